Context: an optimization exercise on an open-source flow, tuned for small area. The choices shown serve that exercise and are no tape-out recipe.
In this exercise RTL edits were held to simulation tests only and were not proved equivalent to the original.
Order is by start time. A run may have started before the one above it ended, and the first run may already hold edits.
Some runs may be left out. An edit can pass the tests and still lose a function that they never use.
Power and IR drop assume default switching activity.

==> flow/run.sh <==
#!/bin/bash
# synth_recipe.tcl (not shown) runs the flow's synth.tcl, then flattens the netlist and writes it again
# the make line also repeats each setting of config.mk as NAME=value (left out here)
make -C /OpenROAD-flow-scripts/flow DESIGN_CONFIG=/design/flow/config.mk WORK_HOME=/design/flow/orfs CLKGATE_MAP_FILE= SYNTH_SCRIPT=/design/flow/synth_recipe.tcl finish
==> flow/config.mk <==
export PLATFORM = sky130hd
export DESIGN_NAME = xi_ext_req_queue
export DESIGN_NICKNAME = xi_ext_req_queue
export VERILOG_FILES = /design/flow/design.v
export SDC_FILE = /design/flow/constraint.sdc
export NUM_CORES = 4
export LEC_CHECK = 0
export CAP_MARGIN = 20
export CORE_MARGIN = 2
export CORE_UTILIZATION = 40
export SLEW_MARGIN = 20
==> flow/constraint.sdc <==
create_clock -name core_clock -period 6.0 [get_ports {clk}]
set_input_delay 1.2000 -clock core_clock [delete_from_list [all_inputs] [get_ports {clk}]]
set_output_delay 1.2000 -clock core_clock [all_outputs]
set_load 0.01 [all_outputs]
==> flow/design.v <==
module xi_ext_req_queue #(
  parameter int ADDR_W       = 20,
  parameter int DATA_W       = 160,
  parameter int DEPTH        = 8,
  parameter int AFULL_THRESH = 6
) (
  input  logic                       clk,
  input  logic                       rst_n,
  input  logic                       i_flush,
  input  logic                       i_clr_err,
  input  logic                       i_ext_rd_en,
  input  logic [ADDR_W-1:0]          i_ext_rd_addr,
  input  logic                       i_ext_wr_en,
  input  logic [ADDR_W-1:0]          i_ext_wr_addr,
  input  logic [DATA_W-1:0]          i_ext_wr_data,
  output logic [DATA_W-1:0]          o_ext_rd_data,
  output logic                       o_ext_rd_valid,
  output logic                       o_almost_full,
  output logic [$clog2(DEPTH):0]     o_occupancy,
  output logic                       o_overflow,
  output logic                       o_unexpected_rsp,
  output logic                       bus_req_valid,
  input  logic                       bus_req_ready,
  output logic                       bus_req_is_wr,
  output logic [ADDR_W-1:0]          bus_req_addr,
  output logic [DATA_W-1:0]          bus_req_wdata,
  input  logic                       bus_rsp_valid,
  input  logic [DATA_W-1:0]          bus_rsp_data
);
  localparam int AW = $clog2(DEPTH);
  localparam int OW = AW + 1;
  localparam int CW = AW + 2;
  logic              r_is_wr [DEPTH];
  logic [ADDR_W-1:0] r_addr  [DEPTH];
  logic [DATA_W-1:0] r_wdata [DEPTH];
  logic [AW-1:0]     r_rd_ptr, r_wr_ptr;
  logic [OW-1:0]     r_occ;
  logic [CW-1:0]     r_outst;
  logic              r_ovf, r_unexp, r_rd_valid;
  logic [DATA_W-1:0] r_rd_data;
  logic              w_valid, w_pop, w_rd_pop, w_push_wr, w_push_rd;
  logic              w_ovf_set, w_unexp_set;
  logic [OW-1:0]     w_free;
  logic [AW-1:0]     w_rd_slot;
  assign w_valid     = r_occ != '0;
  assign w_pop       = w_valid && bus_req_ready && !i_flush;
  assign w_rd_pop    = w_pop && !r_is_wr[r_rd_ptr];
  assign w_free      = OW'(DEPTH) - r_occ + OW'(w_pop);
  assign w_push_wr   = i_ext_wr_en && !i_flush && w_free != '0;
  assign w_push_rd   = i_ext_rd_en && !i_flush && w_free > OW'(w_push_wr);
  assign w_rd_slot   = r_wr_ptr + AW'(w_push_wr);
  assign w_ovf_set   = !i_flush && ((i_ext_wr_en && !w_push_wr) || (i_ext_rd_en && !w_push_rd));
  assign w_unexp_set = bus_rsp_valid && !w_rd_pop && r_outst == '0;
  assign bus_req_valid    = w_valid && !i_flush;
  assign bus_req_is_wr    = w_valid ? r_is_wr[r_rd_ptr] : 1'b0;
  assign bus_req_addr     = w_valid ? r_addr[r_rd_ptr]  : '0;
  assign bus_req_wdata    = w_valid ? r_wdata[r_rd_ptr] : '0;
  assign o_occupancy      = r_occ;
  assign o_almost_full    = r_occ >= OW'(AFULL_THRESH);
  assign o_overflow       = r_ovf;
  assign o_unexpected_rsp = r_unexp;
  assign o_ext_rd_data    = r_rd_data;
  assign o_ext_rd_valid   = r_rd_valid;
  always_ff @(posedge clk) begin
    if (w_push_wr) begin
      r_is_wr[r_wr_ptr] <= 1'b1;
      r_addr[r_wr_ptr]  <= i_ext_wr_addr;
      r_wdata[r_wr_ptr] <= i_ext_wr_data;
    end
    if (w_push_rd) begin
      r_is_wr[w_rd_slot] <= 1'b0;
      r_addr[w_rd_slot]  <= i_ext_rd_addr;
      r_wdata[w_rd_slot] <= '0;
    end
  end
  always_ff @(posedge clk or negedge rst_n) begin
    if (!rst_n) begin
      r_rd_ptr <= '0;
      r_wr_ptr <= '0;
      r_occ    <= '0;
    end else if (i_flush) begin
      r_rd_ptr <= '0;
      r_wr_ptr <= '0;
      r_occ    <= '0;
    end else begin
      r_rd_ptr <= r_rd_ptr + AW'(w_pop);
      r_wr_ptr <= r_wr_ptr + AW'(w_push_wr) + AW'(w_push_rd);
      r_occ    <= r_occ + OW'(w_push_wr) + OW'(w_push_rd) - OW'(w_pop);
    end
  end
  always_ff @(posedge clk or negedge rst_n) begin
    if (!rst_n) r_outst <= '0;
    else if (w_rd_pop && !bus_rsp_valid) r_outst <= r_outst + 1'b1;
    else if (!w_rd_pop && bus_rsp_valid && r_outst != '0) r_outst <= r_outst - 1'b1;
  end
  always_ff @(posedge clk or negedge rst_n) begin
    if (!rst_n) begin
      r_rd_data  <= '0;
      r_rd_valid <= 1'b0;
    end else begin
      r_rd_valid <= bus_rsp_valid;
      if (bus_rsp_valid) r_rd_data <= bus_rsp_data;
    end
  end
  always_ff @(posedge clk or negedge rst_n) begin
    if (!rst_n) begin
      r_ovf   <= 1'b0;
      r_unexp <= 1'b0;
    end else begin
      r_ovf   <= w_ovf_set   || (r_ovf   && !i_clr_err);
      r_unexp <= w_unexp_set || (r_unexp && !i_clr_err);
    end
  end
endmodule
==> metrics.md, run 1 <==
| Metric | Value |
|---|---|
| Count of boundary I/O pins | 718 |
| Fmax | about 200 MHz |
| Worst-path maximum fanout | approximately 60 |
| XOR/XNOR share of the synthesized area | 0.00142 |
| RR Endpoint | r_wdata[6][88]$_SDFFE_PP0P_ |
| Worst setup SP type | flip-flop |
| Compound-Gate Fraction of Synth Area | 0.176 |
| # DRC | 0 |
| Largest family of logic cells by synthesized area | multiplexers |
| Post-synthesis sequential area ratio | 0.472 |
| Die area | ~190000 um2 |
| Yosys warns | 1 |
| Overflow after GRT | 0 |
| Critical-path cell list | inv_1 > ha_1 > or3b_2 > nand2_1 > ha_1 > inv_1 > ha_1 > xor2_1 > nor2b_2 > nand2_1 > o21ai_0 > inv_1 > ha_1 > or2_0 > a311o_1 > buf_4 > nor4b_4 > buf_12 > buf_12 > a21oi_1 |
| R2R cell count | 20 |
| Top-count cell post-synth | a21oi_1 |
| Post-synth cell types | slightly above 50 |
| Row cnt | 158 |
| Synth area leader | dfxtp_1 |
| First-pass GRT wire length | roughly 400000 um |
| Worst-Margin Slew | roughly 1.2 ns |
| Post-synthesis adder-cell area fraction | 0.00385 |
| Busiest metal layer after global routing | met2 |
| Synth Instances | 7715 |
| PD cells | 446 nW/um2 |
| Critical path required time | about 6.7 ns |
| Multiplexer share of the synthesized area | 0.184 |
| Max cap viols | 0 |
| FF/Latch Area | about 35000 um2 |
| Htree depth | 4 |
| Setup Fix Bufs, Post-CTS | 0 |
| Clock Pin Slew Worst Setup and Hold Paths | approximately 0.060 ns |
| Crit path top cell by count | ha_1 |
| Multi-input gate area | between 30000 and 40000 um2 |
| Clock skew | just under 0.04 ns |
| Initial antenna violation count | roughly 60 |
| Cts bufs inserted | 181 |
| CP bufs+invs | 6 |
| CP max-delay cell | dfrtp_1 |
| Status | complete, no violations |
| Die Ht | between 400 and 500 um |
| Post-route ant nets | 0 |
| Max-slew violation count | 0 |
| CP arrival | just under 6 ns |
| Tmin final | approximately 5.1 ns |
| Avg WL per Cell | roughly 26 um |
| Largest net degree at the start of global routing | around 220 |
| Ys flop type | dfxtp_1 |
| Area Overhead vs Synth | 20.1% |
| Cts hold-fix bufs | 0 |
| GRT Util Overall | 0.279 |
| R2r startpoint | r_occ[2]$_DFF_PN0_ |
| Critical path type | reg -> reg |
| Post-CTS resize count | 0 |
| IO buf count | 717 |
| Die Span X | 435 um |
| Grt met3 use | 0.0459 |
| Simple-gate area share of the yosys netlist | 0.101 |
| M2 GR Usage | 0.446 |
| #FFs+latches synth | 1626 |
| Drt via density | approximately 6.2 |
| Critical path capture point type | flip-flop |
| Routability cong. | approximately 0.94 |
| Syn_area_per_cell | 9.61 um2 |
| First-pass iteration count of the detailed router | 7 |
| CP peak stage delay | ~0.48 ns |
| Flop-to-flop setup slack | approximately 0.92 ns |
| Overall power | 39.8 mW |
| Main area contributors after synthesis | dfxtp_1 (35%), mux4_2 (11%), a21oi_1 (8.7%) |
| FILL cells | between 15000 and 20000 |
| Post-synth ARST share | 0.109 |
| Vias in the first global route | approximately 62000 |
| Relative slew margins | 0.209 |
| Starting Density | 0.401 |
| CTS tree | built |
| TNS Setup | 0 ns |
| Crit path max-delay family | simple AND/OR/NAND/NOR gates |
| VDD IR max | ~350 uV |
| Met1 Use GR | 0.377 |
| CORE AREA | between 150000 and 200000 um2 |
| Worst-skew pair later-pin latency | about 0.83 ns |
| Clock root cell | clkbuf_16 |
| Final nets | 8144 |
| Final hold vios | 0 |
| Syn_nets | ~8100 |
| Max Root-Sink Buffers | 3 |
| Total wire length | 273000 um |
| Detailed placer's ending HPWL | between 150000 and 200000 um |
| Hold Crit Class | in -> async |
| Post-synth EDFFs | between 150 and 200 |
| Synthesized area | between 70000 and 80000 um2 |
| Via count | 64155 |
| Final-report setup violation count | 0 |
| RSZ-0062 raised after global routing | no |
| Commonest cells post-synth | a21oi_1 (1291), dfxtp_1 (1288), nand3_1 (1285), o21ai_0 (1283), clkbuf_1 (649) |
| Initial DRC count | between 7000 and 8000 |
| Static leakage | around 30 nW |
| Clk sink count | approximately 1600 |
| Share of post-route cells with drive strength above 1 | 0.149 |
| Tcrit/Tclk final | 0.846 |
| Synth top area share | 0.348 |
-- worst max-delay path by stage --
| stage | start | endpoint | slack, ns | cells past startpoint |
|---|---|---|---|---|
| floorplan | bus_req_ready | r_addr[6][0]$_DFFE_PP_ | 1.08 | 18 |
| global placement | bus_req_ready | r_addr[6][4]$_DFFE_PP_ | 0.28 | 19 |
| detailed placement | bus_req_ready | r_addr[2][16]$_DFFE_PP_ | 0.34 | 19 |
| CTS | r_rd_ptr[0]$_DFF_PN0_ | bus_req_wdata[17] | 0.82 | 5 |
| global route | r_occ[2]$_DFF_PN0_ | r_wdata[6][80]$_SDFFE_PP0P_ | 0.62 | 20 |
| finish | r_occ[2]$_DFF_PN0_ | r_wdata[6][88]$_SDFFE_PP0P_ | 0.92 | 20 |
-- worst register-to-register path: stages (launching register included) --
cell     delay (ns)
dfrtp_1        0.48
inv_1          0.16
ha_1           0.19
or3b_2         0.47
nand2_1        0.12
ha_1           0.20
inv_1          0.05
ha_1           0.18
xor2_1         0.17
nor2b_2        0.18
nand2_1        0.08
o21ai_0        0.27
inv_1          0.12
ha_1           0.30
or2_0          0.23
a311o_1        0.37
buf_4          0.21
nor4b_4        0.30
buf_12         0.27
buf_12         0.35
a21oi_1        0.24
-- placed cells by master (no fill, tap or decap), types with 6 or more instances in the layout --
cell type,count
clkinvlp_4,7
inv_6,6
o21ai_0,1283
nand3_1,1285
clkdlybuf4s50_1,715
ha_1,18
nand2_1,8
nor2_1,200
clkbuf_8,39
diode_2,33
clkbuf_1,34
clkbuf_16,185
a21oi_1,1291
buf_12,107
mux2_2,315
inv_1,19
mux2_1,8
a21o_1,9
bufinv_16,13
nor2b_1,8
mux2i_1,188
xnor2_1,8
dfrtp_1,175
dfxtp_1,1288
mux4_2,360
clkinv_2,33
buf_4,69
edfxtp_1,160
-- per-stage QoR --
| stage | setup slack [ns] | utilization | instance area (um2) | instances | hold slack (ns) |
|---|---|---|---|---|---|
| 6_report | 0.922 | 0.482 | 89100 | 10419 | 0.396 |
| 3_5_place_dp | 0.338 | 0.448 | 82800 | 10052 | 0.453 |
| 5_1_grt | 0.616 | 0.482 | 89100 | 10412 | 0.418 |
| 3_3_place_gp | 0.284 | 0.448 | 82800 | 10052 | 0.447 |
| 2_1_floorplan | 1.08 | - | 74200 | 7715 | 0.436 |
| 4_1_cts | 0.816 | 0.481 | 89000 | 10386 | 0.363 |
-- per-layer routing --
metal  vias to the layer above  routed length (um)
li1                      28248                   -
met1                     32404              113000
met3                       440               20500
met5                         -                  93
met2                      3047              131000
met4                        16                8810
-- registers in the layout, summed over array words and instances, names as in the netlist --
register / count
r_wdata: 1280
r_addr: 160
r_rd_data: 160
r_is_wr: 8
r_outst: 5
r_occ: 4
r_rd_ptr: 3
r_wr_ptr: 3
r_ovf: 1
r_rd_valid: 1
r_unexp: 1
-- cells by family (layout without fill, tap and decap cells) --
| kind of cell | after synthesis | in the layout |
|---|---|---|
| AO/OA/AOI/OAI | 2597 | 2597 |
| flip-flops | 1626 | 1626 |
| AND/OR/NAND/NOR | 1533 | 1533 |
| buffers and inverters | 1055 | 1246 |
| multiplexers | 871 | 871 |
| adder cells (fa/ha/maj) | 21 | 21 |
| XOR/XNOR | 12 | 12 |
| other | 0 | 33 |
-- area by class of cell --
type | instances | share of cell area
multi-input cells | 5034 | 0.390
clock inverters | 75 | 0.00983
clock buffers | 259 | 0.0595
diodes | 33 | 0.000927
flip-flops and latches | 1626 | 0.394
well taps | 2480 | 0.0348
inverters | 19 | 0.000801
repair buffers | 893 | 0.110
-- report_power, final --
group          leakage (nW)  internal, mW  switching [mW]
clock                  3.04          6.73            4.82
sequential             14.1          13.7            1.25
combinational          12.4          5.41            7.86
==> run 2: changes to the inputs <==
--- a/flow/design.v
+++ b/flow/design.v
@@ -28,7 +28,7 @@
   input  logic [DATA_W-1:0]          bus_rsp_data
 );
-  localparam int AW = $clog2(DEPTH);
-  localparam int OW = AW + 1;
-  localparam int CW = AW + 2;
+  localparam int AW = 3;
+  localparam int OW = 4;
+  localparam int CW = 5;
   logic              r_is_wr [DEPTH];
   logic [ADDR_W-1:0] r_addr  [DEPTH];
@@ -39,21 +39,41 @@
   logic              r_ovf, r_unexp, r_rd_valid;
   logic [DATA_W-1:0] r_rd_data;
-  logic              w_valid, w_pop, w_rd_pop, w_push_wr, w_push_rd;
-  logic              w_ovf_set, w_unexp_set;
-  logic [OW-1:0]     w_free;
-  logic [AW-1:0]     w_rd_slot;
-  assign w_valid     = r_occ != '0;
-  assign w_pop       = w_valid && bus_req_ready && !i_flush;
-  assign w_rd_pop    = w_pop && !r_is_wr[r_rd_ptr];
-  assign w_free      = OW'(DEPTH) - r_occ + OW'(w_pop);
-  assign w_push_wr   = i_ext_wr_en && !i_flush && w_free != '0;
-  assign w_push_rd   = i_ext_rd_en && !i_flush && w_free > OW'(w_push_wr);
-  assign w_rd_slot   = r_wr_ptr + AW'(w_push_wr);
-  assign w_ovf_set   = !i_flush && ((i_ext_wr_en && !w_push_wr) || (i_ext_rd_en && !w_push_rd));
+  logic              w_valid, w_full, w_pop, w_rd_pop, w_push_wr, w_push_rd;
+  logic              w_ovf_set, w_unexp_set, w_head_wr;
+  logic [AW-1:0]     w_wr_nxt;
+  logic [DEPTH-1:0]  w_en, w_hsel, w_wsel;
+  logic [ADDR_W-1:0] w_lane_addr [2];
+  logic              w_lane_wr   [2];
+  logic [ADDR_W-1:0] w_head_addr;
+  logic [DATA_W-1:0] w_head_wdata;
+  assign w_valid   = r_occ != '0;
+  assign w_full    = r_occ[3];
+  assign w_pop     = w_valid && bus_req_ready && !i_flush;
+  assign w_push_wr = i_ext_wr_en && !i_flush && (!w_full || w_pop);
+  assign w_push_rd = i_ext_rd_en && !i_flush &&
+                     (w_push_wr ? (r_occ <= 4'd6 || (r_occ == 4'd7 && w_pop)) : (!w_full || w_pop));
+  assign w_ovf_set = !i_flush && ((i_ext_wr_en && !w_push_wr) || (i_ext_rd_en && !w_push_rd));
+  always_comb begin
+    for (int i = 0; i < DEPTH; i++) begin
+      w_hsel[i] = w_valid && (r_rd_ptr == AW'(i));
+      w_wsel[i] = w_hsel[i] && r_is_wr[i];
+    end
+  end
+  always_comb begin
+    w_head_wr    = 1'b0;
+    w_head_addr  = '0;
+    w_head_wdata = '0;
+    for (int i = 0; i < DEPTH; i++) begin
+      w_head_wr    = w_head_wr    | w_wsel[i];
+      w_head_addr  = w_head_addr  | ({ADDR_W{w_hsel[i]}} & r_addr[i]);
+      w_head_wdata = w_head_wdata | ({DATA_W{w_wsel[i]}} & r_wdata[i]);
+    end
+  end
+  assign w_rd_pop    = w_pop && !w_head_wr;
   assign w_unexp_set = bus_rsp_valid && !w_rd_pop && r_outst == '0;
   assign bus_req_valid    = w_valid && !i_flush;
-  assign bus_req_is_wr    = w_valid ? r_is_wr[r_rd_ptr] : 1'b0;
-  assign bus_req_addr     = w_valid ? r_addr[r_rd_ptr]  : '0;
-  assign bus_req_wdata    = w_valid ? r_wdata[r_rd_ptr] : '0;
+  assign bus_req_is_wr    = w_head_wr;
+  assign bus_req_addr     = w_head_addr;
+  assign bus_req_wdata    = w_head_wdata;
   assign o_occupancy      = r_occ;
   assign o_almost_full    = r_occ >= OW'(AFULL_THRESH);
@@ -62,14 +82,23 @@
   assign o_ext_rd_data    = r_rd_data;
   assign o_ext_rd_valid   = r_rd_valid;
+  assign w_wr_nxt = r_wr_ptr + 1'b1;
+  always_comb begin
+    for (int i = 0; i < DEPTH; i++)
+      w_en[i] = ((w_push_wr || w_push_rd) && r_wr_ptr == AW'(i)) ||
+                (w_push_wr && w_push_rd && w_wr_nxt == AW'(i));
+  end
+  always_comb begin
+    for (int b = 0; b < 2; b++) begin
+      w_lane_wr[b]   = w_push_wr && (r_wr_ptr[0] == b[0]);
+      w_lane_addr[b] = w_lane_wr[b] ? i_ext_wr_addr : i_ext_rd_addr;
+    end
+  end
   always_ff @(posedge clk) begin
-    if (w_push_wr) begin
-      r_is_wr[r_wr_ptr] <= 1'b1;
-      r_addr[r_wr_ptr]  <= i_ext_wr_addr;
-      r_wdata[r_wr_ptr] <= i_ext_wr_data;
-    end
-    if (w_push_rd) begin
-      r_is_wr[w_rd_slot] <= 1'b0;
-      r_addr[w_rd_slot]  <= i_ext_rd_addr;
-      r_wdata[w_rd_slot] <= '0;
+    for (int i = 0; i < DEPTH; i++) begin
+      if (w_en[i]) begin
+        r_is_wr[i] <= w_lane_wr[i % 2];
+        r_addr[i]  <= w_lane_addr[i % 2];
+        r_wdata[i] <= i_ext_wr_data;
+      end
     end
   end
==> flow/flow/run.sh (new file) <==
#!/bin/bash
# Standard ORFS layout, with the smallest buffer on the ports and a leaner clock tree.
set -euo pipefail
cd "$(dirname "$0")/.."
bash standard.sh \
  BUFFER_PORTS_ARGS="-buffer_cell sky130_fd_sc_hd__buf_1" \
  CTS_ARGS="-sink_clustering_enable -repair_clock_nets -dont_use_dummy_load" \
  finish > standard_flow.log 2>&1
==> flow/standard.sh (new file) <==
#!/bin/bash
# synth_recipe.tcl (not shown) runs the flow's synth.tcl, then flattens the netlist and writes it again
# the make line also repeats each setting of config.mk as NAME=value (left out here)
make -C /OpenROAD-flow-scripts/flow DESIGN_CONFIG=/design/flow/config.mk WORK_HOME=/design/flow/orfs CLKGATE_MAP_FILE= SYNTH_SCRIPT=/design/flow/synth_recipe.tcl "${@:-finish}"
--- a/flow/config.mk
+++ b/flow/config.mk
@@ -8,4 +8,6 @@
 export CAP_MARGIN = 20
 export CORE_MARGIN = 2
-export CORE_UTILIZATION = 40
+export CORE_UTILIZATION = 65
+export CTS_BUF_LIST = sky130_fd_sc_hd__clkbuf_8 sky130_fd_sc_hd__clkbuf_4
+export PLACE_DENSITY = 0.72
 export SLEW_MARGIN = 20
removed: flow/run.sh
==> run 2 against run 1 <==
Against the previous run: still clean; combinational power down about 70%; register-to-register slack improved by 0.54 ns; first-iteration DRC count down 34%; power decreased by 35%; utilization grew 27 points; sequential power shrank 9%; maximum frequency fell by 8.0%; critical path type is now reg -> out; largest power group unchanged.
==> metrics.md, run 2 <==
| Metric | Value |
|---|---|
| DP Area | about 63000 um2 |
| CORE AREA | approximately 90000 um2 |
| Post-route design area | 67400 um2 |
| Starting Density | 0.656 |
| Syn_nets | 3564 |
| Clk sink count | about 1600 |
| Worst-path maximum fanout | between 50 and 60 |
| Worst setup SP type | flip-flop |
| R2r startpoint | r_rd_ptr[0]$_DFF_PN0_ |
| Final-report setup violation count | 0 |
| Max-slew violation count | 0 |
| Sequential share of power | 0.526 |
| FILL cells | approximately 5300 |
| Final hold vios | 0 |
| Regs by FF count | r_wdata x1280, r_addr x160, r_rd_data x160 |
| CP peak stage delay | between 0.9 and 1 ns |
| CP max-delay cell | and4_4 |
| Largest Register | r_wdata |
| # DRC | 0 |
| Via count | between 30000 and 40000 |
| Relative slew margins | 0.312 |
| Share of total power in the clock network | 0.319 |
| Synth top area share | 0.738 |
| Post-synth EDFFs | roughly 1400 |
| Post-synth ARST share | 0.109 |
| Routability cong. | 0.938 |
| Cts hold-fix bufs | 0 |
| Final nets | 4316 |
| Critical-path cell list | nor2b_1 > and4_4 > buf_4 > a222oi_1 > nand3_1 > buf_1 |
| VDD IR max | between 300 and 400 uV |
| Final worst slack | roughly 0.48 ns |
| Die area | about 93000 um2 |
| Die Ht | 305 um |
| Logic pwr share | 0.155 |
| Pre-CTS WS | 1.28 ns |
| Syn_area_per_cell | 18.5 um2 |
| Psw | 6.68 mW |
| Ys flop type | edfxtp_1 |
| Vias in the first global route | between 30000 and 40000 |
| Status | complete, no violations |
| Max cap viols | 0 |
| Crit path max-delay family | simple AND/OR/NAND/NOR gates |
| Clock Pin Slew Worst Setup and Hold Paths | around 0.060 ns |
| Commonest cells post-synth | edfxtp_1 (1448), a22oi_1 (255), a222oi_1 (225), mux2_2 (205), dfrtp_1 (178) |
| IO buf count | just over 700 |
| #FFs+latches synth | ~1600 |
| RSZ-0062 raised after global routing | no |
| Tcrit/Tclk final | 0.920 |
| Overflow after GRT | 0 |
| Initial DRC count | slightly below 5000 |
| Synthesized area | roughly 60000 um2 |
| CTS tree | built |
| Yosys warns | 6 |
| Static leakage | 21.8 nW |
| Post-synth cell types | between 50 and 60 |
| Commonest non-fill, non-tap cells in the layout | edfxtp_1 (1448), buf_1 (715), a22oi_1 (255), a222oi_1 (225), mux2_2 (205) |
| Tmin final | ~5.5 ns |
| Die Span X | approximately 310 um |
| Top-count cell post-synth | edfxtp_1 |
| Row cnt | 110 |
| Critical path type | reg -> out |
| Hold path start | r_rd_data[44]$_DFFE_PN0P_ |
| Worst-skew pair later-pin latency | 0.75 ns |
| FF/Latch Area | 47900 um2 |
| Hold Crit Class | reg -> reg |
| Cell internal pwr | approximately 19 mW |
| Overall power | between 20 and 30 mW |
| Fmax | around 180 MHz |
| Critical path required time | approximately 4.8 ns |
| CP bufs+invs | 2 |
| Synth Instances | 3179 |
| Cts bufs inserted | 156 |
| Detailed placer's ending HPWL | 95000 um |
| Clock root cell | clkbuf_16 |
| Htree depth | 4 |
| Post-CTS resize count | 0 |
| Max Root-Sink Buffers | 3 |
| Largest register FFs | 1280 |
| Count of boundary I/O pins | a little over 700 |
| Main area contributors after synthesis | edfxtp_1 (74%), dfrtp_1 (7.6%), mux2_2 (3.9%) |
| Avg WL per Cell | 30.6 um |
| First-pass iteration count of the detailed router | 14 |
| PD cells | 381 nW/um2 |
| Flop-to-flop setup slack | roughly 1.5 ns |
| Switching Share | 0.260 |
| Share of post-route cells with drive strength above 1 | 0.121 |
| Most common cell after layout, fill and taps aside | edfxtp_1 |
| Total wire length | ~160000 um |
| Largest net degree at the start of global routing | approximately 140 |
| Post-route ant nets | 0 |
| Critical path capture point type | primary output |
| Share of the core filled with cells | 0.750 |
| CP arrival | 4.32 ns |
| First-pass GRT wire length | about 230000 um |
| Area Overhead vs Synth | 14.4% |
| Worst-Margin Slew | 1.03 ns |
| Setup Fix Bufs, Post-CTS | 0 |
| Multi-input gate area | roughly 10000 um2 |
| Drt via density | 6.76 |
| Synth area leader | edfxtp_1 |
| Initial antenna violation count | 52 |
| Clock skew | between 0.03 and 0.04 ns |
| GRT Util Overall | 0.336 |
| Post-synthesis sequential area ratio | 0.814 |
| Critical Path Start | r_rd_ptr[0]$_DFF_PN0_ |
## run 2: cell types whose count changed in the layout (fill, tap and decap cells not counted), moves of 355 or more
| cell | delta |
|---|---|
| mux4_2 | -355 |
| edfxtp_1 | +1288 |
| clkdlybuf4s50_1 | -715 |
| o21ai_0 | -1277 |
| dfxtp_1 | -1288 |
| buf_1 | +715 |
| nand3_1 | -1144 |
| a21oi_1 | -1178 |
## run 2: path summary, 6_finish.rpt
path / end / cells past startpoint
max in group asynchronous: r_rd_data[14]$_DFFE_PN0P_ / 2
worst max register to register: r_outst[4]$_DFFE_PN0P_ / 12
worst min-delay path: r_rd_data[44]$_DFFE_PN0P_ / 1
worst min register to register: r_rd_data[44]$_DFFE_PN0P_ / 1
min in group asynchronous: r_rd_data[94]$_DFFE_PN0P_ / 1
worst max-delay path: bus_req_wdata[38] / 6
## run 2: metrics by stage
step                instances   TNS, ns  hold WS (ns)
finish                   5131         0         0.501
detailed placement       4949         0         0.493
CTS                      5105         0         0.504
global route             5124         0         0.514
floorplan                3179  -1678.87         0.503
global placement         4948         0         0.487
## run 2: cell type report
class                      instances  share of cell area
multi-input combinational       1334               0.153
timing repair buffer             795              0.0548
inverter                          18             0.00100
clock buffer                     156              0.0579
antenna                           26            0.000965
tap                             1176              0.0218
sequential                      1626               0.711
## run 2: logic make-up after synthesis
| group | share of synthesized area |
|---|---|
| mux | 0.0436 |
| fa+ha+maj | 0.00412 |
| compound gates | 0.0916 |
| buf+inv | 0.0145 |
| xor+xnor | 0.00119 |
| flops | 0.814 |
| simple gates | 0.0314 |
## run 2: power groups by stage
stage | sequential, mW | clock [mW] | combinational [mW]
after floorplan | 13.8 | 0 | 2.01
after global placement | 13.7 | 0 | 3.87
after detailed placement | 13.7 | 0 | 3.96
after CTS | 13.5 | 8.28 | 3.97
after global routing | 13.5 | 8.71 | 4.22
final | 13.5 | 8.20 | 3.99
## run 2: metal layers
metal  part of all wire  wire, um  GRT usage
met5             0.0020       306          0
met4              0.041      6430      0.153
met3               0.11     16900     0.0885
met2               0.49     76800      0.536
met1               0.36     56400      0.438
==> run 3: changes to the inputs <==
==> flow/flow/run.sh (replaced) <==
#!/bin/bash
# Standard ORFS layout, with the smallest buffer on the ports and a leaner clock tree:
# small clock buffers in clusters of up to 10 flip-flops and no dummy loads.
set -euo pipefail
cd "$(dirname "$0")/.."
bash standard.sh \
  BUFFER_PORTS_ARGS="-buffer_cell sky130_fd_sc_hd__buf_1" \
  CTS_ARGS="-sink_clustering_enable -repair_clock_nets -dont_use_dummy_load -buf_list sky130_fd_sc_hd__clkbuf_4 -sink_clustering_size 10 -sink_clustering_max_diameter 40" \
  finish > standard_flow.log 2>&1
--- a/flow/config.mk
+++ b/flow/config.mk
@@ -9,5 +9,4 @@
 export CORE_MARGIN = 2
 export CORE_UTILIZATION = 65
-export CTS_BUF_LIST = sky130_fd_sc_hd__clkbuf_8 sky130_fd_sc_hd__clkbuf_4
 export PLACE_DENSITY = 0.72
 export SLEW_MARGIN = 20
==> run 3 against run 2 <==
Against the previous run: clock power shrank 42%; final cell count grew 0.74%; maximum frequency shrank 1.0%; die area is the same; count of clock-buffer cells in the layout grew 38; cell area shrank 3.6%; wire length shrank 0.16%; critical path depth is the same; synthesized cell count is the same; power shrank 14%; utilization shrank 2.7 points.
==> metrics.md, run 3 <==
| Metric | Value |
|---|---|
| Status | complete, no violations |
| Starting Density | 0.656 |
| DP Area | 63500 um2 |
| # DRC | 0 |
| Post-synth cell types | 56 |
| Largest Register | r_wdata |
| Avg WL per Cell | 30.3 um |
| Max-slew violation count | 0 |
| Max Root-Sink Buffers | 3 |
| Cts bufs inserted | a little under 200 |
| Final-report setup violation count | 0 |
| TNS Setup | 0 ns |
| Simple-gate area share of the yosys netlist | 0.0314 |
| Count of boundary I/O pins | between 700 and 800 |
| Ys flop type | edfxtp_1 |
| Worst-path maximum fanout | 47 |
| Tmin final | 5.58 ns |
| Clock root cell | clkbuf_4 |
| CP arrival | 4.38 ns |
| Commonest cells post-synth | edfxtp_1 (1448), a22oi_1 (255), a222oi_1 (225), mux2_2 (205), dfrtp_1 (178) |
| Initial DRC count | between 4000 and 5000 |
| XOR/XNOR share of the synthesized area | 0.00119 |
| Commonest non-fill, non-tap cells in the layout | edfxtp_1 (1448), buf_1 (715), a22oi_1 (255), a222oi_1 (225), mux2_2 (205) |
| M2 GR Usage | 0.533 |
| Compound-Gate Fraction of Synth Area | 0.0916 |
| Worst-skew pair later-pin latency | approximately 1.1 ns |
| Post-synthesis sequential area ratio | 0.814 |
| Yosys warns | 6 |
| Top-count cell post-synth | edfxtp_1 |
| Multiplexer share of the synthesized area | 0.0436 |
| Post-synthesis adder-cell area fraction | 0.00412 |
| Die area | around 93000 um2 |
| Synth area leader | edfxtp_1 |
| Share of post-route cells with drive strength above 1 | 0.130 |
| Largest net degree at the start of global routing | roughly 140 |
| Via count | about 35000 |
| Clock Pin Slew Worst Setup and Hold Paths | approximately 0.11 ns |
| Syn_area_per_cell | 18.5 um2 |
| Share of the core filled with cells | 0.723 |
| Worst setup SP type | flip-flop |
| Die Ht | slightly above 300 um |
| Initial antenna violation count | 50 |
| Clk sink count | between 1500 and 2000 |
| Die Span X | approximately 310 um |
| Final hold vios | 0 |
| Busiest metal layer after global routing | met2 |
| Overflow after GRT | 0 |
| Clock skew | slightly above 0.08 ns |
| Row cnt | 110 |
| Met1 Use GR | 0.438 |
| PD cells | 341 nW/um2 |
| Hold Crit Class | in -> async |
| Total wire length | 157000 um |
| Post-synth ARST share | 0.109 |
| CTS tree | built |
| Htree depth | 4 |
| First-pass GRT wire length | 228000 um |
| Vias in the first global route | 35075 |
| Synth top area share | 0.738 |
| First-pass iteration count of the detailed router | 12 |
| Static leakage | slightly above 20 nW |
| Main area contributors after synthesis | edfxtp_1 (74%), dfrtp_1 (7.6%), mux2_2 (3.9%) |
| Critical path required time | between 4 and 5 ns |
| Post-route design area | about 65000 um2 |
| RSZ-0062 raised after global routing | no |
| Relative slew margins | 0.322 |
| #FFs+latches synth | approximately 1600 |
| Most common cell after layout, fill and taps aside | edfxtp_1 |
| Routability cong. | approximately 0.94 |
| Critical path capture point type | primary output |
| Post-synth EDFFs | between 1000 and 1500 |
| Max cap viols | 0 |
| VDD IR max | about 240 uV |
| Synthesized area | 58900 um2 |
| Syn_nets | 3564 |
| Largest family of logic cells by synthesized area | compound AO/OA/AOI/OAI gates |
| Detailed placer's ending HPWL | 95000 um |
| Drt via density | between 6 and 7 |
| Area Overhead vs Synth | 10.3% |
| Fmax | approximately 180 MHz |
| Largest register FFs | about 1300 |
| Regs by FF count | r_wdata x1280, r_addr x160, r_rd_data x160 |
| IO buf count | between 700 and 800 |
| Final nets | around 4400 |
| Tcrit/Tclk final | 0.930 |
| FILL cells | 5693 |
| GRT Util Overall | 0.334 |
| Flop-to-flop setup slack | approximately 1.5 ns |
| Worst-Margin Slew | ~1 ns |
| Grt met3 use | 0.0931 |
| CORE AREA | between 80000 and 90000 um2 |
| Critical path type | reg -> out |
| Post-route ant nets | 0 |
| Synth Instances | between 3000 and 4000 |
| Hold_ws | roughly 0.18 ns |
## run 3: cell counts after synthesis
Identical to the previous run, type by type.
## run 3: timing repair
item	in CTS	in global routing
resized for setup	0	1
endpoints found under the setup margin	0	64
setup buffers	0	0
hold buffers	0	0
## run 3: metal layers
layer,vias to the layer above,share of wire
li1,14691,-
met1,17598,0.36
met2,2163,0.49
met3,359,0.11
met4,42,0.037
met5,-,0.0017
## run 3: cell families after synthesis
| family | count (synthesis) |
|---|---|
| flip-flops | 1626 |
| AO/OA/AOI/OAI | 677 |
| AND/OR/NAND/NOR | 407 |
| multiplexers | 225 |
| buffers and inverters | 219 |
| adder cells (fa/ha/maj) | 17 |
| XOR/XNOR | 8 |
## run 3: path summary, 6_finish.rpt
| path | end | start | cells past startpoint |
|---|---|---|---|
| worst max-delay path | bus_req_wdata[7] | r_rd_ptr[2]$_DFF_PN0_ | 6 |
| worst max register to register | r_outst[4]$_DFFE_PN0P_ | r_occ[3]$_DFF_PN0_ | 12 |
| max in group asynchronous | r_rd_data[156]$_DFFE_PN0P_ | rst_n | 2 |
| worst min-delay path | r_rd_data[94]$_DFFE_PN0P_ | rst_n | 1 |
| min in group core_clock | r_rd_data[81]$_DFFE_PN0P_ | bus_rsp_data[81] | 2 |
| worst min register to register | r_rd_data[44]$_DFFE_PN0P_ | r_rd_data[44]$_DFFE_PN0P_ | 1 |
## run 3: final cells by class
| cell class | count | area, um2 | share of cell area |
|---|---|---|---|
| sequential | 1626 | 47900 | 0.738 |
| multi-input combinational | 1335 | 10300 | 0.159 |
| timing repair buffer | 795 | 3690 | 0.0568 |
| tap | 1176 | 1470 | 0.0226 |
| clock buffer | 194 | 1460 | 0.0224 |
| inverter | 18 | 67.6 | 0.00104 |
| antenna | 25 | 62.6 | 0.000963 |
## run 3: worst max-delay path: stages, from the launching register on
cell and delay (ns):
dfrtp_1 0.76, and3b_2 0.47, and3_4 0.75, buf_4 0.51, a222oi_1 0.18, nand3_1 0.33
buf_1 0.20
## run 3: power by group
group	internal, mW	leakage (nW)	switching, mW
logic	1.23	4.63	2.75
registers	13.2	15.2	0.266
clock network	1.48	0.893	3.24
## run 3: per-stage QoR
stage	std cells	worst slack, ns	total power, mW
6_report	5169	0.421	22.2
5_1_grt	5163	0.185	23.0
4_1_cts	5143	0.0551	22.2
3_5_place_dp	4949	1.28	17.7
3_3_place_gp	4948	1.36	17.5
2_1_floorplan	3179	-1.19	15.8
==> run 4: changes to the inputs <==
--- a/flow/design.v
+++ b/flow/design.v
@@ -60,13 +60,22 @@
     end
   end
-  always_comb begin
-    w_head_wr    = 1'b0;
-    w_head_addr  = '0;
-    w_head_wdata = '0;
-    for (int i = 0; i < DEPTH; i++) begin
-      w_head_wr    = w_head_wr    | w_wsel[i];
-      w_head_addr  = w_head_addr  | ({ADDR_W{w_hsel[i]}} & r_addr[i]);
-      w_head_wdata = w_head_wdata | ({DATA_W{w_wsel[i]}} & r_wdata[i]);
-    end
+  assign w_head_wr = |w_wsel;
+  for (genvar k = 0; k < ADDR_W; k++) begin : g_addr_out
+    logic n0, n1;
+    xq_aoi222 u0 (.a1(w_hsel[0]), .a2(r_addr[0][k]), .b1(w_hsel[1]), .b2(r_addr[1][k]),
+                  .c1(w_hsel[2]), .c2(r_addr[2][k]), .y(n0));
+    xq_aoi222 u1 (.a1(w_hsel[3]), .a2(r_addr[3][k]), .b1(w_hsel[4]), .b2(r_addr[4][k]),
+                  .c1(w_hsel[5]), .c2(r_addr[5][k]), .y(n1));
+    xq_or8_last u2 (.a1(w_hsel[6]), .a2(r_addr[6][k]), .b1(w_hsel[7]), .b2(r_addr[7][k]),
+                    .n0(n0), .n1(n1), .y(w_head_addr[k]));
+  end
+  for (genvar k = 0; k < DATA_W; k++) begin : g_data_out
+    logic n0, n1;
+    xq_aoi222 u0 (.a1(w_wsel[0]), .a2(r_wdata[0][k]), .b1(w_wsel[1]), .b2(r_wdata[1][k]),
+                  .c1(w_wsel[2]), .c2(r_wdata[2][k]), .y(n0));
+    xq_aoi222 u1 (.a1(w_wsel[3]), .a2(r_wdata[3][k]), .b1(w_wsel[4]), .b2(r_wdata[4][k]),
+                  .c1(w_wsel[5]), .c2(r_wdata[5][k]), .y(n1));
+    xq_or8_last u2 (.a1(w_wsel[6]), .a2(r_wdata[6][k]), .b1(w_wsel[7]), .b2(r_wdata[7][k]),
+                    .n0(n0), .n1(n1), .y(w_head_wdata[k]));
   end
   assign w_rd_pop    = w_pop && !w_head_wr;
@@ -142,2 +151,14 @@
   end
 endmodule
+module xq_aoi222 (
+  input  logic a1, a2, b1, b2, c1, c2,
+  output logic y
+);
+  assign y = ~((a1 & a2) | (b1 & b2) | (c1 & c2));
+endmodule
+module xq_or8_last (
+  input  logic a1, a2, b1, b2, n0, n1,
+  output logic y
+);
+  assign y = ~(n0 & n1 & ~((a1 & a2) | (b1 & b2)));
+endmodule
--- a/flow/config.mk
+++ b/flow/config.mk
@@ -11,2 +11,4 @@
 export PLACE_DENSITY = 0.72
 export SLEW_MARGIN = 20
+export SYNTH_HIERARCHICAL = 1
+export SYNTH_MINIMUM_KEEP_SIZE = 0
==> run 4 against run 3 <==
Against the previous run: maximum frequency fell by 2.7%; first-iteration DRC count fell by 1.9%; combinational power fell by 8.8%; sequential cell count did not move; final cell count fell by 5.6%; critical path depth rose by 5; synthesized area fell by 2.6%; synthesized cell count fell by 14%; register-to-register slack improved by 0.76 ns; clock skew fell by 0.0027 ns; via count fell by 4.8%; critical path type unchanged; highest routed layer unchanged.
==> metrics.md, run 4 <==
| Metric | Value |
|---|---|
| Status | complete, no violations |
| Cell internal pwr | around 16 mW |
| PD cells | approximately 340 nW/um2 |
| Post-route ant nets | 0 |
| Met1 Use GR | 0.442 |
| # DRC | 0 |
| DP Area | ~63000 um2 |
| Htree depth | 4 |
| Tmin final | around 5.7 ns |
| Routability cong. | a little under 1 |
| Worst-Margin Slew | ~1.1 ns |
| #FFs+latches synth | 1626 |
| Worst-path maximum fanout | 64 |
| Static leakage | between 20 and 25 nW |
| Syn_area_per_cell | between 20 and 25 um2 |
| Clock skew | 0.0799 ns |
| Final-report setup violation count | 0 |
| Busiest metal layer after global routing | met2 |
| Critical path required time | approximately 4.8 ns |
| Die Ht | 301 um |
| First-pass GRT wire length | ~220000 um |
| Syn_nets | approximately 3100 |
| Overall power | roughly 22 mW |
| CTS tree | built |
| Regs by FF count | r_wdata x1280, r_addr x160, r_rd_data x160 |
| Worst-skew pair later-pin latency | 1.11 ns |
| CP arrival | between 4 and 5 ns |
| Largest net degree at the start of global routing | 168 |
| Post-synth ARST share | 0.109 |
| Count of boundary I/O pins | around 720 |
| Share of the core filled with cells | 0.737 |
| Die Span X | around 300 um |
| Vias in the first global route | about 33000 |
| RSZ-0062 raised after global routing | no |
| M2 GR Usage | 0.519 |
| Synth area leader | edfxtp_1 |
| Critical path capture point type | primary output |
| Via count | between 30000 and 40000 |
| CP peak stage delay | roughly 0.67 ns |
| Largest Register | r_wdata |
| Tcrit/Tclk final | 0.956 |
| Detailed placer's ending HPWL | approximately 90000 um |
| Yosys warns | 17 |
| Max-slew violation count | 0 |
| Area Overhead vs Synth | 11.9% |
| Cts bufs inserted | 190 |
| Critical-path cell list | inv_1 > ha_1 > or3b_4 > nand2_1 > nor2_1 > buf_4 > and2_4 > buf_12 > a222oi_1 > nand3_1 > buf_1 |
| Commonest cells post-synth | edfxtp_1 (1448), a222oi_1 (360), nand3_1 (182), a22oi_1 (180), dfrtp_1 (178) |
| Post-synthesis sequential area ratio | 0.835 |
| Synth Instances | 2734 |
| Relative slew margins | 0.257 |
| Logic pwr share | 0.167 |
| Overflow after GRT | 0 |
| Fmax | about 170 MHz |
| Final worst slack | between 0.2 and 0.3 ns |
| Initial antenna violation count | 36 |
| Pre-CTS WS | around 1.5 ns |
| Clk sink count | 1626 |
| IO buf count | about 700 |
| Ys flop type | edfxtp_1 |
| Post-route design area | 64200 um2 |
| CP bufs+invs | 4 |
| Most common cell after layout, fill and taps aside | edfxtp_1 |
| Top-count cell post-synth | edfxtp_1 |
| Psw | just under 6 mW |
| Critical path type | reg -> out |
| Crit path max-delay family | simple AND/OR/NAND/NOR gates |
| Row cnt | 108 |
| GRT Util Overall | 0.330 |
| First-pass iteration count of the detailed router | 8 |
| Max Root-Sink Buffers | 3 |
| Main area contributors after synthesis | edfxtp_1 (76%), dfrtp_1 (7.8%), a222oi_1 (6.3%) |
| Avg WL per Cell | 30.8 um |
| Die area | around 91000 um2 |
| Grt met3 use | 0.0858 |
| Largest register FFs | between 1000 and 1500 |
| Worst setup SP type | flip-flop |
| Switching Share | 0.271 |
| Starting Density | 0.659 |
| Hold Crit Class | in -> reg |
| Clock root cell | clkbuf_4 |
| Total wire length | 150000 um |
| Share of post-route cells with drive strength above 1 | 0.136 |
| Initial DRC count | approximately 4800 |
| Share of total power in the clock network | 0.213 |
| Synthesized area | approximately 57000 um2 |
| Max cap viols | 0 |
| Post-synth EDFFs | 1448 |
| Commonest non-fill, non-tap cells in the layout | edfxtp_1 (1448), buf_1 (715), a222oi_1 (360), clkbuf_4 (192), nand3_1 (182) |
| Sequential share of power | 0.620 |
| Final nets | about 4100 |
| CORE AREA | 87200 um2 |
| Drt via density | 6.81 |
| Post-synth cell types | 54 |
| CP max-delay cell | and2_4 |
| VDD IR max | 238 uV |
| Clock Pin Slew Worst Setup and Hold Paths | ~0.10 ns |
| Synth top area share | 0.758 |
| Final hold vios | 0 |
-- run 4: layout make-up --
class	instances	area (um2)
Inverter	18	67.6
Sequential cell	1626	47900
Antenna cell	24	60.1
Multi-Input combinational cell	1060	9400
Fill cell	5255	22900
Tap cell	1155	1450
Timing Repair Buffer	804	3910
Clock buffer	190	1430
-- run 4: worst reg2reg max path, delay by kind of cell (launching register included) --
family / cells / cell delay [ns]
AOI/OAI and AO/OA: 2 / 1.07
adders and majority gates: 1 / 0.20
buffers and inverters: 2 / 0.57
DFF: 1 / 0.41
and+or+nand+nor: 3 / 1.17
-- run 4: cell families (layout without fill, tap and decap cells) --
logic type	after synthesis	after routing	synth area share
flops	1626	1626	0.835
buf+inv	48	1012	0.00381
compound gates	566	566	0.0899
fa+ha+maj	17	17	0.00423
mux	211	211	0.0426
simple gates	259	259	0.0233
other cells	0	24	0
xor+xnor	7	7	0.00107
-- run 4: metrics by stage --
stage / hold WS [ns] / cells / TNS (ns)
after detailed placement: 0.493 / 4662 / 0
after floorplan: 0.537 / 2734 / -2136.08
after global placement: 0.488 / 4662 / 0
final: 0.331 / 4877 / 0
after global routing: 0.256 / 4867 / 0
after CTS: 0.206 / 4853 / 0
-- run 4: worst paths after layout --
kind / depth (start not counted) / to / slack (ns) / startpoint
max: 11 / bus_req_wdata[17] / 0.27 / r_occ[3]$_DFF_PN0_
min: 2 / r_rd_data[77]$_DFFE_PN0P_ / 0.33 / bus_rsp_data[77]
max in group asynchronous: 3 / r_rd_data[56]$_DFFE_PN0P_ / 4.27 / rst_n
max reg2reg: 8 / r_wdata[5][36]$_DFFE_PP_ / 2.21 / r_occ[3]$_DFF_PN0_
min reg2reg: 1 / r_rd_data[76]$_DFFE_PN0P_ / 0.51 / r_rd_data[76]$_DFFE_PN0P_
min in group asynchronous: 2 / r_rd_data[147]$_DFFE_PN0P_ / 0.52 / rst_n
-- run 4: per-layer routing --
layer  wire, um  vias to the layer above
li1           -                    14010
met1      54000                    16708
met2      73100                     2119
met3      16600                      322
met4       6350                       32
met5        205                        -
-- run 4: timing repair --
action                    4_1_cts  5_1_grt
setup buffers                   0        0
hold buffers                    1        0
hold endpoints to repair       11        0
resized for setup               0        0
-- run 4: power by group through the flow --
stage,clock (mW),sequential (mW),combinational [mW]
after floorplan,0,13.8,1.83
after detailed placement,0,13.7,3.60
after global placement,0,13.7,3.55
after global routing,5.14,13.5,3.84
final,4.62,13.5,3.63
after CTS,4.73,13.5,3.62
-- run 4: per-module statistics from Yosys, one instance, submodules excluded --
| module | flip-flops and latches | cells inside | cell area (um2) |
|---|---|---|---|
| xq_or8_last | 0 | 2 | 12.5 |
| xi_ext_req_queue | 1626 | 2014 | 51500 |
| xq_aoi222 | 0 | 1 | 10.0 |
==> run 5: changes to the inputs <==
==> flow/flow/run.sh (replaced) <==
#!/bin/bash
# Standard ORFS layout with three changes after the standard synthesis:
#  - the smallest buffer (buf_1) on every port
#  - a lean clock tree: clkbuf_4 in clusters of up to 10 flip-flops, no dummy loads
#  - placement and repair may not use the big buffers and delay cells, so the
#    high-fanout enable and select nets are driven by trees of small buffers
set -euo pipefail
cd "$(dirname "$0")/.."
bash standard.sh synth > synth_make.log 2>&1
DONT_USE="sky130_fd_sc_hd__probe_p_8 sky130_fd_sc_hd__probec_p_8 sky130_fd_sc_hd__lpflow_bleeder_1 sky130_fd_sc_hd__lpflow_clkbufkapwr_1 sky130_fd_sc_hd__lpflow_clkbufkapwr_16 sky130_fd_sc_hd__lpflow_clkbufkapwr_2 sky130_fd_sc_hd__lpflow_clkbufkapwr_4 sky130_fd_sc_hd__lpflow_clkbufkapwr_8 sky130_fd_sc_hd__lpflow_clkinvkapwr_1 sky130_fd_sc_hd__lpflow_clkinvkapwr_16 sky130_fd_sc_hd__lpflow_clkinvkapwr_2 sky130_fd_sc_hd__lpflow_clkinvkapwr_4 sky130_fd_sc_hd__lpflow_clkinvkapwr_8 sky130_fd_sc_hd__lpflow_decapkapwr_12 sky130_fd_sc_hd__lpflow_decapkapwr_3 sky130_fd_sc_hd__lpflow_decapkapwr_4 sky130_fd_sc_hd__lpflow_decapkapwr_6 sky130_fd_sc_hd__lpflow_decapkapwr_8 sky130_fd_sc_hd__lpflow_inputiso0n_1 sky130_fd_sc_hd__lpflow_inputiso0p_1 sky130_fd_sc_hd__lpflow_inputiso1n_1 sky130_fd_sc_hd__lpflow_inputiso1p_1 sky130_fd_sc_hd__lpflow_inputisolatch_1 sky130_fd_sc_hd__lpflow_isobufsrc_1 sky130_fd_sc_hd__lpflow_isobufsrc_16 sky130_fd_sc_hd__lpflow_isobufsrc_2 sky130_fd_sc_hd__lpflow_isobufsrc_4 sky130_fd_sc_hd__lpflow_isobufsrc_8 sky130_fd_sc_hd__lpflow_isobufsrckapwr_16 sky130_fd_sc_hd__lpflow_lsbuf_lh_hl_isowell_tap_1 sky130_fd_sc_hd__lpflow_lsbuf_lh_hl_isowell_tap_2 sky130_fd_sc_hd__lpflow_lsbuf_lh_hl_isowell_tap_4 sky130_fd_sc_hd__lpflow_lsbuf_lh_isowell_4 sky130_fd_sc_hd__lpflow_lsbuf_lh_isowell_tap_1 sky130_fd_sc_hd__lpflow_lsbuf_lh_isowell_tap_2 sky130_fd_sc_hd__lpflow_lsbuf_lh_isowell_tap_4  sky130_fd_sc_hd__buf_6 sky130_fd_sc_hd__buf_8 sky130_fd_sc_hd__buf_12 sky130_fd_sc_hd__buf_16 sky130_fd_sc_hd__bufbuf_8 sky130_fd_sc_hd__bufbuf_16 sky130_fd_sc_hd__clkbuf_8 sky130_fd_sc_hd__clkbuf_16 sky130_fd_sc_hd__dlygate4sd1_1 sky130_fd_sc_hd__dlygate4sd2_1 sky130_fd_sc_hd__dlygate4sd3_1 sky130_fd_sc_hd__clkdlybuf4s15_1 sky130_fd_sc_hd__clkdlybuf4s15_2 sky130_fd_sc_hd__clkdlybuf4s18_1 sky130_fd_sc_hd__clkdlybuf4s18_2 sky130_fd_sc_hd__clkdlybuf4s25_1 sky130_fd_sc_hd__clkdlybuf4s25_2 sky130_fd_sc_hd__clkdlybuf4s50_1 sky130_fd_sc_hd__clkdlybuf4s50_2 sky130_fd_sc_hd__dlymetal6s2s_1 sky130_fd_sc_hd__dlymetal6s4s_1 sky130_fd_sc_hd__dlymetal6s6s_1"
bash standard.sh \
  DONT_USE_CELLS="$DONT_USE" \
  BUFFER_PORTS_ARGS="-buffer_cell sky130_fd_sc_hd__buf_1" \
  CTS_ARGS="-sink_clustering_enable -repair_clock_nets -dont_use_dummy_load -buf_list sky130_fd_sc_hd__clkbuf_4 -sink_clustering_size 10 -sink_clustering_max_diameter 40" \
  finish > layout_make.log 2>&1
==> run 5 against run 4 <==
Against the previous run: still clean; count of clock-buffer cells in the layout increased by 1; synthesized area did not move; critical path depth did not move; worst setup slack improved by 0.022 ns; largest cell class unchanged.
==> metrics.md, run 5 <==
| Metric | Value |
|---|---|
| CP peak stage delay | ~0.67 ns |
| Critical path type | reg -> out |
| Simple-gate area share of the yosys netlist | 0.0233 |
| Die area | between 90000 and 100000 um2 |
| Worst setup SP type | flip-flop |
| CP arrival | between 4 and 5 ns |
| Vias in the first global route | about 34000 |
| Syn_nets | around 3100 |
| IO buf count | 717 |
| Top-count cell post-synth | edfxtp_1 |
| Post-synthesis adder-cell area fraction | 0.00423 |
| Count of boundary I/O pins | just over 700 |
| Post-CTS resize count | 0 |
| Via count | about 33000 |
| Regs by FF count | r_wdata x1280, r_addr x160, r_rd_data x160 |
| #FFs+latches synth | 1626 |
| Worst-path maximum fanout | 36 |
| CTS tree | built |
| Yosys warns | 17 |
| Post-route design area | 63900 um2 |
| Ys flop type | edfxtp_1 |
| Clock Pin Slew Worst Setup and Hold Paths | approximately 0.10 ns |
| Synth area leader | edfxtp_1 |
| Critical-path cell list | inv_1 > ha_1 > or3b_4 > and2_0 > and3_1 > and2_4 > buf_4 > buf_4 > a22oi_1 > nand3_1 > buf_1 |
| Crit path top cell by count | buf_4 |
| Total wire length | 149000 um |
| Row cnt | 108 |
| Tmin final | ~5.7 ns |
| Static leakage | between 20 and 25 nW |
| Final nets | 4143 |
| Starting Density | 0.659 |
| Multiplexer share of the synthesized area | 0.0426 |
| Post-synth cell types | 54 |
| Post-route ant nets | 0 |
| Avg WL per Cell | 30.3 um |
| Largest register FFs | around 1300 |
| Final-report setup violation count | 0 |
| Largest net degree at the start of global routing | a little under 70 |
| GRT Util Overall | 0.329 |
| Initial DRC count | between 5000 and 6000 |
| Setup Fix Bufs, Post-CTS | 0 |
| Post-synth ARST share | 0.109 |
| CORE AREA | between 80000 and 90000 um2 |
| VDD IR max | 211 uV |
| Die Span X | between 300 and 400 um |
| Max Root-Sink Buffers | 3 |
| Post-synthesis sequential area ratio | 0.835 |
| Detailed placer's ending HPWL | 97800 um |
| Hold Crit Class | in -> async |
| Die Ht | 301 um |
| Most common cell after layout, fill and taps aside | edfxtp_1 |
| XOR/XNOR share of the synthesized area | 0.00107 |
| Syn_area_per_cell | 21.0 um2 |
| Pre-CTS WS | around 1.4 ns |
| Tcrit/Tclk final | 0.952 |
| Cts hold-fix bufs | 0 |
| Clk sink count | 1626 |
| Routability cong. | ~0.99 |
| # DRC | 0 |
| Critical path required time | approximately 4.8 ns |
| Largest family of logic cells by synthesized area | compound AO/OA/AOI/OAI gates |
| Max cap viols | 0 |
| Area Overhead vs Synth | 11.3% |
| Main area contributors after synthesis | edfxtp_1 (76%), dfrtp_1 (7.8%), a222oi_1 (6.3%) |
| Worst-Margin Slew | 1.09 ns |
| Largest Register | r_wdata |
| Max-slew violation count | 0 |
| Critical path capture point type | primary output |
| Post-synth EDFFs | 1448 |
| Initial antenna violation count | 28 |
| Status | complete, no violations |
| Overall power | approximately 22 mW |
| Synth top area share | 0.758 |
| Commonest cells post-synth | edfxtp_1 (1448), a222oi_1 (360), nand3_1 (182), a22oi_1 (180), dfrtp_1 (178) |
| Final worst slack | ~0.29 ns |
| TNS Setup | 0 ns |
| First-pass iteration count of the detailed router | 7 |
| Commonest non-fill, non-tap cells in the layout | edfxtp_1 (1448), buf_1 (733), a222oi_1 (360), clkbuf_4 (193), nand3_1 (182) |
| Final hold vios | 0 |
| Compound-Gate Fraction of Synth Area | 0.0899 |
| Fmax | about 180 MHz |
| FILL cells | about 5400 |
| Drt via density | ~6.8 |
| RSZ-0062 raised after global routing | no |
| Synth Instances | between 2000 and 3000 |
| Clock skew | around 0.11 ns |
| Htree depth | 4 |
| First-pass GRT wire length | between 200000 and 250000 um |
| PD cells | ~340 nW/um2 |
| Cts bufs inserted | roughly 190 |
| Synthesized area | 57400 um2 |
| Overflow after GRT | 0 |
| Share of post-route cells with drive strength above 1 | 0.145 |
| Worst-skew pair later-pin latency | 1.10 ns |
| Clock root cell | clkbuf_4 |
| DP Area | about 62000 um2 |
| Relative slew margins | 0.273 |
| CP max-delay cell | and2_4 |
## run 5: cell counts after synthesis
Identical to the previous run, type by type.
## run 5: worst paths after layout
kind	startpoint	endpoint	slack, ns	cells after the start
min	rst_n	r_unexp$_DFF_PN0_	0.24	1
max	r_occ[3]$_DFF_PN0_	bus_req_wdata[112]	0.29	11
min reg2reg	r_rd_data[66]$_DFFE_PN0P_	r_rd_data[66]$_DFFE_PN0P_	0.51	1
max reg2reg	r_occ[3]$_DFF_PN0_	r_wdata[0][54]$_DFFE_PP_	2.14	8
max in group asynchronous	rst_n	r_wr_ptr[1]$_DFF_PN0_	4.40	2
min in group core_clock	bus_rsp_data[158]	r_rd_data[158]$_DFFE_PN0P_	0.35	2
## run 5: layout make-up
type / count / area [um2] / area share
Sequential cell: 1626 / 47900 / 0.750
Multi-Input combinational cell: 1060 / 9400 / 0.147
Timing Repair Buffer: 861 / 3560 / 0.0558
Tap cell: 1155 / 1450 / 0.0226
Clock buffer: 191 / 1430 / 0.0224
Inverter: 18 / 67.6 / 0.00106
Antenna cell: 17 / 42.5 / 0.000666
## run 5: cell families (layout without fill, tap and decap cells)
group	Yosys count	in the layout
DFF	1626	1626
other	0	17
and+or+nand+nor	259	259
xor gates and xnor gates	7	7
muxes	211	211
AOI/OAI and AO/OA	566	566
adders and majority gates	17	17
buffers and inverters	48	1070
## run 5: layer usage
metal	vias up	track usage	wire length, um
met5	-	0	150
met4	22	0.183	7870
met3	352	0.0866	16400
met2	2123	0.520	73000
met1	16805	0.421	51700
li1	14109	-	-
## run 5: report_power, final
part / total, mW / switching [mW] / internal (mW)
sequential: 13.5 / 0.255 / 13.2
clock: 4.63 / 3.17 / 1.46
combinational: 3.58 / 2.46 / 1.12
total: 21.7 / 5.88 / 15.8
## run 5: through the flow
step,std cells,hold WS (ns),utilization
finish,4928,0.236,0.733
global route,4923,0.207,0.733
CTS,4911,0.109,0.732
detailed placement,4720,0.496,0.716
global placement,4719,0.488,0.716
floorplan,2734,0.537,-
## run 5: per-module statistics from Yosys, one instance, submodules excluded
module | cells | cell area (um2) | flops+latches
xq_or8_last | 2 | 12.5 | 0
xq_aoi222 | 1 | 10.0 | 0
xi_ext_req_queue | 2014 | 51500 | 1626
## run 5: critical path: cells and delay by family, from the launching register on
family	cells	cell delay (ns)
buffers and inverters	4	0.90
adder cells (fa/ha/maj)	1	0.22
flip-flops	1	0.42
AO/OA/AOI/OAI	1	0.13
AND/OR/NAND/NOR	5	1.77
==> run 6: changes to the inputs <==
--- a/flow/config.mk
+++ b/flow/config.mk
@@ -8,6 +8,6 @@
 export CAP_MARGIN = 20
 export CORE_MARGIN = 2
-export CORE_UTILIZATION = 65
-export PLACE_DENSITY = 0.72
+export CORE_UTILIZATION = 75
+export PLACE_DENSITY = 0.8
 export SLEW_MARGIN = 20
 export SYNTH_HIERARCHICAL = 1
==> run 6 against run 5 <==
Against the previous run: maximum frequency down 1.9%; critical path depth down 1; combinational power grew 4%; global-route usage up 8.9 points; via count rose by 7.5%; sequential share of layout area rose by 0.32 points; wire length grew 15%; hold slack improved by 0.019 ns; final cell count down 3.7%; synthesized cell count did not move; utilization rose by 11 points; non-clock buffer count shrank 24; highest routed layer unchanged; critical endpoint unchanged.
==> metrics.md, run 6 <==
| Metric | Value |
|---|---|
| Post-synthesis sequential area ratio | 0.835 |
| RR Endpoint | r_addr[5][6]$_DFFE_PP_ |
| Clk sink count | 1626 |
| Static leakage | roughly 20 nW |
| Clock Pin Slew Worst Setup and Hold Paths | about 0.11 ns |
| Share of post-route cells with drive strength above 1 | 0.140 |
| Final nets | ~4100 |
| Starting Density | 0.757 |
| Status | complete, no violations |
| Tmin final | between 5 and 6 ns |
| Critical Path Start | r_occ[3]$_DFF_PN0_ |
| PD cells | 345 nW/um2 |
| Overflow after GRT | 0 |
| Pre-CTS WS | around 1.1 ns |
| Relative slew margins | 0.122 |
| Worst Setup EP | bus_req_wdata[112] |
| #FFs+latches synth | between 1500 and 2000 |
| CORE AREA | between 70000 and 80000 um2 |
| Commonest cells post-synth | edfxtp_1 (1448), a222oi_1 (360), nand3_1 (182), a22oi_1 (180), dfrtp_1 (178) |
| # DRC | 0 |
| Count of boundary I/O pins | 718 |
| Hold_ws | roughly 0.26 ns |
| Final hold vios | 0 |
| Worst-skew pair later-pin latency | about 1.1 ns |
| Largest Register | r_wdata |
| IO buf count | about 700 |
| VDD IR max | between 200 and 300 uV |
| R2R cell count | 8 |
| Row cnt | ~100 |
| Avg WL per Cell | ~36 um |
| Critical path required time | approximately 4.8 ns |
| Tcrit/Tclk final | 0.971 |
| Largest net degree at the start of global routing | just under 80 |
| Setup Fix Bufs, Post-CTS | 0 |
| Commonest non-fill, non-tap cells in the layout | edfxtp_1 (1448), buf_1 (739), a222oi_1 (360), clkbuf_4 (190), nand3_1 (182) |
| Final worst slack | approximately 0.18 ns |
| Synth Instances | ~2700 |
| Die Span X | approximately 280 um |
| Worst setup SP type | flip-flop |
| FILL cells | between 3000 and 4000 |
| Max cap viols | 0 |
| Critical path type | reg -> out |
| Synth area leader | edfxtp_1 |
| Initial DRC count | around 7500 |
| Regs by FF count | r_wdata x1280, r_addr x160, r_rd_data x160 |
| Post-synth cell types | 54 |
| Placed cells | about 4500 |
| Hold Crit Class | in -> async |
| Multi-input gate area | 9490 um2 |
| Ys flop type | edfxtp_1 |
| Cts hold-fix bufs | 0 |
| Die Ht | around 280 um |
| Non-Filler Instances | approximately 4700 |
| Synth top area share | 0.758 |
| Max Root-Sink Buffers | 3 |
| RSZ-0062 raised after global routing | no |
| CTS tree | built |
| Max-slew violation count | 0 |
| Fmax | 172 MHz |
| CP arrival | 4.62 ns |
| Syn_area_per_cell | roughly 21 um2 |
| Yosys warns | 17 |
| Share of the core filled with cells | 0.839 |
| R2r startpoint | r_occ[3]$_DFF_PN0_ |
| Overall power | around 22 mW |
| Flop-to-flop setup slack | slightly below 2 ns |
| Htree depth | 4 |
| Post-synth ARST share | 0.109 |
| Synthesized area | roughly 57000 um2 |
| Routability cong. | 1.15 |
| Drt via density | 7.56 |
| Initial antenna violation count | 52 |
| Final-report setup violation count | 0 |
| Worst-Margin Slew | approximately 1.3 ns |
| Clock root cell | clkbuf_4 |
| Post-synth EDFFs | between 1000 and 1500 |
| Top-count cell post-synth | edfxtp_1 |
| Post-route ant nets | 0 |
| Critical path capture point type | primary output |
| Most common cell after layout, fill and taps aside | edfxtp_1 |
| GRT Util Overall | 0.418 |
| Clock skew | ~0.13 ns |
| First-pass GRT wire length | 232000 um |
| Area Overhead vs Synth | 10.8% |
| Vias in the first global route | ~34000 |
| Syn_nets | approximately 3100 |
| Via count | 35909 |
| Detailed placer's ending HPWL | 104000 um |
| Cts bufs inserted | around 190 |
| Die area | 78800 um2 |
| Total wire length | approximately 170000 um |
| First-pass iteration count of the detailed router | 14 |
| Worst-path maximum fanout | 33 |
| Largest register FFs | 1280 |
| Main area contributors after synthesis | edfxtp_1 (76%), dfrtp_1 (7.8%), a222oi_1 (6.3%) |
| FF/Latch Area | roughly 48000 um2 |
run 6: cell counts after synthesis:
Identical to the previous run, type by type.
run 6: where the power goes:
part	leakage (nW)	switching, mW	internal (mW)	total (mW)
registers	15.2	0.327	13.2	13.5
clock network	0.861	3.28	1.43	4.71
logic	4.40	2.61	1.11	3.72
total	20.5	6.22	15.7	22.0
run 6: worst min-delay path by stage:
stage,start,end,cells past startpoint
2_1_floorplan,r_outst[3]$_DFFE_PN0P_,r_outst[3]$_DFFE_PN0P_,2
3_3_place_gp,r_rd_data[61]$_DFFE_PN0P_,r_rd_data[61]$_DFFE_PN0P_,1
3_5_place_dp,r_rd_data[33]$_DFFE_PN0P_,r_rd_data[33]$_DFFE_PN0P_,1
4_1_cts,rst_n,r_rd_data[74]$_DFFE_PN0P_,1
5_1_grt,rst_n,r_rd_data[74]$_DFFE_PN0P_,1
6_report,rst_n,r_rd_data[74]$_DFFE_PN0P_,1
run 6: final cells by class:
cell class	instances	area share
Multi-Input combinational cell	1069	0.149
Antenna cell	33	0.00130
Sequential cell	1626	0.754
Inverter	18	0.00106
Timing Repair Buffer	837	0.0537
Clock buffer	187	0.0221
Tap cell	978	0.0192
run 6: cells by family (layout without fill, tap and decap cells):
group,after synthesis,after routing,share of synthesized area
compound gates,566,566,0.0899
mux,211,211,0.0426
other cells,0,33,0
xor+xnor,7,7,0.00107
flops,1626,1626,0.835
fa+ha+maj,17,17,0.00423
simple gates,259,268,0.0233
buf+inv,48,1042,0.00381
run 6: Yosys stat by module, one instance, submodules excluded:
module	flip-flops and latches	area (um2)
xq_or8_last	0	12.5
xq_aoi222	0	10.0
xi_ext_req_queue	1626	51500
run 6: timing repair:
action | in CTS | in global routing
cloned | 2 | 8
pin swaps | 2 | 4
resized for setup | 4 | 4
setup endpoints to repair | 20 | 120
run 6: per-layer routing:
layer,global-route usage,wire (um),vias to the layer above
met3,0.137,27800,646
met4,0.218,10100,36
met2,0.647,80900,3808
met1,0.538,51800,17343
met5,0.00563,237,-
li1,-,-,14076
run 6: stage by stage:
stage	instance area, um2	TNS (ns)
after floorplan	57400	-2136.08
after global placement	62000	0
after detailed placement	62000	0
after CTS	63500	0
after global routing	63600	0
final	63600	0
run 6: worst max-delay path, cell delays in order (launching register included):
cell	delay [ns]
dfrtp_1	0.39
inv_1	0.11
ha_1	0.22
and3_1	0.29
nor3_2	0.42
and2_4	0.62
buf_4	0.48
clkbuf_4	0.42
a222oi_1	0.16
nand3_1	0.24
buf_1	0.21
==> run 7: changes to the inputs <==
--- a/flow/design.v
+++ b/flow/design.v
@@ -34,5 +34,5 @@
   logic [ADDR_W-1:0] r_addr  [DEPTH];
   logic [DATA_W-1:0] r_wdata [DEPTH];
-  logic [AW-1:0]     r_rd_ptr, r_wr_ptr;
+  logic [AW-1:0]     r_rd_ptr, w_wr_ptr;
   logic [OW-1:0]     r_occ;
   logic [CW-1:0]     r_outst;
@@ -47,4 +47,5 @@
   logic [ADDR_W-1:0] w_head_addr;
   logic [DATA_W-1:0] w_head_wdata;
+  assign w_wr_ptr  = r_rd_ptr + r_occ[AW-1:0];
   assign w_valid   = r_occ != '0;
   assign w_full    = r_occ[3];
@@ -91,13 +92,13 @@
   assign o_ext_rd_data    = r_rd_data;
   assign o_ext_rd_valid   = r_rd_valid;
-  assign w_wr_nxt = r_wr_ptr + 1'b1;
+  assign w_wr_nxt = w_wr_ptr + 1'b1;
   always_comb begin
     for (int i = 0; i < DEPTH; i++)
-      w_en[i] = ((w_push_wr || w_push_rd) && r_wr_ptr == AW'(i)) ||
+      w_en[i] = ((w_push_wr || w_push_rd) && w_wr_ptr == AW'(i)) ||
                 (w_push_wr && w_push_rd && w_wr_nxt == AW'(i));
   end
   always_comb begin
     for (int b = 0; b < 2; b++) begin
-      w_lane_wr[b]   = w_push_wr && (r_wr_ptr[0] == b[0]);
+      w_lane_wr[b]   = w_push_wr && (w_wr_ptr[0] == b[0]);
       w_lane_addr[b] = w_lane_wr[b] ? i_ext_wr_addr : i_ext_rd_addr;
     end
@@ -115,13 +116,9 @@
     if (!rst_n) begin
       r_rd_ptr <= '0;
-      r_wr_ptr <= '0;
       r_occ    <= '0;
     end else if (i_flush) begin
-      r_rd_ptr <= '0;
-      r_wr_ptr <= '0;
       r_occ    <= '0;
     end else begin
       r_rd_ptr <= r_rd_ptr + AW'(w_pop);
-      r_wr_ptr <= r_wr_ptr + AW'(w_push_wr) + AW'(w_push_rd);
       r_occ    <= r_occ + OW'(w_push_wr) + OW'(w_push_rd) - OW'(w_pop);
     end
--- a/flow/config.mk
+++ b/flow/config.mk
@@ -8,6 +8,6 @@
 export CAP_MARGIN = 20
 export CORE_MARGIN = 2
-export CORE_UTILIZATION = 75
-export PLACE_DENSITY = 0.8
+export CORE_UTILIZATION = 65
+export PLACE_DENSITY = 0.72
 export SLEW_MARGIN = 20
 export SYNTH_HIERARCHICAL = 1
==> run 7 against run 6 <==
Against the previous run: critical path type unchanged; maximum frequency increased by 1.9%; critical path depth unchanged; power increased by 25%; wire length decreased by 9.0%; die area increased by 15%; clock power about the same; via count decreased by 6.2%; synthesized area decreased by 0.32%; first-iteration DRC count decreased by 29%; count of clock-buffer cells in the layout increased by 6; worst setup slack improved by 0.11 ns; utilization decreased by 11 points.
==> metrics.md, run 7 <==
| Metric | Value |
|---|---|
| Count of boundary I/O pins | between 700 and 800 |
| Worst-skew pair later-pin latency | ~1.2 ns |
| PD cells | 432 nW/um2 |
| FILL cells | between 5000 and 6000 |
| Multi-input gate area | 9330 um2 |
| #FFs+latches synth | roughly 1600 |
| Tcrit/Tclk final | 0.952 |
| Die Ht | 301 um |
| First-pass GRT wire length | between 200000 and 250000 um |
| Drt via density | approximately 6.8 |
| Clk sink count | 1623 |
| Share of post-route cells with drive strength above 1 | 0.143 |
| Final nets | 4125 |
| Hold_ws | 0.221 ns |
| Via count | around 34000 |
| Post-CTS resize count | 0 |
| Syn_area_per_cell | approximately 21 um2 |
| Main area contributors after synthesis | edfxtp_1 (76%), dfrtp_1 (7.7%), a222oi_1 (6.3%) |
| Post-synthesis sequential area ratio | 0.837 |
| Hold Crit Class | in -> async |
| Max cap viols | 0 |
| Worst-Margin Slew | approximately 1.1 ns |
| Final-report setup violation count | 0 |
| Routability cong. | approximately 1.0 |
| Detailed placer's ending HPWL | around 100000 um |
| Status | complete, no violations |
| CP arrival | around 4.5 ns |
| Critical path capture point type | primary output |
| Fmax | 175 MHz |
| Worst-path maximum fanout | between 40 and 50 |
| Cts hold-fix bufs | 0 |
| Vias in the first global route | ~33000 |
| Overall power | 27.5 mW |
| Area Overhead vs Synth | 11.3% |
| Clock skew | 0.152 ns |
| GRT Util Overall | 0.343 |
| Ys flop type | edfxtp_1 |
| Post-synth ARST share | 0.108 |
| RSZ-0062 raised after global routing | no |
| Clock root cell | clkbuf_4 |
| Htree depth | 4 |
| CTS tree | built |
| Row cnt | 108 |
| Commonest non-fill, non-tap cells in the layout | edfxtp_1 (1448), buf_1 (728), a222oi_1 (360), mux2_2 (202), clkbuf_4 (195) |
| CP bufs+invs | 3 |
| Overflow after GRT | 0 |
| Most common cell after layout, fill and taps aside | edfxtp_1 |
| Max Root-Sink Buffers | 3 |
| Tmin final | 5.71 ns |
| Largest register FFs | 1280 |
| Post-synth cell types | 47 |
| Initial antenna violation count | between 40 and 50 |
| Starting Density | 0.657 |
| Critical path required time | between 4 and 5 ns |
| Relative slew margins | 0.273 |
| Die area | ~90000 um2 |
| Cts bufs inserted | about 190 |
| TNS Setup | 0 ns |
| Largest net degree at the start of global routing | 66 |
| Largest Register | r_wdata |
| IO buf count | ~700 |
| Avg WL per Cell | 31.6 um |
| First-pass iteration count of the detailed router | 9 |
| Clock Pin Slew Worst Setup and Hold Paths | 0.10 ns |
| Setup Fix Bufs, Post-CTS | 0 |
| Synth top area share | 0.760 |
| Post-route ant nets | 0 |
| Total wire length | around 160000 um |
| Worst setup SP type | flip-flop |
| Top-count cell post-synth | edfxtp_1 |
| Synth Instances | approximately 2700 |
| Yosys warns | 17 |
| Final hold vios | 0 |
| Synth area leader | edfxtp_1 |
| # DRC | 0 |
| Die Span X | between 300 and 400 um |
| Regs by FF count | r_wdata x1280, r_addr x160, r_rd_data x160 |
| Static leakage | 20.5 nW |
| Synthesized area | 57200 um2 |
| Syn_nets | about 3100 |
| Commonest cells post-synth | edfxtp_1 (1448), a222oi_1 (360), mux2_2 (202), nand3_1 (190), a22oi_1 (180) |
| VDD IR max | ~320 uV |
| Critical-path cell list | inv_1 > ha_1 > nor3b_2 > nand2b_1 > nor2_1 > and3_4 > buf_4 > a222oi_1 > nand3_1 > buf_1 |
| Critical path type | reg -> out |
| Crit path max-delay family | simple AND/OR/NAND/NOR gates |
| Initial DRC count | 5311 |
| CORE AREA | between 80000 and 90000 um2 |
| CP max-delay cell | nor3b_2 |
| Post-synth EDFFs | between 1000 and 1500 |
| Max-slew violation count | 0 |
| CP peak stage delay | roughly 0.63 ns |
| FF/Latch Area | approximately 48000 um2 |
-- run 7: cell types whose count changed after synthesis, moves of 4 or more --
cell	before	now
mux2_2	177	202
buf_2	1	5
buf_6	4	0
mux2_4	20	0
nand3_1	182	190
mux2_1	7	0
inv_1	18	14
-- run 7: cells by family (layout without fill, tap and decap cells) --
group,after synthesis,in the layout,synth area share
compound gates,568,568,0.0898
buf+inv,46,1048,0.00324
fa+ha+maj,17,17,0.00411
mux,209,209,0.0410
simple gates,266,266,0.0243
other cells,0,31,0
flops,1623,1623,0.837
xor+xnor,7,7,0.00107
-- run 7: Yosys stat by module (local to each module, per instance) --
module | area (um2) | times used | flip-flops and latches
xi_ext_req_queue | 51400 | 1 | 1623
xq_or8_last | 12.5 | 180 | 0
xq_aoi222 | 10.0 | 360 | 0
-- run 7: path summary, 6_finish.rpt --
check	from	endpoint	slack, ns	cells past startpoint
setup / recovery	r_occ[3]$_DFF_PN0_	bus_req_wdata[132]	0.29	10
hold / removal	rst_n	r_rd_data[62]$_DFFE_PN0P_	0.22	1
setup reg to reg	r_rd_ptr[0]$_DFFE_PN0N_	r_wdata[5][77]$_DFFE_PP_	1.45	10
hold reg to reg	r_rd_data[37]$_DFFE_PN0P_	r_rd_data[37]$_DFFE_PN0P_	0.50	1
max in group asynchronous	rst_n	r_rd_data[50]$_DFFE_PN0P_	4.30	2
min in group core_clock	bus_rsp_data[85]	r_rd_data[85]$_DFFE_PN0P_	0.29	2
-- run 7: metrics by stage --
stage | instance area [um2] | std cells | utilization | setup WS (ns)
2_1_floorplan | 57300 | 2736 | - | -1.86
3_3_place_gp | 62100 | 4698 | 0.714 | 1.14
3_5_place_dp | 62100 | 4698 | 0.714 | 1.05
4_1_cts | 63600 | 4891 | 0.731 | 0.203
5_1_grt | 63700 | 4913 | 0.731 | 0.00465
6_report | 63700 | 4924 | 0.732 | 0.288
-- run 7: worst reg2reg max path, cell delays in order (launching register included) --
cell and delay, ns:
dfrtp_1 0.82, ha_1 0.30, fa_1 0.47, nand2_1 0.23, inv_1 0.12, ha_1 0.33
inv_1 0.05, or3_1 0.54, o22ai_4 0.49, buf_4 0.39, buf_2 0.48
-- run 7: per-layer routing --
layer / up-vias / wire [um] / share of wire / GRT usage
met1: 16973 / 54600 / 0.35 / 0.447
met3: 358 / 18000 / 0.12 / 0.101
met2: 2211 / 75000 / 0.48 / 0.536
met5: - / 271 / 0.0017 / 0
met4: 40 / 7420 / 0.048 / 0.172
li1: 14109 / - / - / -
-- run 7: area by class of cell --
cell class | count | area share
multi-input cells | 1067 | 0.147
well taps | 1155 | 0.0227
flip-flops and latches | 1623 | 0.752
diodes | 31 | 0.00122
repair buffers | 840 | 0.0543
inverters | 15 | 0.000923
clock buffers | 193 | 0.0228
-- run 7: where the power goes --
part,internal (mW),total (mW),switching [mW]
Clock,1.47,4.68,3.21
Sequential,14.9,15.5,0.620
Combinational,1.93,7.32,5.38
Total,18.3,27.5,9.21

==> static timing again, ports no longer ideal <==
The results above use ideal ports. As a check the final layouts listed here were re-extracted and re-timed, cells and wires unchanged.
Step 1 (the two cells are an assumption about what drives the block):
set clk [get_ports {clk}]
set_driving_cell -lib_cell sky130_fd_sc_hd__clkbuf_16 $clk
set_driving_cell -lib_cell sky130_fd_sc_hd__buf_2 [delete_from_list [all_inputs] $clk]
Step 2 also shifts input and output timing later by t, the mid clock arrival at the registers, as if the neighbouring blocks saw the same clock.
Three values: ideal ports, drivers, drivers and shift; two values: the first two.
run | t (ns) | setup slack, ns | worst setup path at the end | pins driven straight from the clock port
run 1 | 0.913 | 0.922 / 0.922 / 0.276 | input to register | 1
run 2 | 0.803 | 0.477 / 0.404 / 1.208 | register to output | 1
run 3 | 1.130 | 0.421 / 0.354 / 1.450 | register to register | 1
run 4 | 1.128 | 0.266 / 0.198 / 1.326 | register to output | 1
run 5 | 1.110 | 0.288 / 0.220 / 1.330 | register to output | 1
run 6 | 1.088 | 0.176 / 0.106 / 1.194 | register to output | 1
run 7 | 1.148 | 0.288 / 0.223 / 1.164 | input to register | 1
After both steps setup and hold are still met in every run listed. For run 1, which loses most, drivers alone change the setup slack by 0.000 ns; drivers and shift together by -0.646 ns.
